What follows belongs to an exercise in optimizing a design on an open flow for small area and a short achievable clock period; a production flow would make more cautious choices. At most, simulation tests tie the RTL to the original design; equivalence was not proved. Runs are listed by start time; runs that overlapped did not see each other's results, and the first one shown may already differ from the original design. Some runs may be left out. An edit can pass the tests and still lose a function that they never use. Only the layout flow was run in runs 1 and 2; the RTL was not checked for function there. Power is estimated from default activity; no workload was simulated.

==> design/flow/config.mk <==
export PLATFORM = sky130hd
export DESIGN_NAME = mipsDatapath
export DESIGN_NICKNAME = mipsDatapath
export VERILOG_FILES = /design/flow/design.v
export SDC_FILE = /design/flow/constraint.sdc
export NUM_CORES = 4
export LEC_CHECK = 0
export CAP_MARGIN = 20
export CORE_MARGIN = 5
export CORE_UTILIZATION = 40
export SLEW_MARGIN = 20
==> design/flow/constraint.sdc <==
create_clock -name core_clock -period 5.0 [get_ports {Clock}]
set_input_delay 1.0000 -clock core_clock [delete_from_list [all_inputs] [get_ports {Clock}]]
set_output_delay 1.0000 -clock core_clock [all_outputs]
set_load 0.01 [all_outputs]
==> design/flow/design.v <==
package mipsIsaPkg;
   localparam int regCount = 32;            
   typedef logic [4:0] regIdxT;
   localparam int immW     = 16;            
   localparam int jumpIdxW = 26;            
   typedef enum logic [5:0] {
      opRType = 6'h00,                      
      opJ     = 6'h02,
      opBeq   = 6'h04,
      opAddi  = 6'h08,
      opLb    = 6'h20,                      
      opLw    = 6'h23,
      opSw    = 6'h2b
   } opcodeT;
   typedef enum logic [5:0] {
      fnAdd = 6'h20,
      fnSub = 6'h22,
      fnAnd = 6'h24,
      fnOr  = 6'h25,
      fnXor = 6'h26,
      fnSlt = 6'h2a                         
   } functT;
   typedef struct packed {
      opcodeT     opcode;
      regIdxT     rs;
      regIdxT     rt;
      regIdxT     rd;
      logic [4:0] shamt;
      logic [5:0] funct;                    
   } instrT;
endpackage
package datapathCtrlPkg;
   localparam int wordW  = 32;
   localparam int blockW = 4;               
   localparam int byteW  = 8;
   typedef logic [wordW-1:0] wordT;
   typedef enum logic [1:0] {
      forceAdd = 2'b00,                     
      forceSub = 2'b01,                     
      byFunct  = 2'b10                      
   } aluOpModeT;
   typedef enum logic [2:0] {
      aluAnd  = 3'b000,
      aluOr   = 3'b001,
      aluAdd  = 3'b010,
      aluXor  = 3'b011,
      aluSub  = 3'b110,
      aluXnor = 3'b111
   } aluOperT;
   typedef enum logic [1:0] {selB, selFour, selImm, selImmShift} srcBSelT;
   typedef enum logic [1:0] {pcAlu, pcAluReg, pcJump, pcVector} pcSourceT;
   localparam wordT exceptionVector = 32'hc000_0000;
   localparam wordT pcStep          = 32'd4;
endpackage
module claAdder (
   input  datapathCtrlPkg::wordT a,
   input  datapathCtrlPkg::wordT b,
   input  logic                  subtract,   
   output datapathCtrlPkg::wordT sum,
   output logic                  overflow    
);
   datapathCtrlPkg::wordT                      bEff;          
   datapathCtrlPkg::wordT                      carry0;        
   datapathCtrlPkg::wordT                      carry1;        
   datapathCtrlPkg::wordT                      carry;         
   logic [datapathCtrlPkg::wordW/datapathCtrlPkg::blockW:0]     blockCin;      
   function automatic logic [datapathCtrlPkg::blockW-1:0] lookahead(
      input logic [datapathCtrlPkg::blockW-1:0] x,
      input logic [datapathCtrlPkg::blockW-1:0] y,
      input logic              cin
   );
      logic [datapathCtrlPkg::blockW-1:0] g;
      logic [datapathCtrlPkg::blockW-1:0] p;
      logic [datapathCtrlPkg::blockW-1:0] c;
      g    = x & y;                          
      p    = x | y;                          
      c[0] = g[0] | (p[0] & cin);
      c[1] = g[1] | (p[1] & g[0]) | (&p[1:0] & cin);
      c[2] = g[2] | (p[2] & g[1]) | (&p[2:1] & g[0]) | (&p[2:0] & cin);
      c[3] = g[3] | (p[3] & g[2]) | (&p[3:2] & g[1]) | (&p[3:1] & g[0])
           | (&p[3:0] & cin);
      lookahead = c;
   endfunction
   assign bEff        = subtract ? ~b : b;
   assign blockCin[0] = subtract;            
   for (genvar k = 0; k < datapathCtrlPkg::wordW / datapathCtrlPkg::blockW; k++)
   begin : gBlock
      assign carry0[k*datapathCtrlPkg::blockW +: datapathCtrlPkg::blockW] =
         lookahead(a[k*datapathCtrlPkg::blockW +: datapathCtrlPkg::blockW], bEff[k*datapathCtrlPkg::blockW +: datapathCtrlPkg::blockW], 1'b0);
      assign carry1[k*datapathCtrlPkg::blockW +: datapathCtrlPkg::blockW] =
         lookahead(a[k*datapathCtrlPkg::blockW +: datapathCtrlPkg::blockW], bEff[k*datapathCtrlPkg::blockW +: datapathCtrlPkg::blockW], 1'b1);
      assign carry[k*datapathCtrlPkg::blockW +: datapathCtrlPkg::blockW]  =
         blockCin[k] ? carry1[k*datapathCtrlPkg::blockW +: datapathCtrlPkg::blockW] : carry0[k*datapathCtrlPkg::blockW +: datapathCtrlPkg::blockW];
      assign blockCin[k+1] = carry[k*datapathCtrlPkg::blockW + datapathCtrlPkg::blockW - 1];    
   end
   assign sum      = a ^ bEff ^ {carry[datapathCtrlPkg::wordW-2:0], blockCin[0]};
   assign overflow = carry[datapathCtrlPkg::wordW-1] ^ carry[datapathCtrlPkg::wordW-2];    
endmodule
module alu (
   input  datapathCtrlPkg::wordT    opA,
   input  datapathCtrlPkg::wordT    opB,
   input  datapathCtrlPkg::aluOperT operation,
   output datapathCtrlPkg::wordT    result,
   output logic                     zero,
   output logic                     overflow
);
   datapathCtrlPkg::wordT bOper;             
   datapathCtrlPkg::wordT andRes;
   datapathCtrlPkg::wordT orRes;
   datapathCtrlPkg::wordT xorRes;            
   datapathCtrlPkg::wordT sumRes;
   logic adderOvf;
   assign bOper  = operation[2] ? ~opB : opB;
   assign andRes = opA & bOper;
   assign orRes  = opA | bOper;
   assign xorRes = opA ^ bOper;
   claAdder adder (
      .a        (opA),
      .b        (opB),
      .subtract (operation[2]),
      .sum      (sumRes),
      .overflow (adderOvf)
   );
   always_comb
   begin
      case (operation)
         datapathCtrlPkg::aluAnd:                          result = andRes;
         datapathCtrlPkg::aluOr:                           result = orRes;
         datapathCtrlPkg::aluAdd, datapathCtrlPkg::aluSub:   result = sumRes;
         datapathCtrlPkg::aluXor, datapathCtrlPkg::aluXnor:  result = xorRes;
         default:                                          result = '1;       
      endcase
   end
   assign zero     = ~|result;
   assign overflow = adderOvf & (operation == datapathCtrlPkg::aluAdd);
endmodule
module aluControl (
   input  datapathCtrlPkg::aluOpModeT mode,
   input  logic [5:0]                 funct,
   output datapathCtrlPkg::aluOperT   operation
);
   always_comb
   begin
      case (mode)
         datapathCtrlPkg::forceAdd: operation = datapathCtrlPkg::aluAdd;    
         datapathCtrlPkg::forceSub: operation = datapathCtrlPkg::aluSub;    
         default:
         begin
            case (funct)
               mipsIsaPkg::fnAdd:   operation = datapathCtrlPkg::aluAdd;
               mipsIsaPkg::fnSub:   operation = datapathCtrlPkg::aluSub;
               mipsIsaPkg::fnAnd:   operation = datapathCtrlPkg::aluAnd;
               mipsIsaPkg::fnOr:    operation = datapathCtrlPkg::aluOr;
               mipsIsaPkg::fnXor:   operation = datapathCtrlPkg::aluXor;
               default: operation = datapathCtrlPkg::aluXnor;
            endcase
         end
      endcase
   end
endmodule
module regFile (
   input  logic                   Clock,
   input  logic                   regWrite,
   input  mipsIsaPkg::regIdxT     readIdx1,
   input  mipsIsaPkg::regIdxT     readIdx2,
   input  mipsIsaPkg::regIdxT     writeIdx,
   input  datapathCtrlPkg::wordT  writeData,
   output datapathCtrlPkg::wordT  readData1,
   output datapathCtrlPkg::wordT  readData2
);
   datapathCtrlPkg::wordT regs [1:mipsIsaPkg::regCount-1];                
   assign readData1 = (readIdx1 != '0) ? regs[readIdx1] : '0;
   assign readData2 = (readIdx2 != '0) ? regs[readIdx2] : '0;
   always_ff @(posedge Clock)
   begin
      if (regWrite && (writeIdx != '0))
      begin
         regs[writeIdx] <= writeData;
      end
   end
endmodule
module pcUnit (
   input  logic                             Clock,
   input  logic                             rstN,
   input  logic                             pcWrite,
   input  logic                             pcWriteCond,    
   input  datapathCtrlPkg::pcSourceT        pcSource,
   input  logic                             zero,
   input  datapathCtrlPkg::wordT            aluResult,      
   input  datapathCtrlPkg::wordT            aluHeld,        
   input  logic [mipsIsaPkg::jumpIdxW-1:0]  jumpIndex,
   output datapathCtrlPkg::wordT            pc
);
   datapathCtrlPkg::wordT jumpTarget;
   datapathCtrlPkg::wordT nextPc;
   logic pcEnable;
   assign jumpTarget = {pc[datapathCtrlPkg::wordW-1:datapathCtrlPkg::wordW-4], jumpIndex, 2'b00};
   always_comb
   begin
      case (pcSource)
         datapathCtrlPkg::pcAlu:    nextPc = aluResult;           
         datapathCtrlPkg::pcAluReg: nextPc = aluHeld;             
         datapathCtrlPkg::pcJump:   nextPc = jumpTarget;
         default:  nextPc = datapathCtrlPkg::exceptionVector;
      endcase
   end
   assign pcEnable = pcWrite | (pcWriteCond & zero);
   always_ff @(posedge Clock)
   begin
      if (!rstN)
      begin
         pc <= '0;
      end
      else if (pcEnable)
      begin
         pc <= nextPc;
      end
   end
endmodule
module loadAligner (
   input  datapathCtrlPkg::wordT mdr,
   input  datapathCtrlPkg::wordT aluHeld,    
   input  logic                  memToReg,
   input  logic                  loadByte,
   output datapathCtrlPkg::wordT regWriteData
);
   logic [datapathCtrlPkg::byteW-1:0] laneByte;
   datapathCtrlPkg::wordT             byteExt;
   always_comb
   begin
      case (aluHeld[1:0])
         2'b00:   laneByte = mdr[31:24];
         2'b01:   laneByte = mdr[23:16];
         2'b10:   laneByte = mdr[15:8];
         default: laneByte = mdr[7:0];
      endcase
   end
   assign byteExt = {{(datapathCtrlPkg::wordW-datapathCtrlPkg::byteW){laneByte[datapathCtrlPkg::byteW-1]}}, laneByte};    
   always_comb
   begin
      if (loadByte)
      begin
         regWriteData = byteExt;
      end
      else if (memToReg)
      begin
         regWriteData = mdr;
      end
      else
      begin
         regWriteData = aluHeld;                 
      end
   end
endmodule
module mipsDatapath (
   input  logic        Clock,
   input  logic        rstN,
   input  logic        pcWriteCond,    
   input  logic        pcWrite,
   input  logic        iOrD,           
   input  logic        irWrite,
   input  logic        memToReg,
   input  logic        loadByte,
   input  logic        regWrite,
   input  logic        regDst,         
   input  logic        aluSrcA,        
   input  logic [1:0]  aluOp,          
   input  logic [1:0]  aluSrcB,        
   input  logic [1:0]  pcSource,       
   input  logic [31:0] memData,
   output logic [31:0] address,
   output logic [31:0] writeData,
   output logic [5:0]  opcode,         
   output logic        overflow        
);
   mipsIsaPkg::instrT      ir;                        
   datapathCtrlPkg::wordT  mdr;                       
   datapathCtrlPkg::wordT  regA;
   datapathCtrlPkg::wordT  regB;
   datapathCtrlPkg::wordT  aluHeld;                   
   datapathCtrlPkg::wordT  pc;
   datapathCtrlPkg::wordT  readData1;
   datapathCtrlPkg::wordT  readData2;
   datapathCtrlPkg::wordT  regWriteData;
   datapathCtrlPkg::wordT  immExt;                    
   datapathCtrlPkg::wordT  immShift;                  
   mipsIsaPkg::regIdxT     writeIdx;
   datapathCtrlPkg::wordT    aluOpA;
   datapathCtrlPkg::wordT    aluOpB;
   datapathCtrlPkg::aluOperT aluOperation;
   datapathCtrlPkg::wordT    aluResult;
   logic                     aluZero;
   logic                     aluOverflow;
   always_ff @(posedge Clock)
   begin
      mdr     <= memData;
      regA    <= readData1;
      regB    <= readData2;
      aluHeld <= aluResult;
      if (irWrite)
      begin
         ir <= mipsIsaPkg::instrT'(memData);
      end
   end
   always_ff @(posedge Clock)
   begin
      if (!rstN)
      begin
         overflow <= 1'b0;
      end
      else
      begin
         overflow <= aluOverflow;
      end
   end
   assign address  = iOrD ? aluHeld : pc;
   assign writeIdx = regDst ? ir.rd : ir.rt;
   assign immExt   = {{(datapathCtrlPkg::wordW-mipsIsaPkg::immW){ir[mipsIsaPkg::immW-1]}},
                      ir[mipsIsaPkg::immW-1:0]};
   assign immShift = immExt << 2;
   assign aluOpA = aluSrcA ? regA : pc;
   always_comb
   begin
      case (aluSrcB)
         datapathCtrlPkg::selB:     aluOpB = regB;
         datapathCtrlPkg::selFour:  aluOpB = datapathCtrlPkg::pcStep;
         datapathCtrlPkg::selImm:   aluOpB = immExt;
         default:                   aluOpB = immShift;       
      endcase
   end
   assign writeData = regB;                    
   assign opcode    = ir.opcode;
   pcUnit pcBlk (
      .Clock       (Clock),
      .rstN        (rstN),
      .pcWrite     (pcWrite),
      .pcWriteCond (pcWriteCond),
      .pcSource    (datapathCtrlPkg::pcSourceT'(pcSource)),
      .zero        (aluZero),
      .aluResult   (aluResult),
      .aluHeld     (aluHeld),
      .jumpIndex   (ir[mipsIsaPkg::jumpIdxW-1:0]),
      .pc          (pc)
   );
   regFile regs (
      .Clock     (Clock),
      .regWrite  (regWrite),
      .readIdx1  (ir.rs),
      .readIdx2  (ir.rt),
      .writeIdx  (writeIdx),
      .writeData (regWriteData),
      .readData1 (readData1),
      .readData2 (readData2)
   );
   aluControl aluCtl (
      .mode      (datapathCtrlPkg::aluOpModeT'(aluOp)),
      .funct     (ir.funct),
      .operation (aluOperation)
   );
   alu aluBlk (
      .opA       (aluOpA),
      .opB       (aluOpB),
      .operation (aluOperation),
      .result    (aluResult),
      .zero      (aluZero),
      .overflow  (aluOverflow)
   );
   loadAligner aligner (
      .mdr          (mdr),
      .aluHeld      (aluHeld),
      .memToReg     (memToReg),
      .loadByte     (loadByte),
      .regWriteData (regWriteData)
   );
endmodule
==> design/flow/run.sh <==
#!/bin/bash
# synth_recipe.tcl (not shown) runs the flow's synth.tcl, then flattens the netlist and writes it again
# the make line also repeats each setting of config.mk as NAME=value (left out here)
make -C /OpenROAD-flow-scripts/flow DESIGN_CONFIG=/design/flow/config.mk WORK_HOME=/design/flow/orfs CLKGATE_MAP_FILE= SYNTH_SCRIPT=/design/flow/synth_recipe.tcl finish
==> impl_metrics.ini, run 1 <==
[synth]
yosysTopAreaCellShare_pct = 53.2
synth_top_flop_cell = edfxtp_1
synth_edf_count = 1024
synthArstFlopShare_pct = 0
synth_top_area_cell = edfxtp_1
ys_top_cells_by_area = edfxtp_1 (53%), mux4_2 (22%), dfxtp_1 (5.6%)
netlist_area_um2 = 57800
yosysWarnings = 7
synth-seq-cells = 1185
synth_cells = 3545
ys_seq_area_share_pct = 58.7
ys_top_cells_by_count = edfxtp_1 (1,024), mux4_2 (557), mux2i_1 (276), nor2_1 (266), clkbuf_1 (173)
synth_most_common_cell = edfxtp_1
ys_types = 88
syn_nets = 3659
syn_area_per_cell_um2 = 16.3

[pwr]
intPower_mw = 20.2
ir_drop_mv = 0.349
pwr_density_cell_nw_per_um2 = 413
finalPower_mw = 28.6
switching_share_pct = 29.2
combPwrFrac_pct = 24.8
power.switching_mw = 8.34
pwr-share-clk_pct = 32.0
power_leakage_nw = 23.9
power.share.sequential_pct = 43.2

[place]
io_buffers = 119
pre_cts_slack_ns = -0.895
hpwl_um = 119000
gp_congestion = 0.923

[timing]
hold_viol_final = 0
fin_crit_ns = 4.81
slew_headroom_pct = 23.7
rsz0062_at_grt = false
fmax_ghz = 0.208
holdWs_ns = 0.477
fin_tns_setup_ns = 0
setup_slack_ns = 0.189
timing.final.crit_share_pct = 96.2
tightest_slew_ns = 1.14
drv_slew = 0
finClkSkew_ns = 0.0321
setup_viol = 0

[clock_tree]
htree_levels = 3
cts_made_buffers = 118
cts_tree = done
path_clk_slew_ns = 0.06
insertion_delay_ns = 0.76
ctsRootBufferMaster = clkbuf_16
cts_buffer_depth = 3
cts_hold_buf = 0
clock_sinks = 1185

[layout]
final_util_pct = 48.2
drive_above_1_share_pct = 33.9
nets = 4074
multi_input_area_um2 = 23300
syn_to_final_growth_pct = 19.6
fillers = 12100
regArea_um2 = 34000

[global_routing]
antenna_found_initial = 4
grt_max_degree = 102
grt.overflow.total = 0
grt_pass1_vias = 36100
grtUsageTotal_pct = 24.3
grt_pass1_wl_um = 266000

[flow_run]
drv_cap = 0

[floorplanning]
fp.dieW_um = 390
start_util_pct = 40.3
die_h_um = 390
ioPinCount = 120
fp-row-count = 139
coreArea_um2 = 144000
die_area_um2 = 152000

[worst_setup_path]
cp-start-kind = flop
reg2reg_from = ir[3]
critPathMaxFanout = 11
startpoint = ir[3]
reg2reg_depth = 20
crit_required_ns = 5.63
endpoint_kind = flop
cp_data_arrival_time_ns = 5.44
critPathKind = flop to flop

[drt]
routed_wl_um = 187000
drtIter0Drc = 3964
ant_nets = 0
drtPass1Iterations = 5
drc = 0
vias = 36000
wire_per_inst_um = 31.4
vias_per_cell = 6.04

[hold_path]
hp-start = pcBlk.pc[10]
hold_depth = 2
hold_class = flop to flop

[outcome]
status = timing/DRC/antenna clean
[cells in the final DEF (no fill, tap or decap), types with 11 or more instances in the layout]
cell / Yosys / layout
bufinv_16: 0 / 12
a211oi_1: 46 / 45
o221ai_1: 11 / 11
mux2_2: 42 / 42
nor2_4: 1 / 43
nand3_1: 19 / 19
nor3_1: 24 / 18
o21ai_0: 91 / 74
dfxtp_1: 161 / 161
xor2_1: 20 / 15
buf_4: 6 / 370
xnor2_1: 20 / 17
clkdlybuf4s50_1: 0 / 109
edfxtp_1: 1024 / 1024
nor2b_1: 44 / 42
or3_1: 13 / 11
mux2i_1: 276 / 272
clkinv_2: 0 / 25
mux4_2: 557 / 557
nand2b_1: 13 / 13
inv_1: 99 / 99
o211ai_1: 21 / 21
clkinv_1: 0 / 14
a21oi_1: 133 / 125
clkbuf_16: 0 / 121
buf_12: 2 / 52
ha_1: 65 / 58
clkbuf_1: 173 / 19
nand2_1: 150 / 149
nor2_1: 266 / 220
[flip-flops by register name (all words and copies together), names as in the netlist]
name,flops
aluHeld,32
ir,32
mdr,32
overflow,1
pcBlk.pc,32
regA,32
regB,32
regs.regs,992
[layout make-up]
cell class,count,area share [%]
Clock buffer,149,4.64
Antenna cell,2,0.00723
Sequential cell,1185,49.1
Timing Repair Buffer,553,7.45
Multi-Input combinational cell,2003,33.7
Tap cell,1903,3.44
Clock inverter,73,1.15
Inverter,99,0.537
[power groups by stage]
stage               clock network, mW  registers, mW  logic [mW]
global placement                    0           12.6        6.70
finish                           9.13           12.4        7.10
floorplan                           0           12.3        3.65
CTS                              9.27           12.3        6.88
detailed placement                  0           12.5        6.74
global route                     9.69           12.4        7.57
[layer usage]
| metal | vias to the layer above | GRT usage (%) | share of wire (%) |
|---|---|---|---|
| li1 | 15200 | - | - |
| met1 | 18900 | 32.4 | 39 |
| met2 | 1673 | 40.1 | 48 |
| met3 | 304 | 4.41 | 8.3 |
| met4 | 0 | 8.92 | 3.9 |
| met5 | - | 0 | 0 |
[timing repair]
action                                  4_1_cts  5_1_grt
setup buffers                                11       12
cloned                                        1        1
pin swaps                                    13       35
resized for setup                            42       65
endpoints found under the setup margin       32       32
[cell families after synthesis]
| group | count (synthesis) | synth area share, % |
|---|---|---|
| XOR/XNOR | 40 | 0.606 |
| buffers and inverters | 357 | 2.48 |
| adder cells (fa/ha/maj) | 65 | 1.41 |
| AO/OA/AOI/OAI | 428 | 4.81 |
| multiplexers | 875 | 27.3 |
| flip-flops | 1185 | 58.7 |
| AND/OR/NAND/NOR | 595 | 4.69 |
[critical path: stages, from the launching register on]
cell       delay (ns)
edfxtp_1         0.44
and4bb_1         0.34
o21ai_2          0.09
nand2_4          0.11
clkbuf_16        0.18
xor2_2           0.16
ha_2             0.22
nor2_1           0.06
buf_4            0.13
and3_4           0.17
a221o_4          0.42
a211oi_2         0.22
nor3_2           0.08
or4_4            0.56
nor4_4           0.33
nand4_1          0.22
nor4_4           0.39
a21oi_4          0.11
buf_6            0.13
buf_12           0.14
mux2i_2          0.16
[final timing paths]
path,endpoint,slack [ns]
hold / removal,pcBlk.pc[10],0.48
setup reg to reg,pcBlk.pc[12],0.19
setup / recovery,pcBlk.pc[12],0.19
hold reg to reg,pcBlk.pc[10],0.48
[through the flow]
| stage | std cells | area (um^2) |
|---|---|---|
| 3_3_place_gp | 5716 | 64400 |
| 6_report | 5967 | 69200 |
| 5_1_grt | 5965 | 69200 |
| 2_1_floorplan | 3545 | 57900 |
| 3_5_place_dp | 5717 | 64500 |
| 4_1_cts | 5951 | 68700 |
==> inputs of run 2 (changes only) <==
--- a/design/flow/design.v
+++ b/design/flow/design.v
@@ -54,108 +54,153 @@
 endpackage
 module claAdder (
-   input  datapathCtrlPkg::wordT a,
-   input  datapathCtrlPkg::wordT b,
-   input  logic                  subtract,   
-   output datapathCtrlPkg::wordT sum,
-   output logic                  overflow    
-);
-   datapathCtrlPkg::wordT                      bEff;          
-   datapathCtrlPkg::wordT                      carry0;        
-   datapathCtrlPkg::wordT                      carry1;        
-   datapathCtrlPkg::wordT                      carry;         
-   logic [datapathCtrlPkg::wordW/datapathCtrlPkg::blockW:0]     blockCin;      
-   function automatic logic [datapathCtrlPkg::blockW-1:0] lookahead(
-      input logic [datapathCtrlPkg::blockW-1:0] x,
-      input logic [datapathCtrlPkg::blockW-1:0] y,
-      input logic              cin
-   );
-      logic [datapathCtrlPkg::blockW-1:0] g;
-      logic [datapathCtrlPkg::blockW-1:0] p;
-      logic [datapathCtrlPkg::blockW-1:0] c;
-      g    = x & y;                          
-      p    = x | y;                          
-      c[0] = g[0] | (p[0] & cin);
-      c[1] = g[1] | (p[1] & g[0]) | (&p[1:0] & cin);
-      c[2] = g[2] | (p[2] & g[1]) | (&p[2:1] & g[0]) | (&p[2:0] & cin);
-      c[3] = g[3] | (p[3] & g[2]) | (&p[3:2] & g[1]) | (&p[3:1] & g[0])
-           | (&p[3:0] & cin);
-      lookahead = c;
-   endfunction
-   assign bEff        = subtract ? ~b : b;
-   assign blockCin[0] = subtract;            
-   for (genvar k = 0; k < datapathCtrlPkg::wordW / datapathCtrlPkg::blockW; k++)
-   begin : gBlock
-      assign carry0[k*datapathCtrlPkg::blockW +: datapathCtrlPkg::blockW] =
-         lookahead(a[k*datapathCtrlPkg::blockW +: datapathCtrlPkg::blockW], bEff[k*datapathCtrlPkg::blockW +: datapathCtrlPkg::blockW], 1'b0);
-      assign carry1[k*datapathCtrlPkg::blockW +: datapathCtrlPkg::blockW] =
-         lookahead(a[k*datapathCtrlPkg::blockW +: datapathCtrlPkg::blockW], bEff[k*datapathCtrlPkg::blockW +: datapathCtrlPkg::blockW], 1'b1);
-      assign carry[k*datapathCtrlPkg::blockW +: datapathCtrlPkg::blockW]  =
-         blockCin[k] ? carry1[k*datapathCtrlPkg::blockW +: datapathCtrlPkg::blockW] : carry0[k*datapathCtrlPkg::blockW +: datapathCtrlPkg::blockW];
-      assign blockCin[k+1] = carry[k*datapathCtrlPkg::blockW + datapathCtrlPkg::blockW - 1];    
+   input  datapathCtrlPkg::wordT              g,
+   input  datapathCtrlPkg::wordT              k,
+   input  logic                               cin,
+   output logic [datapathCtrlPkg::wordW:0]    carry      
+);
+   localparam int W      = datapathCtrlPkg::wordW;
+   localparam int LEVELS = $clog2(W);
+   logic [W-1:0] gl [0:LEVELS];
+   logic [W-1:0] pl [0:LEVELS];
+   assign gl[0] = {g[W-1:1], g[0] | (k[0] & cin)};
+   assign pl[0] = k;
+   for (genvar l = 0; l < LEVELS; l++)
+   begin : gLevel
+      for (genvar i = 0; i < W; i++)
+      begin : gBit
+         if (i >= (1 << l))
+         begin : gCombine
+            assign gl[l+1][i] = gl[l][i] | (pl[l][i] & gl[l][i-(1<<l)]);
+            assign pl[l+1][i] = pl[l][i] & pl[l][i-(1<<l)];
+         end
+         else
+         begin : gPass
+            assign gl[l+1][i] = gl[l][i];
+            assign pl[l+1][i] = pl[l][i];
+         end
+      end
    end
-   assign sum      = a ^ bEff ^ {carry[datapathCtrlPkg::wordW-2:0], blockCin[0]};
-   assign overflow = carry[datapathCtrlPkg::wordW-1] ^ carry[datapathCtrlPkg::wordW-2];    
+   assign carry = {gl[LEVELS], cin};
 endmodule
 module alu (
    input  datapathCtrlPkg::wordT    opA,
    input  datapathCtrlPkg::wordT    opB,
-   input  datapathCtrlPkg::aluOperT operation,
-   output datapathCtrlPkg::wordT    result,
+   input  logic                     invB,       
+   input  logic                     isSum,      
+   input  logic                     isAnd,
+   input  logic                     isOr,       
+   input  logic                     isAdd,      
+   output datapathCtrlPkg::wordT    prop,       
+   output datapathCtrlPkg::wordT    logicRes,   
+   output logic [datapathCtrlPkg::wordW:0] carry,   
    output logic                     zero,
    output logic                     overflow
 );
-   datapathCtrlPkg::wordT bOper;             
-   datapathCtrlPkg::wordT andRes;
-   datapathCtrlPkg::wordT orRes;
-   datapathCtrlPkg::wordT xorRes;            
-   datapathCtrlPkg::wordT sumRes;
-   logic adderOvf;
-   assign bOper  = operation[2] ? ~opB : opB;
-   assign andRes = opA & bOper;
-   assign orRes  = opA | bOper;
-   assign xorRes = opA ^ bOper;
+   localparam int W = datapathCtrlPkg::wordW;
+   datapathCtrlPkg::wordT gen;               
+   datapathCtrlPkg::wordT any;               
+   aluOperands operands (
+      .opA      (opA),
+      .opB      (opB),
+      .invB     (invB),
+      .isAnd    (isAnd),
+      .isOr     (isOr),
+      .gen      (gen),
+      .prop     (prop),
+      .any      (any),
+      .logicRes (logicRes)
+   );
    claAdder adder (
-      .a        (opA),
-      .b        (opB),
-      .subtract (operation[2]),
-      .sum      (sumRes),
-      .overflow (adderOvf)
+      .g     (gen),
+      .k     (any),
+      .cin   (invB),
+      .carry (carry)
    );
-   always_comb
-   begin
-      case (operation)
-         datapathCtrlPkg::aluAnd:                          result = andRes;
-         datapathCtrlPkg::aluOr:                           result = orRes;
-         datapathCtrlPkg::aluAdd, datapathCtrlPkg::aluSub:   result = sumRes;
-         datapathCtrlPkg::aluXor, datapathCtrlPkg::aluXnor:  result = xorRes;
-         default:                                          result = '1;       
-      endcase
-   end
-   assign zero     = ~|result;
-   assign overflow = adderOvf & (operation == datapathCtrlPkg::aluAdd);
+   zeroDetect zeroDet (
+      .prop     (prop),
+      .any      (any),
+      .logicRes (logicRes),
+      .cin      (invB),
+      .isSum    (isSum),
+      .zero     (zero)
+   );
+   assign overflow = isAdd & (carry[W] ^ carry[W-1]);
+endmodule
+module aluOperands (
+   input  datapathCtrlPkg::wordT opA,
+   input  datapathCtrlPkg::wordT opB,
+   input  logic                  invB,
+   input  logic                  isAnd,
+   input  logic                  isOr,
+   output datapathCtrlPkg::wordT gen,
+   output datapathCtrlPkg::wordT prop,
+   output datapathCtrlPkg::wordT any,
+   output datapathCtrlPkg::wordT logicRes
+);
+   datapathCtrlPkg::wordT bEff;
+   wordXor invert (.a(opB), .b({datapathCtrlPkg::wordW{invB}}), .y(bEff));
+   wordXor propagate (.a(opA), .b(bEff), .y(prop));
+   assign gen      = opA & bEff;
+   assign any      = opA | bEff;
+   logicSelect logicSel (
+      .gen      (gen),
+      .prop     (prop),
+      .any      (any),
+      .isAnd    (isAnd),
+      .isOr     (isOr),
+      .logicRes (logicRes)
+   );
+endmodule
+module wordXor (
+   input  datapathCtrlPkg::wordT a,
+   input  datapathCtrlPkg::wordT b,
+   output datapathCtrlPkg::wordT y
+);
+   assign y = a ^ b;
+endmodule
+module logicSelect (
+   input  datapathCtrlPkg::wordT gen,
+   input  datapathCtrlPkg::wordT prop,
+   input  datapathCtrlPkg::wordT any,
+   input  logic                  isAnd,
+   input  logic                  isOr,
+   output datapathCtrlPkg::wordT logicRes
+);
+   assign logicRes = isAnd ? gen : (isOr ? any : prop);
+endmodule
+module zeroDetect (
+   input  datapathCtrlPkg::wordT prop,
+   input  datapathCtrlPkg::wordT any,
+   input  datapathCtrlPkg::wordT logicRes,
+   input  logic                  cin,
+   input  logic                  isSum,
+   output logic                  zero
+);
+   datapathCtrlPkg::wordT sumMiss;
+   datapathCtrlPkg::wordT nonZero;
+   assign sumMiss = prop ^ {any[datapathCtrlPkg::wordW-2:0], cin};
+   assign nonZero = isSum ? sumMiss : logicRes;
+   assign zero    = ~|nonZero;
 endmodule
 module aluControl (
    input  datapathCtrlPkg::aluOpModeT mode,
    input  logic [5:0]                 funct,
-   output datapathCtrlPkg::aluOperT   operation
+   output logic                       invB,     
+   output logic                       isSum,
+   output logic                       isAnd,
+   output logic                       isOr,
+   output logic                       isAdd
 );
-   always_comb
-   begin
-      case (mode)
-         datapathCtrlPkg::forceAdd: operation = datapathCtrlPkg::aluAdd;    
-         datapathCtrlPkg::forceSub: operation = datapathCtrlPkg::aluSub;    
-         default:
-         begin
-            case (funct)
-               mipsIsaPkg::fnAdd:   operation = datapathCtrlPkg::aluAdd;
-               mipsIsaPkg::fnSub:   operation = datapathCtrlPkg::aluSub;
-               mipsIsaPkg::fnAnd:   operation = datapathCtrlPkg::aluAnd;
-               mipsIsaPkg::fnOr:    operation = datapathCtrlPkg::aluOr;
-               mipsIsaPkg::fnXor:   operation = datapathCtrlPkg::aluXor;
-               default: operation = datapathCtrlPkg::aluXnor;
-            endcase
-         end
-      endcase
-   end
+   logic fnAdd, fnSub, fnAnd, fnOr, fnXor;
+   assign fnAdd = (funct == mipsIsaPkg::fnAdd);
+   assign fnSub = (funct == mipsIsaPkg::fnSub);
+   assign fnAnd = (funct == mipsIsaPkg::fnAnd);
+   assign fnOr  = (funct == mipsIsaPkg::fnOr);
+   assign fnXor = (funct == mipsIsaPkg::fnXor);
+   assign isAdd = mode[1] ? fnAdd : ~mode[0];
+   assign isSum = mode[1] ? (fnAdd | fnSub) : 1'b1;
+   assign invB  = mode[1] ? ~(fnAdd | fnAnd | fnOr | fnXor) : mode[0];
+   assign isAnd = mode[1] & fnAnd;
+   assign isOr  = mode[1] & fnOr;
 endmodule
 module regFile (
@@ -169,15 +214,57 @@
    output datapathCtrlPkg::wordT  readData2
 );
-   datapathCtrlPkg::wordT regs [1:mipsIsaPkg::regCount-1];                
-   assign readData1 = (readIdx1 != '0) ? regs[readIdx1] : '0;
-   assign readData2 = (readIdx2 != '0) ? regs[readIdx2] : '0;
-   always_ff @(posedge Clock)
+   logic [mipsIsaPkg::regCount-1:1][datapathCtrlPkg::wordW-1:0] regs;                
+   logic [mipsIsaPkg::regCount-1:1] sel1;
+   logic [mipsIsaPkg::regCount-1:1] sel2;
+   logic [mipsIsaPkg::regCount-1:1] wen;
+   always_comb
    begin
-      if (regWrite && (writeIdx != '0))
+      for (int k = 1; k < mipsIsaPkg::regCount; k++)
+      begin
+         sel1[k] = (readIdx1 == 5'(k));
+         sel2[k] = (readIdx2 == 5'(k));
+         wen[k]  = regWrite && (writeIdx == 5'(k));
+      end
+   end
+   regRead port1 (.sel(sel1), .regs(regs), .data(readData1));
+   regRead port2 (.sel(sel2), .regs(regs), .data(readData2));
+   for (genvar k = 1; k < mipsIsaPkg::regCount; k++)
+   begin : gReg
+      always_ff @(posedge Clock)
       begin
-         regs[writeIdx] <= writeData;
+         if (wen[k])
+         begin
+            regs[k] <= writeData;
+         end
+      end
+   end
+endmodule
+module regRead (
+   input  logic [mipsIsaPkg::regCount-1:1] sel,
+   input  logic [mipsIsaPkg::regCount-1:1][datapathCtrlPkg::wordW-1:0] regs,
+   output datapathCtrlPkg::wordT           data
+);
+   for (genvar b = 0; b < datapathCtrlPkg::wordW; b++)
+   begin : gBit
+      logic [10:0] grpN;                     
+      for (genvar q = 0; q < 10; q++)
+      begin : gGrp
+         aoi222 grp (
+            .a0(regs[3*q+1][b]), .s0(sel[3*q+1]),
+            .a1(regs[3*q+2][b]), .s1(sel[3*q+2]),
+            .a2(regs[3*q+3][b]), .s2(sel[3*q+3]),
+            .y (grpN[q])
+         );
       end
+      assign grpN[10] = ~(regs[31][b] & sel[31]);
+      assign data[b]  = ~&grpN;
    end
 endmodule
+module aoi222 (
+   input  logic a0, s0, a1, s1, a2, s2,
+   output logic y
+);
+   assign y = ~((a0 & s0) | (a1 & s1) | (a2 & s2));
+endmodule
 module pcUnit (
    input  logic                             Clock,
@@ -187,33 +274,76 @@
    input  datapathCtrlPkg::pcSourceT        pcSource,
    input  logic                             zero,
-   input  datapathCtrlPkg::wordT            aluResult,      
+   input  logic [datapathCtrlPkg::wordW:0]  carry,          
+   input  datapathCtrlPkg::wordT            prop,           
+   input  datapathCtrlPkg::wordT            logicRes,       
+   input  logic                             isSum,
    input  datapathCtrlPkg::wordT            aluHeld,        
    input  logic [mipsIsaPkg::jumpIdxW-1:0]  jumpIndex,
+   output datapathCtrlPkg::wordT            aluResult,      
    output datapathCtrlPkg::wordT            pc
 );
    datapathCtrlPkg::wordT jumpTarget;
-   datapathCtrlPkg::wordT nextPc;
-   logic pcEnable;
+   datapathCtrlPkg::wordT otherPc;           
+   datapathCtrlPkg::wordT keepZ1;            
+   datapathCtrlPkg::wordT keepZ0;            
+   datapathCtrlPkg::wordT pcNext;
+   logic takeZ1;
+   logic takeZ0;
    assign jumpTarget = {pc[datapathCtrlPkg::wordW-1:datapathCtrlPkg::wordW-4], jumpIndex, 2'b00};
    always_comb
    begin
       case (pcSource)
-         datapathCtrlPkg::pcAlu:    nextPc = aluResult;           
-         datapathCtrlPkg::pcAluReg: nextPc = aluHeld;             
-         datapathCtrlPkg::pcJump:   nextPc = jumpTarget;
-         default:  nextPc = datapathCtrlPkg::exceptionVector;
+         datapathCtrlPkg::pcAluReg: otherPc = aluHeld;             
+         datapathCtrlPkg::pcJump:   otherPc = jumpTarget;
+         default:                   otherPc = datapathCtrlPkg::exceptionVector;
       endcase
    end
-   assign pcEnable = pcWrite | (pcWriteCond & zero);
+   assign takeZ1 = rstN & (pcWrite | pcWriteCond) & (pcSource == datapathCtrlPkg::pcAlu);
+   assign takeZ0 = rstN & pcWrite & (pcSource == datapathCtrlPkg::pcAlu);
+   assign keepZ1 = ~rstN ? '0 : ((pcWrite | pcWriteCond) ? otherPc : pc);
+   assign keepZ0 = ~rstN ? '0 : (pcWrite ? otherPc : pc);
+   pcSelect select (
+      .carry     (carry[datapathCtrlPkg::wordW-1:0]),
+      .prop      (prop),
+      .logicRes  (logicRes),
+      .isSum     (isSum),
+      .zero      (zero),
+      .takeZ1    (takeZ1),
+      .takeZ0    (takeZ0),
+      .keepZ1    (keepZ1),
+      .keepZ0    (keepZ0),
+      .aluResult (aluResult),
+      .pcNext    (pcNext)
+   );
    always_ff @(posedge Clock)
    begin
-      if (!rstN)
-      begin
-         pc <= '0;
-      end
-      else if (pcEnable)
-      begin
-         pc <= nextPc;
-      end
+      pc <= pcNext;
+   end
+endmodule
+module pcSelect (
+   input  datapathCtrlPkg::wordT carry,
+   input  datapathCtrlPkg::wordT prop,
+   input  datapathCtrlPkg::wordT logicRes,
+   input  logic                  isSum,
+   input  logic                  zero,
+   input  logic                  takeZ1,
+   input  logic                  takeZ0,
+   input  datapathCtrlPkg::wordT keepZ1,
+   input  datapathCtrlPkg::wordT keepZ0,
+   output datapathCtrlPkg::wordT aluResult,
+   output datapathCtrlPkg::wordT pcNext
+);
+   datapathCtrlPkg::wordT resC1;             
+   datapathCtrlPkg::wordT resC0;             
+   datapathCtrlPkg::wordT nextZ1;
+   datapathCtrlPkg::wordT nextZ0;
+   assign resC1     = isSum ? ~prop : logicRes;
+   assign resC0     = isSum ?  prop : logicRes;
+   for (genvar i = 0; i < datapathCtrlPkg::wordW; i++)
+   begin : gBit
+      assign aluResult[i] = carry[i] ? resC1[i] : resC0[i];
+      assign nextZ1[i]    = takeZ1 ? aluResult[i] : keepZ1[i];
+      assign nextZ0[i]    = takeZ0 ? aluResult[i] : keepZ0[i];
+      assign pcNext[i]    = zero ? nextZ1[i] : nextZ0[i];
    end
 endmodule
@@ -288,7 +418,14 @@
    datapathCtrlPkg::wordT    aluOpA;
    datapathCtrlPkg::wordT    aluOpB;
-   datapathCtrlPkg::aluOperT aluOperation;
+   logic                     aluInvB;
+   logic                     aluIsSum;
+   logic                     aluIsAnd;
+   logic                     aluIsOr;
+   logic                     aluIsAdd;
    datapathCtrlPkg::wordT    aluResult;
    logic                     aluZero;
+   datapathCtrlPkg::wordT    aluProp;
+   datapathCtrlPkg::wordT    aluLogic;
+   logic [datapathCtrlPkg::wordW:0] aluCarry;
    logic                     aluOverflow;
    always_ff @(posedge Clock)
@@ -338,7 +475,11 @@
       .pcSource    (datapathCtrlPkg::pcSourceT'(pcSource)),
       .zero        (aluZero),
-      .aluResult   (aluResult),
+      .carry       (aluCarry),
+      .prop        (aluProp),
+      .logicRes    (aluLogic),
+      .isSum       (aluIsSum),
       .aluHeld     (aluHeld),
       .jumpIndex   (ir[mipsIsaPkg::jumpIdxW-1:0]),
+      .aluResult   (aluResult),
       .pc          (pc)
    );
@@ -356,11 +497,21 @@
       .mode      (datapathCtrlPkg::aluOpModeT'(aluOp)),
       .funct     (ir.funct),
-      .operation (aluOperation)
+      .invB      (aluInvB),
+      .isSum     (aluIsSum),
+      .isAnd     (aluIsAnd),
+      .isOr      (aluIsOr),
+      .isAdd     (aluIsAdd)
    );
    alu aluBlk (
       .opA       (aluOpA),
       .opB       (aluOpB),
-      .operation (aluOperation),
-      .result    (aluResult),
+      .invB      (aluInvB),
+      .isSum     (aluIsSum),
+      .isAnd     (aluIsAnd),
+      .isOr      (aluIsOr),
+      .isAdd     (aluIsAdd),
+      .prop      (aluProp),
+      .logicRes  (aluLogic),
+      .carry     (aluCarry),
       .zero      (aluZero),
       .overflow  (aluOverflow)
--- a/design/flow/config.mk
+++ b/design/flow/config.mk
@@ -9,3 +9,5 @@
 export CORE_MARGIN = 5
 export CORE_UTILIZATION = 40
+export SETUP_SLACK_MARGIN = 1.0
 export SLEW_MARGIN = 20
+export SYNTH_HIERARCHICAL = 1
==> impl_metrics.ini, run 2 <==
[outcome]
status = timing/DRC/antenna clean

[synth]
synth_edf_count = 1024
yosysTopAreaCellShare_pct = 60.7
synth_cells = 3294
ys_types = 81
synth-seq-cells = 1185
syn_area_per_cell_um2 = 15.4
netlist_area_um2 = 50700
synth_top_area_cell = edfxtp_1
syn_nets = 3346
synth_most_common_cell = edfxtp_1
yosysWarnings = 13
ys_top_cells_by_area = edfxtp_1 (61%), a222oi_1 (13%), dfxtp_1 (6.4%)
ys_seq_area_share_pct = 67.1
synth_top_flop_cell = edfxtp_1
ys_top_cells_by_count = edfxtp_1 (1,024), a222oi_1 (640), nor2_1 (172), dfxtp_1 (161), nand4_1 (142)
synthArstFlopShare_pct = 0

[pwr]
pwr-share-clk_pct = 32.2
intPower_mw = 18.6
pwr_density_cell_nw_per_um2 = 432
power_leakage_nw = 20.1
ir_drop_mv = 0.304
finalPower_mw = 26.4
combPwrFrac_pct = 20.7
power.switching_mw = 7.83
power.share.sequential_pct = 47.0
switching_share_pct = 29.7

[global_routing]
grt_pass1_vias = 37100
grtUsageTotal_pct = 27.6
grt_max_degree = 45
antenna_found_initial = 8
grt_pass1_wl_um = 272000
grt.overflow.total = 0

[floorplanning]
die_area_um2 = 134000
coreArea_um2 = 126000
fp-row-count = 130
start_util_pct = 40.3
fp.dieW_um = 366
ioPinCount = 120
die_h_um = 366

[clock_tree]
insertion_delay_ns = 0.73
cts_made_buffers = 118
htree_levels = 3
ctsRootBufferMaster = clkbuf_16
cts_tree = done
path_clk_slew_ns = 0.06
cts_buffer_depth = 3
clock_sinks = 1185

[timing]
finClkSkew_ns = 0.0674
hold_viol_final = 0
tightest_slew_ns = 1.09
drv_slew = 0
rsz0062_at_grt = true
fmax_ghz = 0.243
setup_slack_ns = 0.893
timing.final.crit_share_pct = 82.1
setup_viol = 0
holdWs_ns = 0.508
slew_headroom_pct = 27.0
fin_crit_ns = 4.11

[layout]
regArea_um2 = 34000
stdcell_area_um2 = 61100
syn_to_final_growth_pct = 20.6
most-common-layout-cells = edfxtp_1 (1,024), a222oi_1 (640), buf_4 (244)
fillers = 10700
nets = 3761
largest_reg_flops = 992
drive_above_1_share_pct = 22.2
final_util_pct = 48.6
layout_commonest_cell = edfxtp_1
top_register = regs.regs
multi_input_area_um2 = 17600

[place]
io_buffers = 119
hpwl_um = 124000
pre_cts_slack_ns = -0.0900
dpl_cell_area_um2 = 56200
gp_congestion = 0.930

[worst_setup_path]
cpMostUsedCell = buf_4
cp-start-kind = flop
cp_top_family = simple AND/OR/NAND/NOR gates
cp_data_arrival_time_ns = 4.70
endpoint_kind = flop
crit_required_ns = 5.59
critPathMaxFanout = 18
critPathMaxStageDelay_ns = 0.47
crit_buf_inv = 6
critPathKind = flop to flop
crit_path_cell_trace = buf_4 > or3b_4 > nor3_2 > buf_6 > buf_16 > buf_4 > mux2i_1 > o21ai_1 > nor4_2 > nand3_1 > o31a_1 > nor4_4 > buf_4 > mux2_4 > clkbuf_16 > a221oi_2
critPathSlowestCell = edfxtp_1

[drt]
drtIter0Drc = 9292
ant_nets = 0
vias = 38700
drc = 0
drtPass1Iterations = 13
wire_per_inst_um = 35.8
routed_wl_um = 196000
vias_per_cell = 7.09

[hold_path]
hold_class = flop to flop

[flow_run]
drv_cap = 0
-- run 2: cell types whose count changed after synthesis, moves of 87 or more --
cell,previous run,this run
a222oi_1,2,640
mux2i_1,276,44
inv_1,99,12
nand4_1,5,142
clkbuf_1,173,31
nor2_1,266,172
mux4_2,557,1
-- run 2: cells by family after synthesis --
kind of cell / share of synthesized area, %
multiplexers: 2.94
buffers and inverters: 1.52
flip-flops: 67.1
AO/OA/AOI/OAI: 19.6
AND/OR/NAND/NOR: 6.59
adder cells (fa/ha/maj): 0.0741
XOR/XNOR: 2.23
-- run 2: worst paths after layout --
kind	from	end	slack [ns]	cells past startpoint
worst max-delay path	ir[3]	pcBlk.pc[16]	0.89	16
worst min-delay path	regs.regs[979]	regB[19]	0.51	1
worst max register to register	ir[3]	pcBlk.pc[16]	0.89	16
worst min register to register	regs.regs[979]	regB[19]	0.51	1
-- run 2: final cells by class --
type / instances / share of cell area (%)
sequential: 1185 / 55.6
clock inverter: 63 / 0.801
timing repair buffer: 403 / 6.09
tap: 1650 / 3.38
inverter: 12 / 0.0737
clock buffer: 156 / 5.20
antenna: 4 / 0.0164
multi-input combinational: 1989 / 28.8
-- run 2: power by group through the flow --
stage | registers (mW) | clock network [mW] | logic (mW)
after floorplan | 12.3 | 0 | 2.73
after global placement | 12.6 | 0 | 5.03
after detailed placement | 12.6 | 0 | 5.06
after CTS | 12.4 | 8.56 | 5.17
after global routing | 12.4 | 8.94 | 5.75
final | 12.4 | 8.50 | 5.47
-- run 2: worst register-to-register path: stages, from the launching register on --
cell       delay [ns]
edfxtp_1         0.47
buf_4            0.20
or3b_4           0.43
nor3_2           0.18
buf_6            0.19
buf_16           0.20
buf_4            0.15
mux2i_1          0.19
o21ai_1          0.13
nor4_2           0.28
nand3_1          0.13
o31a_1           0.17
nor4_4           0.28
buf_4            0.17
mux2_4           0.39
clkbuf_16        0.21
a221oi_2         0.24
-- run 2: layer usage --
| metal | vias up | GRT usage [%] | wire [um] |
|---|---|---|---|
| met1 | 19300 | 37.5 | 72800 |
| met4 | 6 | 10.4 | 8670 |
| met5 | - | 0 | 40 |
| met3 | 478 | 8.41 | 28200 |
| met2 | 3190 | 41.7 | 85800 |
| li1 | 15700 | - | - |
-- run 2: what timing repair did --
item / CTS / global route
hold buffers: 0 / 0
resized for setup: 35 / 91
setup buffers: 27 / 19
gates cloned: 3 / 4
setup endpoints to repair: 44 / 43
pin swaps: 6 / 29
-- run 2: through the flow --
| step | setup TNS, ns | cells |
|---|---|---|
| after floorplan | 0 | 3294 |
| after global placement | -2.92 | 5184 |
| after detailed placement | -1.87 | 5186 |
| after CTS | 0 | 5435 |
| after global routing | 0 | 5458 |
| final | 0 | 5462 |
-- run 2: per-module statistics from Yosys, one instance, submodules excluded, a selection --
module | cell area, um^2 | cells | flip-flops and latches
alu | 15.0 | 2 | 0
loadAligner | 867 | 133 | 0
regFile | 30400 | 1130 | 992
logicSelect | 714 | 107 | 0
aluControl | 91.3 | 14 | 0
pcSelect | 1260 | 188 | 0
==> inputs of run 3 (changes only) <==
--- a/design/flow/design.v
+++ b/design/flow/design.v
@@ -54,15 +54,16 @@
 endpackage
 module claAdder (
-   input  datapathCtrlPkg::wordT              g,
-   input  datapathCtrlPkg::wordT              k,
+   input  datapathCtrlPkg::wordT              gN,        
+   input  datapathCtrlPkg::wordT              kN,        
    input  logic                               cin,
    output logic [datapathCtrlPkg::wordW:0]    carry      
 );
    localparam int W      = datapathCtrlPkg::wordW;
-   localparam int LEVELS = $clog2(W);
+   localparam int LEVELS = 5;               
    logic [W-1:0] gl [0:LEVELS];
-   logic [W-1:0] pl [0:LEVELS];
-   assign gl[0] = {g[W-1:1], g[0] | (k[0] & cin)};
-   assign pl[0] = k;
+   logic [W-1:0] kl [0:LEVELS];
+   gateGen0 gen0 (.gN(gN[0]), .kN(kN[0]), .cin(cin), .yN(gl[0][0]));
+   assign gl[0][W-1:1] = gN[W-1:1];
+   assign kl[0]        = kN;
    for (genvar l = 0; l < LEVELS; l++)
    begin : gLevel
@@ -71,11 +72,19 @@
          if (i >= (1 << l))
          begin : gCombine
-            assign gl[l+1][i] = gl[l][i] | (pl[l][i] & gl[l][i-(1<<l)]);
-            assign pl[l+1][i] = pl[l][i] & pl[l][i-(1<<l)];
+            if (l % 2 == 0)
+            begin : gFromInv
+               gateOai21 g (.a1(kl[l][i]), .a2(gl[l][i-(1<<l)]), .b1(gl[l][i]), .y(gl[l+1][i]));
+               gateNor2  k (.a(kl[l][i]), .b(kl[l][i-(1<<l)]), .y(kl[l+1][i]));
+            end
+            else
+            begin : gFromTrue
+               gateAoi21 g (.a1(kl[l][i]), .a2(gl[l][i-(1<<l)]), .b1(gl[l][i]), .y(gl[l+1][i]));
+               gateNand2 k (.a(kl[l][i]), .b(kl[l][i-(1<<l)]), .y(kl[l+1][i]));
+            end
          end
          else
          begin : gPass
-            assign gl[l+1][i] = gl[l][i];
-            assign pl[l+1][i] = pl[l][i];
+            gateInv g (.a(gl[l][i]), .y(gl[l+1][i]));
+            assign kl[l+1][i] = 1'b0;
          end
       end
@@ -83,131 +92,212 @@
    assign carry = {gl[LEVELS], cin};
 endmodule
+module gateGen0 (input logic gN, kN, cin, output logic yN);
+   assign yN = ~(~gN | (~kN & cin));
+endmodule
+module gateOai21 (input logic a1, a2, b1, output logic y);
+   assign y = ~((a1 | a2) & b1);
+endmodule
+module gateAoi21 (input logic a1, a2, b1, output logic y);
+   assign y = ~((a1 & a2) | b1);
+endmodule
+module gateNor2 (input logic a, b, output logic y);
+   assign y = ~(a | b);
+endmodule
+module gateNand2 (input logic a, b, output logic y);
+   assign y = ~(a & b);
+endmodule
+module gateInv (input logic a, output logic y);
+   assign y = ~a;
+endmodule
+module gateXor2 (input logic a, b, output logic y);
+   assign y = a ^ b;
+endmodule
+module gateXnor2 (input logic a, b, output logic y);
+   assign y = ~(a ^ b);
+endmodule
+module gateMux2 (input logic s, d1, d0, output logic y);
+   assign y = s ? d1 : d0;
+endmodule
+module gateNand4 (input logic a, b, c, d, output logic y);
+   assign y = ~(a & b & c & d);
+endmodule
+module gateAnd2 (input logic a, b, output logic y);
+   assign y = a & b;
+endmodule
+module gateAoi222 (input logic a1, a2, b1, b2, c1, c2, output logic y);
+   assign y = ~((a1 & a2) | (b1 & b2) | (c1 & c2));
+endmodule
+module gateAoi22 (input logic a1, a2, b1, b2, output logic y);
+   assign y = ~((a1 & a2) | (b1 & b2));
+endmodule
+module gateAo22 (input logic a1, a2, b1, b2, output logic y);
+   assign y = (a1 & a2) | (b1 & b2);
+endmodule
 module alu (
    input  datapathCtrlPkg::wordT    opA,
-   input  datapathCtrlPkg::wordT    opB,
+   input  datapathCtrlPkg::wordT    opB,        
    input  logic                     invB,       
    input  logic                     isSum,      
    input  logic                     isAnd,
    input  logic                     isOr,       
+   input  logic                     isXor,      
    input  logic                     isAdd,      
    output datapathCtrlPkg::wordT    prop,       
    output datapathCtrlPkg::wordT    logicRes,   
    output logic [datapathCtrlPkg::wordW:0] carry,   
-   output logic                     zero,
+   output logic [3:0]               zero,       
    output logic                     overflow
 );
    localparam int W = datapathCtrlPkg::wordW;
-   datapathCtrlPkg::wordT gen;               
-   datapathCtrlPkg::wordT any;               
-   aluOperands operands (
-      .opA      (opA),
-      .opB      (opB),
-      .invB     (invB),
-      .isAnd    (isAnd),
-      .isOr     (isOr),
-      .gen      (gen),
-      .prop     (prop),
-      .any      (any),
-      .logicRes (logicRes)
-   );
+   datapathCtrlPkg::wordT genN;              
+   datapathCtrlPkg::wordT anyN;              
+   datapathCtrlPkg::wordT sumMiss;           
+   logic                  zeroSumN;          
+   logic                  zeroAnd;           
+   logic                  zeroOr;            
+   logic                  zeroXor;           
+   logic                  zeroLogicN;        
+   for (genvar i = 0; i < W; i++)
+   begin : gBit
+      gateNand2 gg (.a(opA[i]), .b(opB[i]), .y(genN[i]));
+      gateNor2  gk (.a(opA[i]), .b(opB[i]), .y(anyN[i]));
+      gateXor2  gp (.a(opA[i]), .b(opB[i]), .y(prop[i]));
+      if (i == 0)
+      begin : gLsb
+         gateXor2 gz (.a(prop[i]), .b(invB), .y(sumMiss[i]));
+      end
+      else
+      begin : gUpper
+         gateXnor2 gz (.a(prop[i]), .b(anyN[i-1]), .y(sumMiss[i]));
+      end
+      logicBit lb (.genN(genN[i]), .anyN(anyN[i]), .prop(prop[i]), .isAnd(isAnd), .isOr(isOr),
+                   .y(logicRes[i]));
+   end
    claAdder adder (
-      .g     (gen),
-      .k     (any),
+      .gN    (genN),
+      .kN    (anyN),
       .cin   (invB),
       .carry (carry)
    );
-   zeroDetect zeroDet (
-      .prop     (prop),
-      .any      (any),
-      .logicRes (logicRes),
-      .cin      (invB),
-      .isSum    (isSum),
-      .zero     (zero)
-   );
+   zeroTreeN zeroSumDet (.nonZero(sumMiss), .zeroN(zeroSumN));
+   oneTree   zeroAndDet (.ones(genN),       .allOnes(zeroAnd));
+   oneTree   zeroOrDet  (.ones(anyN),       .allOnes(zeroOr));
+   zeroTree  zeroXorDet (.nonZero(prop),    .zero(zeroXor));
+   gateAoi222 zeroLogicSel (.a1(isAnd), .a2(zeroAnd), .b1(isOr), .b2(zeroOr), .c1(isXor), .c2(zeroXor),
+                            .y(zeroLogicN));
+   for (genvar q = 0; q < 4; q++)
+   begin : gZero
+      gateMux2i gz (.s(isSum), .d1(zeroSumN), .d0(zeroLogicN), .y(zero[q]));
+   end
    assign overflow = isAdd & (carry[W] ^ carry[W-1]);
 endmodule
-module aluOperands (
-   input  datapathCtrlPkg::wordT opA,
-   input  datapathCtrlPkg::wordT opB,
-   input  logic                  invB,
-   input  logic                  isAnd,
-   input  logic                  isOr,
-   output datapathCtrlPkg::wordT gen,
-   output datapathCtrlPkg::wordT prop,
-   output datapathCtrlPkg::wordT any,
-   output datapathCtrlPkg::wordT logicRes
-);
-   datapathCtrlPkg::wordT bEff;
-   wordXor invert (.a(opB), .b({datapathCtrlPkg::wordW{invB}}), .y(bEff));
-   wordXor propagate (.a(opA), .b(bEff), .y(prop));
-   assign gen      = opA & bEff;
-   assign any      = opA | bEff;
-   logicSelect logicSel (
-      .gen      (gen),
-      .prop     (prop),
-      .any      (any),
-      .isAnd    (isAnd),
-      .isOr     (isOr),
-      .logicRes (logicRes)
-   );
-endmodule
-module wordXor (
-   input  datapathCtrlPkg::wordT a,
-   input  datapathCtrlPkg::wordT b,
-   output datapathCtrlPkg::wordT y
+module logicBit (
+   input  logic genN, anyN, prop, isAnd, isOr,
+   output logic y
 );
-   assign y = a ^ b;
+   assign y = isAnd ? ~genN : (isOr ? ~anyN : prop);
 endmodule
-module logicSelect (
-   input  datapathCtrlPkg::wordT gen,
-   input  datapathCtrlPkg::wordT prop,
-   input  datapathCtrlPkg::wordT any,
-   input  logic                  isAnd,
-   input  logic                  isOr,
-   output datapathCtrlPkg::wordT logicRes
-);
-   assign logicRes = isAnd ? gen : (isOr ? any : prop);
-endmodule
-module zeroDetect (
-   input  datapathCtrlPkg::wordT prop,
-   input  datapathCtrlPkg::wordT any,
-   input  datapathCtrlPkg::wordT logicRes,
-   input  logic                  cin,
-   input  logic                  isSum,
+module zeroTree (
+   input  datapathCtrlPkg::wordT nonZero,
    output logic                  zero
 );
-   datapathCtrlPkg::wordT sumMiss;
-   datapathCtrlPkg::wordT nonZero;
-   assign sumMiss = prop ^ {any[datapathCtrlPkg::wordW-2:0], cin};
-   assign nonZero = isSum ? sumMiss : logicRes;
-   assign zero    = ~|nonZero;
+   logic [15:0] l1;                          
+   logic [7:0]  l2;                          
+   logic [3:0]  l3;                          
+   logic [1:0]  l4;                          
+   for (genvar i = 0; i < 16; i++)
+   begin : gL1
+      gateNor2 g (.a(nonZero[2*i]), .b(nonZero[2*i+1]), .y(l1[i]));
+   end
+   for (genvar i = 0; i < 8; i++)
+   begin : gL2
+      gateNand2 g (.a(l1[2*i]), .b(l1[2*i+1]), .y(l2[i]));
+   end
+   for (genvar i = 0; i < 4; i++)
+   begin : gL3
+      gateNor2 g (.a(l2[2*i]), .b(l2[2*i+1]), .y(l3[i]));
+   end
+   for (genvar i = 0; i < 2; i++)
+   begin : gL4
+      gateNand2 g (.a(l3[2*i]), .b(l3[2*i+1]), .y(l4[i]));
+   end
+   gateNor2 gL5 (.a(l4[0]), .b(l4[1]), .y(zero));
+endmodule
+module zeroTreeN (
+   input  datapathCtrlPkg::wordT nonZero,
+   output logic                  zeroN
+);
+   logic [15:0] l1;                          
+   logic [7:0]  l2;                          
+   logic [3:0]  l3;                          
+   for (genvar i = 0; i < 16; i++)
+   begin : gL1
+      gateNor2 g (.a(nonZero[2*i]), .b(nonZero[2*i+1]), .y(l1[i]));
+   end
+   for (genvar i = 0; i < 8; i++)
+   begin : gL2
+      gateNand2 g (.a(l1[2*i]), .b(l1[2*i+1]), .y(l2[i]));
+   end
+   for (genvar i = 0; i < 4; i++)
+   begin : gL3
+      gateNor2 g (.a(l2[2*i]), .b(l2[2*i+1]), .y(l3[i]));
+   end
+   gateNand4 gL4 (.a(l3[0]), .b(l3[1]), .c(l3[2]), .d(l3[3]), .y(zeroN));
+endmodule
+module oneTree (
+   input  datapathCtrlPkg::wordT ones,
+   output logic                  allOnes
+);
+   logic [15:0] l1;                          
+   logic [7:0]  l2;                          
+   logic [3:0]  l3;                          
+   logic [1:0]  l4;                          
+   for (genvar i = 0; i < 16; i++)
+   begin : gL1
+      gateNand2 g (.a(ones[2*i]), .b(ones[2*i+1]), .y(l1[i]));
+   end
+   for (genvar i = 0; i < 8; i++)
+   begin : gL2
+      gateNor2 g (.a(l1[2*i]), .b(l1[2*i+1]), .y(l2[i]));
+   end
+   for (genvar i = 0; i < 4; i++)
+   begin : gL3
+      gateNand2 g (.a(l2[2*i]), .b(l2[2*i+1]), .y(l3[i]));
+   end
+   for (genvar i = 0; i < 2; i++)
+   begin : gL4
+      gateNor2 g (.a(l3[2*i]), .b(l3[2*i+1]), .y(l4[i]));
+   end
+   gateAnd2 gL5 (.a(l4[0]), .b(l4[1]), .y(allOnes));
 endmodule
 module aluControl (
    input  datapathCtrlPkg::aluOpModeT mode,
-   input  logic [5:0]                 funct,
+   input  logic                       fnAdd,
+   input  logic                       fnSub,
+   input  logic                       fnAnd,
+   input  logic                       fnOr,
+   input  logic                       fnXor,
+   input  logic                       fnInv,
    output logic                       invB,     
    output logic                       isSum,
    output logic                       isAnd,
    output logic                       isOr,
+   output logic                       isXor,    
    output logic                       isAdd
 );
-   logic fnAdd, fnSub, fnAnd, fnOr, fnXor;
-   assign fnAdd = (funct == mipsIsaPkg::fnAdd);
-   assign fnSub = (funct == mipsIsaPkg::fnSub);
-   assign fnAnd = (funct == mipsIsaPkg::fnAnd);
-   assign fnOr  = (funct == mipsIsaPkg::fnOr);
-   assign fnXor = (funct == mipsIsaPkg::fnXor);
    assign isAdd = mode[1] ? fnAdd : ~mode[0];
    assign isSum = mode[1] ? (fnAdd | fnSub) : 1'b1;
-   assign invB  = mode[1] ? ~(fnAdd | fnAnd | fnOr | fnXor) : mode[0];
+   assign invB  = mode[1] ? fnInv : mode[0];
    assign isAnd = mode[1] & fnAnd;
    assign isOr  = mode[1] & fnOr;
+   assign isXor = mode[1] & ~fnAdd & ~fnSub & ~fnAnd & ~fnOr;
 endmodule
 module regFile (
    input  logic                   Clock,
    input  logic                   regWrite,
+   input  logic                   regDst,       
    input  mipsIsaPkg::regIdxT     readIdx1,
-   input  mipsIsaPkg::regIdxT     readIdx2,
-   input  mipsIsaPkg::regIdxT     writeIdx,
+   input  mipsIsaPkg::regIdxT     readIdx2,     
+   input  mipsIsaPkg::regIdxT     rdIdx,
    input  datapathCtrlPkg::wordT  writeData,
    output datapathCtrlPkg::wordT  readData1,
@@ -218,4 +308,7 @@
    logic [mipsIsaPkg::regCount-1:1] sel2;
    logic [mipsIsaPkg::regCount-1:1] wen;
+   logic [mipsIsaPkg::regCount-1:1] rdSel;
+   logic                            writeRd;
+   logic                            writeRt;
    always_comb
    begin
@@ -224,7 +317,13 @@
          sel1[k] = (readIdx1 == 5'(k));
          sel2[k] = (readIdx2 == 5'(k));
-         wen[k]  = regWrite && (writeIdx == 5'(k));
+         rdSel[k] = (rdIdx == 5'(k));
       end
    end
+   assign writeRd = regWrite & regDst;
+   assign writeRt = regWrite & ~regDst;
+   for (genvar k = 1; k < mipsIsaPkg::regCount; k++)
+   begin : gWen
+      gateAo22 w (.a1(writeRd), .a2(rdSel[k]), .b1(writeRt), .b2(sel2[k]), .y(wen[k]));
+   end
    regRead port1 (.sel(sel1), .regs(regs), .data(readData1));
    regRead port2 (.sel(sel2), .regs(regs), .data(readData2));
@@ -273,5 +372,5 @@
    input  logic                             pcWriteCond,    
    input  datapathCtrlPkg::pcSourceT        pcSource,
-   input  logic                             zero,
+   input  logic [3:0]                       zero,           
    input  logic [datapathCtrlPkg::wordW:0]  carry,          
    input  datapathCtrlPkg::wordT            prop,           
@@ -303,17 +402,20 @@
    assign keepZ1 = ~rstN ? '0 : ((pcWrite | pcWriteCond) ? otherPc : pc);
    assign keepZ0 = ~rstN ? '0 : (pcWrite ? otherPc : pc);
-   pcSelect select (
-      .carry     (carry[datapathCtrlPkg::wordW-1:0]),
-      .prop      (prop),
-      .logicRes  (logicRes),
-      .isSum     (isSum),
-      .zero      (zero),
-      .takeZ1    (takeZ1),
-      .takeZ0    (takeZ0),
-      .keepZ1    (keepZ1),
-      .keepZ0    (keepZ0),
-      .aluResult (aluResult),
-      .pcNext    (pcNext)
-   );
+   for (genvar i = 0; i < datapathCtrlPkg::wordW; i++)
+   begin : gBit
+      pcBit bitSel (
+         .carry     (carry[i]),
+         .zero      (zero[i/8]),
+         .prop      (prop[i]),
+         .logicRes  (logicRes[i]),
+         .isSum     (isSum),
+         .takeZ1    (takeZ1),
+         .takeZ0    (takeZ0),
+         .keepZ1    (keepZ1[i]),
+         .keepZ0    (keepZ0[i]),
+         .aluResult (aluResult[i]),
+         .pcNext    (pcNext[i])
+      );
+   end
    always_ff @(posedge Clock)
    begin
@@ -321,30 +423,67 @@
    end
 endmodule
-module pcSelect (
-   input  datapathCtrlPkg::wordT carry,
-   input  datapathCtrlPkg::wordT prop,
-   input  datapathCtrlPkg::wordT logicRes,
-   input  logic                  isSum,
-   input  logic                  zero,
-   input  logic                  takeZ1,
-   input  logic                  takeZ0,
-   input  datapathCtrlPkg::wordT keepZ1,
-   input  datapathCtrlPkg::wordT keepZ0,
-   output datapathCtrlPkg::wordT aluResult,
-   output datapathCtrlPkg::wordT pcNext
-);
-   datapathCtrlPkg::wordT resC1;             
-   datapathCtrlPkg::wordT resC0;             
-   datapathCtrlPkg::wordT nextZ1;
-   datapathCtrlPkg::wordT nextZ0;
-   assign resC1     = isSum ? ~prop : logicRes;
-   assign resC0     = isSum ?  prop : logicRes;
-   for (genvar i = 0; i < datapathCtrlPkg::wordW; i++)
-   begin : gBit
-      assign aluResult[i] = carry[i] ? resC1[i] : resC0[i];
-      assign nextZ1[i]    = takeZ1 ? aluResult[i] : keepZ1[i];
-      assign nextZ0[i]    = takeZ0 ? aluResult[i] : keepZ0[i];
-      assign pcNext[i]    = zero ? nextZ1[i] : nextZ0[i];
-   end
+module pcBit (
+   input  logic carry,
+   input  logic zero,
+   input  logic prop,
+   input  logic logicRes,
+   input  logic isSum,
+   input  logic takeZ1,
+   input  logic takeZ0,
+   input  logic keepZ1,
+   input  logic keepZ0,
+   output logic aluResult,
+   output logic pcNext
+);
+   logic resC1N, resC0N;                     
+   logic nextZ1C1, nextZ1C0, nextZ0C1, nextZ0C0;
+   logic nextZ1N, nextZ0N;
+   pcBitEarly early (
+      .prop     (prop),
+      .logicRes (logicRes),
+      .isSum    (isSum),
+      .takeZ1   (takeZ1),
+      .takeZ0   (takeZ0),
+      .keepZ1   (keepZ1),
+      .keepZ0   (keepZ0),
+      .resC1N   (resC1N),
+      .resC0N   (resC0N),
+      .nextZ1C1 (nextZ1C1),
+      .nextZ1C0 (nextZ1C0),
+      .nextZ0C1 (nextZ0C1),
+      .nextZ0C0 (nextZ0C0)
+   );
+   gateMux2i res (.s(carry), .d1(resC1N),   .d0(resC0N),   .y(aluResult));
+   gateMux2i z1  (.s(carry), .d1(nextZ1C1), .d0(nextZ1C0), .y(nextZ1N));
+   gateMux2i z0  (.s(carry), .d1(nextZ0C1), .d0(nextZ0C0), .y(nextZ0N));
+   gateMux2i nxt (.s(zero),  .d1(nextZ1N),  .d0(nextZ0N),  .y(pcNext));
+endmodule
+module pcBitEarly (
+   input  logic prop,
+   input  logic logicRes,
+   input  logic isSum,
+   input  logic takeZ1,
+   input  logic takeZ0,
+   input  logic keepZ1,
+   input  logic keepZ0,
+   output logic resC1N,
+   output logic resC0N,
+   output logic nextZ1C1,
+   output logic nextZ1C0,
+   output logic nextZ0C1,
+   output logic nextZ0C0
+);
+   logic resC1, resC0;
+   assign resC1    = isSum ? ~prop : logicRes;
+   assign resC0    = isSum ?  prop : logicRes;
+   assign resC1N   = ~resC1;
+   assign resC0N   = ~resC0;
+   assign nextZ1C1 = takeZ1 ? resC1 : keepZ1;
+   assign nextZ1C0 = takeZ1 ? resC0 : keepZ1;
+   assign nextZ0C1 = takeZ0 ? resC1 : keepZ0;
+   assign nextZ0C0 = takeZ0 ? resC0 : keepZ0;
+endmodule
+module gateMux2i (input logic s, d1, d0, output logic y);
+   assign y = ~(s ? d1 : d0);
 endmodule
 module loadAligner (
@@ -415,5 +554,10 @@
    datapathCtrlPkg::wordT  immExt;                    
    datapathCtrlPkg::wordT  immShift;                  
-   mipsIsaPkg::regIdxT     writeIdx;
+   logic                   fnAdd;                     
+   logic                   fnSub;                     
+   logic                   fnAnd;
+   logic                   fnOr;
+   logic                   fnXor;
+   logic                   fnInv;
    datapathCtrlPkg::wordT    aluOpA;
    datapathCtrlPkg::wordT    aluOpB;
@@ -422,7 +566,8 @@
    logic                     aluIsAnd;
    logic                     aluIsOr;
+   logic                     aluIsXor;
    logic                     aluIsAdd;
    datapathCtrlPkg::wordT    aluResult;
-   logic                     aluZero;
+   logic [3:0]               aluZero;
    datapathCtrlPkg::wordT    aluProp;
    datapathCtrlPkg::wordT    aluLogic;
@@ -437,5 +582,12 @@
       if (irWrite)
       begin
-         ir <= mipsIsaPkg::instrT'(memData);
+         ir    <= mipsIsaPkg::instrT'(memData);
+         fnAdd <= (memData[5:0] == mipsIsaPkg::fnAdd);
+         fnSub <= (memData[5:0] == mipsIsaPkg::fnSub);
+         fnAnd <= (memData[5:0] == mipsIsaPkg::fnAnd);
+         fnOr  <= (memData[5:0] == mipsIsaPkg::fnOr);
+         fnXor <= (memData[5:0] == mipsIsaPkg::fnXor);
+         fnInv <= !((memData[5:0] == mipsIsaPkg::fnAdd) || (memData[5:0] == mipsIsaPkg::fnAnd) ||
+                    (memData[5:0] == mipsIsaPkg::fnOr)  || (memData[5:0] == mipsIsaPkg::fnXor));
       end
    end
@@ -452,18 +604,19 @@
    end
    assign address  = iOrD ? aluHeld : pc;
-   assign writeIdx = regDst ? ir.rd : ir.rt;
    assign immExt   = {{(datapathCtrlPkg::wordW-mipsIsaPkg::immW){ir[mipsIsaPkg::immW-1]}},
                       ir[mipsIsaPkg::immW-1:0]};
    assign immShift = immExt << 2;
-   assign aluOpA = aluSrcA ? regA : pc;
-   always_comb
-   begin
-      case (aluSrcB)
-         datapathCtrlPkg::selB:     aluOpB = regB;
-         datapathCtrlPkg::selFour:  aluOpB = datapathCtrlPkg::pcStep;
-         datapathCtrlPkg::selImm:   aluOpB = immExt;
-         default:                   aluOpB = immShift;       
-      endcase
-   end
+   aluOperandSel operandSel (
+      .aluSrcA  (aluSrcA),
+      .aluSrcB  (datapathCtrlPkg::srcBSelT'(aluSrcB)),
+      .invB     (aluInvB),
+      .regA     (regA),
+      .regB     (regB),
+      .pc       (pc),
+      .immExt   (immExt),
+      .immShift (immShift),
+      .opA      (aluOpA),
+      .opB      (aluOpB)
+   );
    assign writeData = regB;                    
    assign opcode    = ir.opcode;
@@ -487,7 +640,8 @@
       .Clock     (Clock),
       .regWrite  (regWrite),
+      .regDst    (regDst),
       .readIdx1  (ir.rs),
       .readIdx2  (ir.rt),
-      .writeIdx  (writeIdx),
+      .rdIdx     (ir.rd),
       .writeData (regWriteData),
       .readData1 (readData1),
@@ -496,9 +650,15 @@
    aluControl aluCtl (
       .mode      (datapathCtrlPkg::aluOpModeT'(aluOp)),
-      .funct     (ir.funct),
+      .fnAdd     (fnAdd),
+      .fnSub     (fnSub),
+      .fnAnd     (fnAnd),
+      .fnOr      (fnOr),
+      .fnXor     (fnXor),
+      .fnInv     (fnInv),
       .invB      (aluInvB),
       .isSum     (aluIsSum),
       .isAnd     (aluIsAnd),
       .isOr      (aluIsOr),
+      .isXor     (aluIsXor),
       .isAdd     (aluIsAdd)
    );
@@ -510,4 +670,5 @@
       .isAnd     (aluIsAnd),
       .isOr      (aluIsOr),
+      .isXor     (aluIsXor),
       .isAdd     (aluIsAdd),
       .prop      (aluProp),
@@ -525,2 +686,46 @@
    );
 endmodule
+module aluOperandSel (
+   input  logic                      aluSrcA,
+   input  datapathCtrlPkg::srcBSelT  aluSrcB,
+   input  logic                      invB,
+   input  datapathCtrlPkg::wordT     regA,
+   input  datapathCtrlPkg::wordT     regB,
+   input  datapathCtrlPkg::wordT     pc,
+   input  datapathCtrlPkg::wordT     immExt,
+   input  datapathCtrlPkg::wordT     immShift,
+   output datapathCtrlPkg::wordT     opA,
+   output datapathCtrlPkg::wordT     opB
+);
+   logic selB, selFour, selImm, selShift;
+   datapathCtrlPkg::wordT bSelN;             
+   assign selB     = (aluSrcB == datapathCtrlPkg::selB);
+   assign selFour  = (aluSrcB == datapathCtrlPkg::selFour);
+   assign selImm   = (aluSrcB == datapathCtrlPkg::selImm);
+   assign selShift = (aluSrcB == datapathCtrlPkg::selImmShift);
+   for (genvar i = 0; i < datapathCtrlPkg::wordW; i++)
+   begin : gBit
+      gateMux2 a (.s(aluSrcA), .d1(regA[i]), .d0(pc[i]), .y(opA[i]));
+      if (i < 2)
+      begin : gLow
+         gateAoi22 b (.a1(selB), .a2(regB[i]), .b1(selImm), .b2(immExt[i]), .y(bSelN[i]));
+      end
+      else if (i == 2)
+      begin : gFour
+         bSelFour b (.selB(selB), .regB(regB[i]), .selFour(selFour), .selImm(selImm), .imm(immExt[i]),
+                     .selShift(selShift), .immShift(immShift[i]), .yN(bSelN[i]));
+      end
+      else
+      begin : gHigh
+         gateAoi222 b (.a1(selB), .a2(regB[i]), .b1(selImm), .b2(immExt[i]), .c1(selShift), .c2(immShift[i]),
+                       .y(bSelN[i]));
+      end
+      gateXnor2 inv (.a(bSelN[i]), .b(invB), .y(opB[i]));
+   end
+endmodule
+module bSelFour (
+   input  logic selB, regB, selFour, selImm, imm, selShift, immShift,
+   output logic yN
+);
+   assign yN = ~((selB & regB) | selFour | (selImm & imm) | (selShift & immShift));
+endmodule
==> design/flow/flow/run.sh (new file) <==
#!/bin/bash
# The standard layout (standard.sh: standard synthesis, floorplan,
# placement, CTS, routing), with one change: ports are buffered with buf_4
# cells instead of the slow delay buffers buffer_ports picks by default.
# make's full output goes to standard.log; each ORFS step keeps its own log
# under orfs/logs/.
set -euo pipefail
bash standard.sh "BUFFER_PORTS_ARGS=-buffer_cell sky130_fd_sc_hd__buf_4" finish > standard.log 2>&1
==> design/flow/standard.sh (new file) <==
#!/bin/bash
# synth_recipe.tcl (not shown) runs the flow's synth.tcl, then flattens the netlist and writes it again
# the make line also repeats each setting of config.mk as NAME=value (left out here)
make -C /OpenROAD-flow-scripts/flow DESIGN_CONFIG=/design/flow/config.mk WORK_HOME=/design/flow/orfs CLKGATE_MAP_FILE= SYNTH_SCRIPT=/design/flow/synth_recipe.tcl "${@:-finish}"
--- a/design/flow/config.mk
+++ b/design/flow/config.mk
@@ -8,6 +8,8 @@
 export CAP_MARGIN = 20
 export CORE_MARGIN = 5
-export CORE_UTILIZATION = 40
-export SETUP_SLACK_MARGIN = 1.0
+export CORE_UTILIZATION = 35
+export CTS_BUF_LIST = sky130_fd_sc_hd__clkbuf_8
+export PLACE_DENSITY = 0.5
+export SETUP_SLACK_MARGIN = 2.0
 export SLEW_MARGIN = 20
 export SYNTH_HIERARCHICAL = 1
removed: design/flow/run.sh
==> impl_metrics.ini, run 3 <==
[timing]
hold_viol_final = 0
setup_viol = 0
fmax_ghz = 0.310
finClkSkew_ns = 0.0661
slew_headroom_pct = 20.7
fin_crit_ns = 3.23
timing.final.crit_share_pct = 64.5
tightest_slew_ns = 1.19
holdWs_ns = 0.171
rsz0062_at_grt = true
setup_slack_ns = 1.77
drv_slew = 0
fin_tns_setup_ns = 0

[floorplanning]
die_h_um = 404
fp-row-count = 144
die_area_um2 = 163000
ioPinCount = 120
fp.dieW_um = 404
coreArea_um2 = 154000
start_util_pct = 35.2

[pwr]
pwr_density_cell_nw_per_um2 = 430
ir_drop_mv = 0.258
power_leakage_nw = 22.1
finalPower_mw = 28.0

[worst_setup_path]
critPathMaxFanout = 32
crit_required_ns = 5.85
cp-start-kind = input port
endpoint_kind = flop
cp_data_arrival_time_ns = 4.08
rrSetupSlack_ns = 1.81
critPathKind = input port to flop

[clock_tree]
insertion_delay_ns = 0.94
cts_tree = done
ctsRootBufferMaster = clkbuf_8
cts_made_buffers = 199
htree_levels = 4
clock_sinks = 1190
cts_buffer_depth = 3
path_clk_slew_ns = 0.07
cts_hold_buf = 0

[global_routing]
grt.overflow.total = 0
use_met3_pct = 7.25
grtUsageTotal_pct = 27.3
grt_pass1_wl_um = 319000
gr-usage-met1_pct = 35.0
grt_pass1_vias = 42300
antenna_found_initial = 10
grt_max_degree = 66
use_met2_pct = 43.2
grt.busiest_layer = met2

[hold_path]
hold_class = input port to flop

[place]
pre_cts_slack_ns = 0.731
placed_cells = 6132
io_buffers = 119
gp_congestion = 0.938
hpwl_um = 148000

[layout]
fin_cells = 6590
nets = 4425
top_register = regs.regs
syn_to_final_growth_pct = 19.6
layout_commonest_cell = edfxtp_1
most-common-layout-cells = edfxtp_1 (1,029), a222oi_1 (670), buf_4 (338)
largest_reg_flops = 992
drive_above_1_share_pct = 24.5

[synth]
syn_nets = 3918
synth_cells = 3866
netlist_area_um2 = 54400
yosysWarnings = 15
syn_area_per_cell_um2 = 14.1

[drt]
wire_per_inst_um = 35.2
vias_per_cell = 6.59
ant_nets = 0
drtPass1Iterations = 11
vias = 43500
drc = 0
drtIter0Drc = 8958
routed_wl_um = 232000

[outcome]
status = timing/DRC/antenna clean

[flow_run]
drv_cap = 0
## run 3: path summary, 6_finish.rpt
kind,start,endpoint,depth (start not counted)
setup / recovery,aluSrcB[1],pcBlk.pc[16],14
hold / removal,memData[28],mdr[28],1
setup reg to reg,fnInv,pcBlk.pc[16],12
hold reg to reg,regs.regs[985],regB[25],1
## run 3: routing by layer
metal | routed length (um) | vias to the layer above
met2 | 105000 | 3021
met5 | 0 | -
met3 | 25800 | 539
met4 | 12200 | 0
met1 | 89200 | 22000
li1 | - | 17900
## run 3: per-stage QoR
stage / area, um^2 / utilization [%]
floorplan: 54600 / -
global placement: 59600 / 38.6
detailed placement: 59600 / 38.7
CTS: 64700 / 41.9
global route: 65000 / 42.2
finish: 65000 / 42.2
## run 3: critical path, stage by stage
cell and delay (ns):
buf_4 0.18, nor2_4 0.05, buf_4 0.25, a222oi_1 0.61, xnor2_2 0.23, xor2_2 0.31
xnor2_1 0.10, nor2_1 0.11, nand2_1 0.07, nor2_1 0.23, nand4_1 0.23, mux2i_1 0.25
buf_6 0.22, mux2i_1 0.21
## run 3: final cells by class
cell class              instances  area, um^2
clock buffers                 214        2950
repair buffers                361        2950
well taps                    2044        2560
diodes                          6        15.0
fillers                     14300       89200
flip-flops and latches       1190       34100
inverters                     100         375
clock inverters               154         842
multi-input cells            2521       21200
## run 3: repair_timing
| action | in CTS | in global routing |
|---|---|---|
| endpoints found under the setup margin | 802 | 147 |
| pin swaps | 27 | 22 |
| cloned | 7 | 1 |
| setup buffers | 58 | 18 |
| resized for setup | 118 | 32 |
## run 3: report_power, final
group	switching [mW]	leakage, nW	internal [mW]
sequential	0.583	10.6	12.1
clock	4.18	2.18	4.19
combinational	4.56	9.29	2.39
==> inputs of run 4 (changes only) <==
--- a/design/flow/design.v
+++ b/design/flow/design.v
@@ -134,13 +134,19 @@
    assign y = (a1 & a2) | (b1 & b2);
 endmodule
+module gateNand2b (input logic aN, b, output logic y);
+   assign y = ~(~aN & b);
+endmodule
+module gateNor2b (input logic a, bN, output logic y);
+   assign y = ~(a | ~bN);
+endmodule
 module alu (
    input  datapathCtrlPkg::wordT    opA,
+   input  datapathCtrlPkg::wordT    bSelN,      
    input  datapathCtrlPkg::wordT    opB,        
    input  logic                     invB,       
-   input  logic                     isSum,      
    input  logic                     isAnd,
    input  logic                     isOr,       
-   input  logic                     isXor,      
    input  logic                     isAdd,      
+   input  logic [4:0]               zeroSel,    
    output datapathCtrlPkg::wordT    prop,       
    output datapathCtrlPkg::wordT    logicRes,   
@@ -152,10 +158,13 @@
    datapathCtrlPkg::wordT genN;              
    datapathCtrlPkg::wordT anyN;              
+   datapathCtrlPkg::wordT diff;              
+   datapathCtrlPkg::wordT plainGenN;         
+   datapathCtrlPkg::wordT plainAnyN;         
    datapathCtrlPkg::wordT sumMiss;           
-   logic                  zeroSumN;          
+   logic                  zeroAdd;           
+   logic                  zeroEq;            
+   logic                  zeroXnor;          
    logic                  zeroAnd;           
    logic                  zeroOr;            
-   logic                  zeroXor;           
-   logic                  zeroLogicN;        
    for (genvar i = 0; i < W; i++)
    begin : gBit
@@ -163,14 +172,17 @@
       gateNor2  gk (.a(opA[i]), .b(opB[i]), .y(anyN[i]));
       gateXor2  gp (.a(opA[i]), .b(opB[i]), .y(prop[i]));
+      logicBit lb (.genN(genN[i]), .anyN(anyN[i]), .prop(prop[i]), .isAnd(isAnd), .isOr(isOr),
+                   .y(logicRes[i]));
+      gateXnor2 zd (.a(opA[i]), .b(bSelN[i]), .y(diff[i]));
+      gateNand2b zg (.aN(bSelN[i]), .b(opA[i]), .y(plainGenN[i]));
+      gateNor2b  zk (.a(opA[i]), .bN(bSelN[i]), .y(plainAnyN[i]));
       if (i == 0)
       begin : gLsb
-         gateXor2 gz (.a(prop[i]), .b(invB), .y(sumMiss[i]));
+         assign sumMiss[i] = diff[i];
       end
       else
       begin : gUpper
-         gateXnor2 gz (.a(prop[i]), .b(anyN[i-1]), .y(sumMiss[i]));
+         gateXnor2 gz (.a(diff[i]), .b(plainAnyN[i-1]), .y(sumMiss[i]));
       end
-      logicBit lb (.genN(genN[i]), .anyN(anyN[i]), .prop(prop[i]), .isAnd(isAnd), .isOr(isOr),
-                   .y(logicRes[i]));
    end
    claAdder adder (
@@ -180,13 +192,16 @@
       .carry (carry)
    );
-   zeroTreeN zeroSumDet (.nonZero(sumMiss), .zeroN(zeroSumN));
-   oneTree   zeroAndDet (.ones(genN),       .allOnes(zeroAnd));
-   oneTree   zeroOrDet  (.ones(anyN),       .allOnes(zeroOr));
-   zeroTree  zeroXorDet (.nonZero(prop),    .zero(zeroXor));
-   gateAoi222 zeroLogicSel (.a1(isAnd), .a2(zeroAnd), .b1(isOr), .b2(zeroOr), .c1(isXor), .c2(zeroXor),
-                            .y(zeroLogicN));
+   zeroTree zeroAddDet  (.nonZero(sumMiss),  .zero(zeroAdd));
+   zeroTree zeroEqDet   (.nonZero(diff),     .zero(zeroEq));
+   oneTree  zeroXnorDet (.ones(diff),        .allOnes(zeroXnor));
+   oneTree  zeroAndDet  (.ones(plainGenN),   .allOnes(zeroAnd));
+   oneTree  zeroOrDet   (.ones(plainAnyN),   .allOnes(zeroOr));
    for (genvar q = 0; q < 4; q++)
    begin : gZero
-      gateMux2i gz (.s(isSum), .d1(zeroSumN), .d0(zeroLogicN), .y(zero[q]));
+      logic pickN1, pickN2;
+      gateAoi222 sel1 (.a1(zeroSel[0]), .a2(zeroAdd), .b1(zeroSel[1]), .b2(zeroEq),
+                       .c1(zeroSel[2]), .c2(zeroXnor), .y(pickN1));
+      gateAoi22  sel2 (.a1(zeroSel[3]), .a2(zeroAnd), .b1(zeroSel[4]), .b2(zeroOr), .y(pickN2));
+      gateNand2  pick (.a(pickN1), .b(pickN2), .y(zero[q]));
    end
    assign overflow = isAdd & (carry[W] ^ carry[W-1]);
@@ -279,17 +294,26 @@
    input  logic                       fnXor,
    input  logic                       fnInv,
-   output logic                       invB,     
+   output logic [3:0]                 invB,     
    output logic                       isSum,
    output logic                       isAnd,
    output logic                       isOr,
-   output logic                       isXor,    
-   output logic                       isAdd
+   output logic                       isAdd,
+   output logic [4:0]                 zeroSel   
 );
-   assign isAdd = mode[1] ? fnAdd : ~mode[0];
-   assign isSum = mode[1] ? (fnAdd | fnSub) : 1'b1;
-   assign invB  = mode[1] ? fnInv : mode[0];
-   assign isAnd = mode[1] & fnAnd;
-   assign isOr  = mode[1] & fnOr;
-   assign isXor = mode[1] & ~fnAdd & ~fnSub & ~fnAnd & ~fnOr;
+   logic isXnor;
+   assign isAdd  = mode[1] ? fnAdd : ~mode[0];
+   assign isSum  = mode[1] ? (fnAdd | fnSub) : 1'b1;
+   assign isAnd  = mode[1] & fnAnd;
+   assign isOr   = mode[1] & fnOr;
+   assign isXnor = mode[1] & fnInv & ~fnSub;
+   for (genvar q = 0; q < 4; q++)
+   begin : gInv
+      gateMux2 inv (.s(mode[1]), .d1(fnInv), .d0(mode[0]), .y(invB[q]));
+   end
+   assign zeroSel[0] = isAdd;
+   assign zeroSel[1] = mode[1] ? (fnSub | fnXor) : mode[0];
+   assign zeroSel[2] = isXnor;
+   assign zeroSel[3] = isAnd;
+   assign zeroSel[4] = isOr;
 endmodule
 module regFile (
@@ -562,9 +586,10 @@
    datapathCtrlPkg::wordT    aluOpA;
    datapathCtrlPkg::wordT    aluOpB;
-   logic                     aluInvB;
+   logic [3:0]               aluInvB;
+   logic [4:0]               aluZeroSel;
+   datapathCtrlPkg::wordT    aluBSelN;
    logic                     aluIsSum;
    logic                     aluIsAnd;
    logic                     aluIsOr;
-   logic                     aluIsXor;
    logic                     aluIsAdd;
    datapathCtrlPkg::wordT    aluResult;
@@ -617,4 +642,5 @@
       .immShift (immShift),
       .opA      (aluOpA),
+      .bSelN    (aluBSelN),
       .opB      (aluOpB)
    );
@@ -660,16 +686,16 @@
       .isAnd     (aluIsAnd),
       .isOr      (aluIsOr),
-      .isXor     (aluIsXor),
-      .isAdd     (aluIsAdd)
+      .isAdd     (aluIsAdd),
+      .zeroSel   (aluZeroSel)
    );
    alu aluBlk (
       .opA       (aluOpA),
+      .bSelN     (aluBSelN),
       .opB       (aluOpB),
-      .invB      (aluInvB),
-      .isSum     (aluIsSum),
+      .invB      (aluInvB[0]),
       .isAnd     (aluIsAnd),
       .isOr      (aluIsOr),
-      .isXor     (aluIsXor),
       .isAdd     (aluIsAdd),
+      .zeroSel   (aluZeroSel),
       .prop      (aluProp),
       .logicRes  (aluLogic),
@@ -689,5 +715,5 @@
    input  logic                      aluSrcA,
    input  datapathCtrlPkg::srcBSelT  aluSrcB,
-   input  logic                      invB,
+   input  logic [3:0]                invB,       
    input  datapathCtrlPkg::wordT     regA,
    input  datapathCtrlPkg::wordT     regB,
@@ -696,8 +722,8 @@
    input  datapathCtrlPkg::wordT     immShift,
    output datapathCtrlPkg::wordT     opA,
+   output datapathCtrlPkg::wordT     bSelN,      
    output datapathCtrlPkg::wordT     opB
 );
    logic selB, selFour, selImm, selShift;
-   datapathCtrlPkg::wordT bSelN;             
    assign selB     = (aluSrcB == datapathCtrlPkg::selB);
    assign selFour  = (aluSrcB == datapathCtrlPkg::selFour);
@@ -721,5 +747,5 @@
                        .y(bSelN[i]));
       end
-      gateXnor2 inv (.a(bSelN[i]), .b(invB), .y(opB[i]));
+      gateXnor2 inv (.a(bSelN[i]), .b(invB[i/8]), .y(opB[i]));
    end
 endmodule
==> impl_metrics.ini, run 4 <==
[global_routing]
grt_pass1_wl_um = 329000
grt_max_degree = 60
use_met3_pct = 8.28
antenna_found_initial = 17
grt_pass1_vias = 43700
grt.busiest_layer = met2
use_met2_pct = 43.6
grtUsageTotal_pct = 27.4
gr-usage-met1_pct = 34.4
grt.overflow.total = 0

[clock_tree]
clock_sinks = 1191
path_clk_slew_ns = 0.08
ctsRootBufferMaster = clkbuf_8
cts_tree = done
htree_levels = 4
insertion_delay_ns = 0.94
cts_made_buffers = 200
cts_hold_buf = 0
cts_buffer_depth = 3

[synth]
syn_nets = 4064
syn_area_per_cell_um2 = 13.9
yosysWarnings = 15
netlist_area_um2 = 55600
synth_cells = 4012

[layout]
layout_commonest_cell = edfxtp_1
top_register = regs.regs
largest_reg_flops = 992
nets = 4605
fillers = 14700
stdcell_area_um2 = 66800
most-common-layout-cells = edfxtp_1 (1,030), a222oi_1 (673), buf_4 (353)
syn_to_final_growth_pct = 20.2
fin_cells = 6803
drive_above_1_share_pct = 25.8

[drt]
wire_per_inst_um = 35.3
routed_wl_um = 240000
ant_nets = 0
vias_per_cell = 6.55
drc = 0
drtIter0Drc = 8361
drtPass1Iterations = 14
vias = 44600

[worst_setup_path]
rrSetupSlack_ns = 1.93
cp_data_arrival_time_ns = 3.89
cpMostUsedCell = o21ai_1
crit_buf_inv = 2
endpoint_kind = flop
crit_required_ns = 5.79
critPathSlowestCell = and2b_4
cp-start-kind = input port
crit_path_cell_trace = buf_4 > and2b_4 > a22o_1 > a211oi_4 > xnor2_1 > nand2_1 > o21ai_1 > a21oi_2 > o21ai_1 > inv_1 > o21ai_4 > mux2i_2 > mux2i_4
critPathMaxStageDelay_ns = 0.44
critPathMaxFanout = 16
cp_top_family = compound AO/OA/AOI/OAI gates
critPathKind = input port to flop

[timing]
hold_viol_final = 0
finClkSkew_ns = 0.0457
tightest_slew_ns = 1.21
fin_tns_setup_ns = 0
slew_headroom_pct = 19.3
drv_slew = 0
fmax_ghz = 0.322
setup_slack_ns = 1.90
timing.final.crit_share_pct = 62.1
fin_crit_ns = 3.10
rsz0062_at_grt = true
setup_viol = 0

[place]
hpwl_um = 153000
placed_cells = 6304
io_buffers = 119
pre_cts_slack_ns = 0.706
dpl_cell_area_um2 = 61100
gp_congestion = 0.929

[floorplanning]
die_area_um2 = 167000
fp.dieW_um = 408
fp-row-count = 146
ioPinCount = 120
die_h_um = 408
start_util_pct = 35.1
coreArea_um2 = 158000

[outcome]
status = timing/DRC/antenna clean

[pwr]
power_leakage_nw = 22.8
ir_drop_mv = 0.197
pwr_density_cell_nw_per_um2 = 430

[hold_path]
hold_class = input port to flop

[flow_run]
drv_cap = 0
==> run 4: timing repair <==
action,CTS,global route
pin swaps,49,53
gates cloned,3,2
gates resized for setup,35,128
endpoints found under the setup margin,806,91
setup buffers,75,39
==> run 4: through the flow <==
| stage | util [%] | power, mW | hold slack, ns |
|---|---|---|---|
| after floorplan | - | 16.9 | 0.464 |
| after global placement | 38.6 | 19.8 | 0.483 |
| after detailed placement | 38.6 | 19.9 | 0.490 |
| after CTS | 41.6 | 28.4 | 0.0796 |
| after global routing | 42.2 | 29.8 | 0.108 |
| final | 42.2 | 28.7 | 0.177 |
==> run 4: layer usage <==
layer | routed length (um) | up-vias
li1 | - | 18500
met1 | 90800 | 22500
met2 | 110000 | 3053
met3 | 28200 | 528
met4 | 10800 | 6
met5 | 45 | -
==> run 4: cell type report <==
type / count / area, um^2 / share of cell area (%)
Inverter: 99 / 372 / 0.556
Antenna cell: 12 / 30.0 / 0.0450
Multi-Input combinational cell: 2660 / 22300 / 33.4
Tap cell: 2072 / 2590 / 3.88
Timing Repair Buffer: 401 / 3520 / 5.27
Clock buffer: 214 / 2950 / 4.41
Clock inverter: 154 / 878 / 1.31
Sequential cell: 1191 / 34200 / 51.1
==> run 4: final timing paths <==
| path | end | depth (start not counted) | start |
|---|---|---|---|
| worst min register to register | regA[28] | 1 | regs.regs[988] |
| worst max register to register | regB[30] | 7 | ir[16] |
| worst max-delay path | pcBlk.pc[22] | 13 | aluSrcB[0] |
| worst min-delay path | mdr[25] | 1 | memData[25] |
==> run 4: power breakdown <==
group	internal, mW	leakage [nW]	switching, mW
clock	4.23	2.20	4.20
sequential	12.1	10.6	0.583
combinational	2.71	10.0	4.91
total	19.0	22.8	9.70
==> inputs of run 5 (changes only) <==
--- a/design/flow/design.v
+++ b/design/flow/design.v
@@ -140,7 +140,10 @@
    assign y = ~(a | ~bN);
 endmodule
+module gateNand3 (input logic a, b, c, output logic y);
+   assign y = ~(a & b & c);
+endmodule
 module alu (
    input  datapathCtrlPkg::wordT    opA,
-   input  datapathCtrlPkg::wordT    bSelN,      
+   input  datapathCtrlPkg::wordT    bSel,       
    input  datapathCtrlPkg::wordT    opB,        
    input  logic                     invB,       
@@ -174,7 +177,7 @@
       logicBit lb (.genN(genN[i]), .anyN(anyN[i]), .prop(prop[i]), .isAnd(isAnd), .isOr(isOr),
                    .y(logicRes[i]));
-      gateXnor2 zd (.a(opA[i]), .b(bSelN[i]), .y(diff[i]));
-      gateNand2b zg (.aN(bSelN[i]), .b(opA[i]), .y(plainGenN[i]));
-      gateNor2b  zk (.a(opA[i]), .bN(bSelN[i]), .y(plainAnyN[i]));
+      gateXor2  zd (.a(opA[i]), .b(bSel[i]), .y(diff[i]));
+      gateNand2 zg (.a(opA[i]), .b(bSel[i]), .y(plainGenN[i]));
+      gateNor2  zk (.a(opA[i]), .b(bSel[i]), .y(plainAnyN[i]));
       if (i == 0)
       begin : gLsb
@@ -588,5 +591,5 @@
    logic [3:0]               aluInvB;
    logic [4:0]               aluZeroSel;
-   datapathCtrlPkg::wordT    aluBSelN;
+   datapathCtrlPkg::wordT    aluBSel;
    logic                     aluIsSum;
    logic                     aluIsAnd;
@@ -642,5 +645,5 @@
       .immShift (immShift),
       .opA      (aluOpA),
-      .bSelN    (aluBSelN),
+      .bSel     (aluBSel),
       .opB      (aluOpB)
    );
@@ -691,5 +694,5 @@
    alu aluBlk (
       .opA       (aluOpA),
-      .bSelN     (aluBSelN),
+      .bSel      (aluBSel),
       .opB       (aluOpB),
       .invB      (aluInvB[0]),
@@ -722,5 +725,5 @@
    input  datapathCtrlPkg::wordT     immShift,
    output datapathCtrlPkg::wordT     opA,
-   output datapathCtrlPkg::wordT     bSelN,      
+   output datapathCtrlPkg::wordT     bSel,       
    output datapathCtrlPkg::wordT     opB
 );
@@ -735,23 +738,29 @@
       if (i < 2)
       begin : gLow
-         gateAoi22 b (.a1(selB), .a2(regB[i]), .b1(selImm), .b2(immExt[i]), .y(bSelN[i]));
+         logic pickB, pickImm;
+         gateNand2 nb (.a(selB),   .b(regB[i]),   .y(pickB));
+         gateNand2 ni (.a(selImm), .b(immExt[i]), .y(pickImm));
+         gateNand2 b  (.a(pickB),  .b(pickImm),   .y(bSel[i]));
       end
       else if (i == 2)
       begin : gFour
          bSelFour b (.selB(selB), .regB(regB[i]), .selFour(selFour), .selImm(selImm), .imm(immExt[i]),
-                     .selShift(selShift), .immShift(immShift[i]), .yN(bSelN[i]));
+                     .selShift(selShift), .immShift(immShift[i]), .y(bSel[i]));
       end
       else
       begin : gHigh
-         gateAoi222 b (.a1(selB), .a2(regB[i]), .b1(selImm), .b2(immExt[i]), .c1(selShift), .c2(immShift[i]),
-                       .y(bSelN[i]));
+         logic pickB, pickImm, pickShift;
+         gateNand2 nb (.a(selB),     .b(regB[i]),     .y(pickB));
+         gateNand2 ni (.a(selImm),   .b(immExt[i]),   .y(pickImm));
+         gateNand2 ns (.a(selShift), .b(immShift[i]), .y(pickShift));
+         gateNand3 b  (.a(pickB),    .b(pickImm),     .c(pickShift), .y(bSel[i]));
       end
-      gateXnor2 inv (.a(bSelN[i]), .b(invB[i/8]), .y(opB[i]));
+      gateXor2 inv (.a(bSel[i]), .b(invB[i/8]), .y(opB[i]));
    end
 endmodule
 module bSelFour (
    input  logic selB, regB, selFour, selImm, imm, selShift, immShift,
-   output logic yN
+   output logic y
 );
-   assign yN = ~((selB & regB) | selFour | (selImm & imm) | (selShift & immShift));
+   assign y = (selB & regB) | selFour | (selImm & imm) | (selShift & immShift);
 endmodule
==> impl_metrics.ini, run 5 <==
[outcome]
status = timing/DRC/antenna clean

[layout]
top_register = regs.regs
multi_input_area_um2 = 22400
fin_cells = 6880
nets = 4667
most-common-layout-cells = edfxtp_1 (1,030), a222oi_1 (644), nand2_1 (337)
drive_above_1_share_pct = 25.4
regArea_um2 = 34200
layout_commonest_cell = edfxtp_1
largest_reg_flops = 992
fillers = 14600
syn_to_final_growth_pct = 20.6

[pwr]
pwr_density_cell_nw_per_um2 = 432
ir_drop_mv = 0.295
power_leakage_nw = 23.0
finalPower_mw = 28.8

[floorplanning]
start_util_pct = 35.1
fp-row-count = 146
coreArea_um2 = 158000
die_h_um = 408
fp.dieW_um = 408
ioPinCount = 120
die_area_um2 = 166000

[place]
hpwl_um = 155000
pre_cts_slack_ns = 0.849
placed_cells = 6401
gp_congestion = 0.936
io_buffers = 119

[timing]
setup_viol = 0
timing.final.crit_share_pct = 61.4
setup_slack_ns = 1.93
hold_viol_final = 0
slew_headroom_pct = 22.0
fin_crit_ns = 3.07
fin_tns_setup_ns = 0
drv_slew = 0
tightest_slew_ns = 1.16
fmax_ghz = 0.326
finClkSkew_ns = 0.0691
holdWs_ns = 0.172
rsz0062_at_grt = true

[worst_setup_path]
reg2reg_from = ir[21]
cp_data_arrival_time_ns = 3.87
reg2reg_to = regA[11]
cp-start-kind = flop
critPathMaxFanout = 20
startpoint = ir[21]
rrSetupSlack_ns = 1.93
crit_path_end = regA[11]
reg2reg_depth = 7
crit_required_ns = 5.80
critPathSlowestCell = nor2_4
critPathKind = flop to flop
cpMostUsedCell = buf_4
endpoint_kind = flop
crit_path_cell_trace = buf_4 > buf_4 > or3_1 > nor2_4 > a222oi_1 > nand4_1 > a2111o_1
critPathMaxStageDelay_ns = 0.73

[clock_tree]
path_clk_slew_ns = 0.06
clock_sinks = 1191
insertion_delay_ns = 0.96
htree_levels = 4
ctsRootBufferMaster = clkbuf_8
cts_tree = done
cts_hold_buf = 0
cts_made_buffers = 203
cts_buffer_depth = 3

[drt]
routed_wl_um = 243000
wl_met1_um = 93900
vias_per_cell = 6.54
vias = 45000
met2_length_um = 107000
drtIter0Drc = 9446
drtPass1Iterations = 14
ant_nets = 0
wl_met3_um = 30700
wire_per_inst_um = 35.3
drc = 0
maxUsedRoutingLayer = met5

[global_routing]
antenna_found_initial = 18
grt.overflow.total = 0
grt_pass1_vias = 43300
grt_pass1_wl_um = 331000
grtUsageTotal_pct = 27.8
grt_max_degree = 73

[hold_path]
hold_class = input port to flop

[synth]
syn_nets = 4156
syn_area_per_cell_um2 = 13.5
yosysWarnings = 15
synth_cells = 4104
netlist_area_um2 = 55300

[flow_run]
drv_cap = 0
-- run 5: how the worst min path moves through the flow --
stage | from | to | slack (ns) | cells after the start
after floorplan | regs.regs[960] | regA[0] | 0.46 | 1
final | memData[30] | mdr[30] | 0.17 | 1
after global placement | regs.regs[973] | regB[13] | 0.47 | 1
after global routing | memData[30] | mdr[30] | 0.10 | 1
after CTS | memData[30] | mdr[30] | 0.05 | 1
after detailed placement | regs.regs[982] | regB[22] | 0.48 | 1
-- run 5: routing by layer --
layer  vias to the layer above  GRT usage, %
met3                       556          8.86
met1                     22500          36.5
met4                         2          11.9
li1                      18500             -
met5                         -             0
met2                      3384          42.4
-- run 5: report_power, final --
group / total (mW) / leakage [nW] / internal, mW / switching (mW)
sequential: 12.7 / 10.6 / 12.1 / 0.627
combinational: 7.44 / 10.0 / 2.55 / 4.89
clock: 8.69 / 2.36 / 4.49 / 4.20
-- run 5: layout make-up --
| cell class | instances | share of cell area (%) |
|---|---|---|
| Multi-Input combinational cell | 2753 | 33.6 |
| Inverter | 99 | 0.562 |
| Timing Repair Buffer | 367 | 4.74 |
| Clock buffer | 234 | 4.82 |
| Tap cell | 2072 | 3.88 |
| Antenna cell | 17 | 0.0637 |
| Sequential cell | 1191 | 51.2 |
| Clock inverter | 147 | 1.18 |
-- run 5: timing repair --
action                                 4_1_cts  5_1_grt
pin swaps                                   14       21
setup endpoints to repair                  906       66
gates cloned                                 4        2
setup buffers                               50       24
endpoints found under the hold margin        0        0
gates resized for setup                     38       35
-- run 5: per-stage QoR --
step	utilization, %	instance area (um^2)
final	42.3	66800
after CTS	42.0	66200
after floorplan	-	56500
after global routing	42.3	66700
after detailed placement	39.0	61600
after global placement	39.0	61500
-- run 5: critical path: cells and delay by family (launching register included) --
family	cells	cell delay [ns]
simple gates	3	1.56
compound gates	2	0.63
flops	1	0.35
buf+inv	2	0.35
==> inputs of run 6 (changes only) <==
--- a/design/flow/config.mk
+++ b/design/flow/config.mk
@@ -9,5 +9,7 @@
 export CORE_MARGIN = 5
 export CORE_UTILIZATION = 35
-export CTS_BUF_LIST = sky130_fd_sc_hd__clkbuf_8
+export CTS_BUF_LIST = sky130_fd_sc_hd__clkbuf_16
+export CTS_CLUSTER_DIAMETER = 120
+export CTS_CLUSTER_SIZE = 24
 export PLACE_DENSITY = 0.5
 export SETUP_SLACK_MARGIN = 2.0
==> impl_metrics.ini, run 6 <==
[outcome]
status = timing/DRC/antenna clean

[timing]
hold_viol_final = 0
rsz0062_at_grt = true
drv_slew = 0
fin_tns_setup_ns = 0
finClkSkew_ns = 0.0661
setup_viol = 0
tightest_slew_ns = 1.16
slew_headroom_pct = 22.0
fmax_ghz = 0.328
timing.final.crit_share_pct = 60.9
fin_crit_ns = 3.05

[layout]
fillers = 14600
most-common-layout-cells = edfxtp_1 (1,030), a222oi_1 (644), nand2_1 (331)
regArea_um2 = 34200
fin_cells = 6599
syn_to_final_growth_pct = 17.1
final_util_pct = 41.1
largest_reg_flops = 992
drive_above_1_share_pct = 22.8
top_register = regs.regs
nets = 4520
layout_commonest_cell = edfxtp_1
stdcell_area_um2 = 64800
multi_input_area_um2 = 22700

[floorplanning]
die_area_um2 = 166000
coreArea_um2 = 158000
fp.dieW_um = 408
die_h_um = 408
start_util_pct = 35.1
fp-row-count = 146
ioPinCount = 120

[worst_setup_path]
cp-start-kind = flop
critPathKind = flop to flop
endpoint_kind = flop
cp_data_arrival_time_ns = 3.41
reg2reg_depth = 5
crit_required_ns = 5.37
critPathMaxFanout = 32

[clock_tree]
path_clk_slew_ns = 0.10
ctsRootBufferMaster = clkbuf_16
htree_levels = 2
cts_tree = done
cts_made_buffers = 58
clock_sinks = 1191
cts_buffer_depth = 3
insertion_delay_ns = 0.74

[pwr]
pwr-share-clk_pct = 21.5
power_leakage_nw = 21.7
intPower_mw = 16.8
power.share.sequential_pct = 49.2
pwr_density_cell_nw_per_um2 = 398
finalPower_mw = 25.8
power.switching_mw = 8.93
switching_share_pct = 34.7
combPwrFrac_pct = 29.3
ir_drop_mv = 0.311

[drt]
routed_wl_um = 241000
drtIter0Drc = 9514
ant_nets = 0
drc = 0
wire_per_inst_um = 36.5
drtPass1Iterations = 13
vias_per_cell = 6.62
vias = 43700

[flow_run]
drv_cap = 0

[synth]
syn_nets = 4156
syn_area_per_cell_um2 = 13.5
netlist_area_um2 = 55300
yosysWarnings = 15
synth_cells = 4104

[global_routing]
grt.overflow.total = 0
antenna_found_initial = 18
grt_pass1_vias = 41600
grtUsageTotal_pct = 27.3
grt_max_degree = 73
grt_pass1_wl_um = 326000

[place]
placed_cells = 6401
hpwl_um = 155000
io_buffers = 119
dpl_cell_area_um2 = 61600
gp_congestion = 0.936

[hold_path]
hold_depth = 1
hold_class = input port to flop
## run 6: repair_timing
item,CTS,global route
setup buffers,49,18
resized for setup,40,88
setup endpoints to repair,913,118
gates cloned,5,5
hold buffers,0,0
pin swaps,19,33
## run 6: critical path: stages (launching register included)
cell      delay (ns)
edfxtp_1        0.43
buf_12          0.17
or3b_1          0.54
nor2_4          0.71
a22o_2          0.25
buf_4           0.55
## run 6: worst paths after layout
check                  endpoint  slack (ns)           start
setup / recovery  regs.regs[87]        1.95          ir[19]
hold / removal          mdr[24]        0.39     memData[24]
setup reg to reg  regs.regs[87]        1.95          ir[19]
hold reg to reg         regB[9]        0.50  regs.regs[969]
## run 6: final cells by class
| cell class | count | share of cell area [%] |
|---|---|---|
| clock inverters | 52 | 0.490 |
| flip-flops and latches | 1191 | 52.7 |
| clock buffers | 58 | 2.24 |
| multi-input cells | 2755 | 35.0 |
| repair buffers | 363 | 4.90 |
| inverters | 99 | 0.581 |
| well taps | 2072 | 4.00 |
| diodes | 9 | 0.0348 |
## run 6: layer usage
metal	part of all wire, %	track usage (%)	up-vias
li1	-	-	18100
met2	44	42.2	3079
met1	38	36.5	22000
met5	0.019	0	-
met4	4.8	10.8	8
met3	13	7.44	525
## run 6: stage by stage
step	setup WS [ns]	hold WS [ns]
6_report	1.95	0.387
5_1_grt	1.93	0.372
4_1_cts	1.98	0.344
3_5_place_dp	0.849	0.481
3_3_place_gp	0.879	0.473
2_1_floorplan	1.71	0.464
## run 6: power by group through the flow
stage	registers (mW)	logic (mW)	clock network, mW
3_5_place_dp	12.9	7.04	0
5_1_grt	12.7	7.96	6.00
3_3_place_gp	12.9	6.98	0
4_1_cts	12.7	7.21	5.64
6_report	12.7	7.54	5.53
2_1_floorplan	12.6	4.34	0
==> inputs of run 7 (changes only) <==
==> design/flow/flow/run.sh (replaced) <==
#!/bin/bash
# The standard layout (standard.sh: standard synthesis, floorplan,
# placement, CTS, routing), with two changes:
#  - ports are buffered with buf_4 cells instead of the slow delay buffers
#    buffer_ports picks by default;
#  - the floorplan's timing repair, which runs before placement with ideal
#    clocks, uses no setup margin; the later repairs use config.mk's margin.
# make's full output goes to standard*.log; each ORFS step keeps its own log
# under orfs/logs/.
set -euo pipefail
PORTS="BUFFER_PORTS_ARGS=-buffer_cell sky130_fd_sc_hd__buf_4"
bash standard.sh "$PORTS" SETUP_SLACK_MARGIN=0 floorplan > standard_floorplan.log 2>&1
bash standard.sh "$PORTS" finish > standard.log 2>&1
--- a/design/flow/config.mk
+++ b/design/flow/config.mk
@@ -13,5 +13,5 @@
 export CTS_CLUSTER_SIZE = 24
 export PLACE_DENSITY = 0.5
-export SETUP_SLACK_MARGIN = 2.0
+export SETUP_SLACK_MARGIN = 2.2
 export SLEW_MARGIN = 20
 export SYNTH_HIERARCHICAL = 1
==> impl_metrics.ini, run 7 <==
[timing]
finClkSkew_ns = 0.0375
tightest_slew_ns = 1.13
timing.final.crit_share_pct = 58.9
rsz0062_at_grt = true
drv_slew = 0
setup_viol = 0
fin_crit_ns = 2.94
hold_viol_final = 0
fin_tns_setup_ns = 0
fmax_ghz = 0.340
slew_headroom_pct = 24.7

[floorplanning]
die_area_um2 = 166000
start_util_pct = 35.1
coreArea_um2 = 158000
fp.dieW_um = 408
fp-row-count = 146
ioPinCount = 120
die_h_um = 408

[global_routing]
grt.busiest_layer = met2
antenna_found_initial = 12
grt_pass1_wl_um = 328000
grt_pass1_vias = 42700
use_met3_pct = 6.47
gr-usage-met1_pct = 35.7
grt.overflow.total = 0
grt_max_degree = 60
use_met2_pct = 43.4
grtUsageTotal_pct = 27.3

[synth]
netlist_area_um2 = 55300
yosysWarnings = 15
syn_area_per_cell_um2 = 13.5
syn_nets = 4156
synth_cells = 4104

[pwr]
finalPower_mw = 26.0
ir_drop_mv = 0.289
pwr_density_cell_nw_per_um2 = 393
power_leakage_nw = 22.3

[layout]
nets = 4638
most-common-layout-cells = edfxtp_1 (1,030), a222oi_1 (644), buf_4 (406)
drive_above_1_share_pct = 25.9
syn_to_final_growth_pct = 19.4
largest_reg_flops = 992
regArea_um2 = 34200
multi_input_area_um2 = 23000
layout_commonest_cell = edfxtp_1
fillers = 14600
top_register = regs.regs

[worst_setup_path]
cp_data_arrival_time_ns = 3.56
crit_path_cell_trace = buf_4 > mux2_4 > xor2_2 > nor2_1 > o21ai_2 > a21oi_2 > o21ai_4 > a21oi_4 > o21ai_2 > buf_4 > mux2i_1 > mux2i_1
reg2reg_from = fnInv
crit_path_end = pcBlk.pc[26]
reg2reg_depth = 11
startpoint = aluOp[1]
critPathKind = input port to flop
endpoint_kind = flop
cp-start-kind = input port
crit_required_ns = 5.62
critPathMaxStageDelay_ns = 0.46
rrSetupSlack_ns = 2.08
reg2reg_to = pcBlk.pc[26]
critPathMaxFanout = 11
critPathSlowestCell = mux2_4

[clock_tree]
cts_buffer_depth = 3
cts_hold_buf = 0
htree_levels = 2
clock_sinks = 1191
ctsRootBufferMaster = clkbuf_16
insertion_delay_ns = 0.73
path_clk_slew_ns = 0.11
cts_tree = done
cts_made_buffers = 58

[drt]
vias_per_cell = 6.62
routed_wl_um = 240000
vias = 44400
drtIter0Drc = 8888
drtPass1Iterations = 13
ant_nets = 0
drc = 0
wire_per_inst_um = 35.8

[place]
gp_congestion = 0.936
io_buffers = 119
hpwl_um = 151000

[hold_path]
hold_class = input port to flop

[flow_run]
drv_cap = 0

[outcome]
status = timing/DRC/antenna clean
run 7: cell types whose count changed in the layout (fill, tap and decap cells not counted), sizes merged, moves of 2 or more:
cell,change
inv,-16
clkinvlp,+2
nor2,-2
diode,-5
buf,+118
run 7: timing repair:
action,4_1_cts,5_1_grt
setup buffers,117,66
cloned,8,2
endpoints found under the setup margin,1204,97
pin swaps,74,64
resized for setup,290,152
run 7: power breakdown:
| group | internal [mW] | total, mW | switching [mW] |
|---|---|---|---|
| Sequential | 12.1 | 12.6 | 0.534 |
| Combinational | 2.75 | 7.87 | 5.12 |
| Clock | 2.19 | 5.52 | 3.34 |
run 7: area by class of cell:
cell class	count	area share [%]
timing repair buffer	481	6.54
antenna	4	0.0151
tap	2072	3.92
clock buffer	59	2.23
sequential	1191	51.7
inverter	99	0.568
multi-input combinational	2755	34.7
clock inverter	37	0.339
run 7: routing by layer:
layer  wire length (um)  vias to the layer above  share of wire, %
li1                   -                    18300                 -
met1              91100                    22500                38
met2             109000                     3001                45
met3              27600                      539                11
met4              12600                       10               5.2
met5                 74                        -             0.031
run 7: stage by stage:
stage | utilization [%] | instances | hold slack [ns] | setup WS, ns | instance area [um^2]
after detailed placement | 38.4 | 6405 | 0.489 | 0.438 | 60600
after global placement | 38.3 | 6404 | 0.480 | 0.475 | 60500
after CTS | 41.1 | 6626 | 0.369 | 2.09 | 64800
after global routing | 41.9 | 6694 | 0.382 | 2.00 | 66100
after floorplan | - | 4104 | 0.464 | 0.904 | 55300
final | 41.9 | 6698 | 0.403 | 2.06 | 66100
run 7: worst min-delay path by stage:
stage / slack [ns] / startpoint / depth (start not counted) / to
3_3_place_gp: 0.48 / regs.regs[974] / 1 / regB[14]
3_5_place_dp: 0.49 / regs.regs[973] / 1 / regB[13]
6_report: 0.40 / memData[31] / 1 / mdr[31]
2_1_floorplan: 0.46 / regs.regs[960] / 1 / regA[0]
5_1_grt: 0.38 / memData[31] / 1 / mdr[31]
4_1_cts: 0.37 / memData[31] / 1 / mdr[31]
run 7: worst max-delay path, delay by kind of cell:
kind,cells,cell delay (ns)
AO/OA/AOI/OAI,5,0.94
XOR/XNOR,1,0.24
buffers and inverters,2,0.35
multiplexers,3,0.71
AND/OR/NAND/NOR,1,0.32
==> inputs of run 8 (changes only) <==
--- a/design/flow/config.mk
+++ b/design/flow/config.mk
@@ -13,5 +13,5 @@
 export CTS_CLUSTER_SIZE = 24
 export PLACE_DENSITY = 0.5
-export SETUP_SLACK_MARGIN = 2.2
+export SETUP_SLACK_MARGIN = 2.1
 export SLEW_MARGIN = 20
 export SYNTH_HIERARCHICAL = 1
==> impl_metrics.ini, run 8 <==
[outcome]
status = timing/DRC/antenna clean

[pwr]
pwr_density_cell_nw_per_um2 = 393
ir_drop_mv = 0.292
power_leakage_nw = 22.2

[clock_tree]
cts_tree = done
clock_sinks = 1191
cts_buffer_depth = 3
cts_made_buffers = 58
htree_levels = 2
path_clk_slew_ns = 0.11
insertion_delay_ns = 0.73
ctsRootBufferMaster = clkbuf_16
cts_hold_buf = 0

[timing]
timing.final.crit_share_pct = 59.0
finClkSkew_ns = 0.0356
drv_slew = 0
hold_viol_final = 0
fin_crit_ns = 2.95
slew_headroom_pct = 25.9
fin_tns_setup_ns = 0
fmax_ghz = 0.339
tightest_slew_ns = 1.11
setup_viol = 0
rsz0062_at_grt = true
holdWs_ns = 0.405

[synth]
yosysWarnings = 15
syn_area_per_cell_um2 = 13.5
netlist_area_um2 = 55300
syn_nets = 4156
synth_cells = 4104

[flow_run]
drv_cap = 0

[floorplanning]
fp-row-count = 146
start_util_pct = 35.1
fp.dieW_um = 408
coreArea_um2 = 158000
die_area_um2 = 166000
die_h_um = 408
ioPinCount = 120

[layout]
syn_to_final_growth_pct = 18.9
top_register = regs.regs
most-common-layout-cells = edfxtp_1 (1,030), a222oi_1 (644), buf_4 (387)
layout_commonest_cell = edfxtp_1
fin_cells = 6667
final_util_pct = 41.7
largest_reg_flops = 992
drive_above_1_share_pct = 25.2
nets = 4604
stdcell_area_um2 = 65800

[worst_setup_path]
startpoint = ir[16]
crit_required_ns = 5.54
reg2reg_from = ir[16]
endpoint_kind = flop
cp_data_arrival_time_ns = 3.49
critPathKind = flop to flop
cp-start-kind = flop
critPathMaxFanout = 7

[global_routing]
grt_pass1_vias = 42500
grt.overflow.total = 0
grt_pass1_wl_um = 327000
grtUsageTotal_pct = 27.2
antenna_found_initial = 14
grt_max_degree = 60

[place]
placed_cells = 6405
hpwl_um = 151000
dpl_cell_area_um2 = 60600
gp_congestion = 0.936
io_buffers = 119

[drt]
drtPass1Iterations = 12
routed_wl_um = 238000
vias_per_cell = 6.64
drtIter0Drc = 8971
wire_per_inst_um = 35.7
vias = 44300
drc = 0
ant_nets = 0

[hold_path]
hold_class = input port to flop
hp-start = memData[31]
[run 8: worst paths after layout]
kind	slack (ns)	to	cells after the start
worst max-delay path	2.05	regB[2]	9
worst min-delay path	0.41	mdr[31]	1
worst max register to register	2.05	regB[2]	9
worst min register to register	0.51	regB[13]	1
[run 8: timing repair]
item	in CTS	in global routing
pin swaps	59	52
setup buffers	111	42
gates cloned	5	1
resized for setup	235	183
endpoints found under the setup margin	945	144
[run 8: routing by layer]
layer  vias up  share of wire, %  global-route usage, %
met3       511                11                   6.57
met1     22600                38                   35.4
met4        10               5.4                   12.6
met2      2898                45                   43.0
li1      18300                 -                      -
met5         -             0.027                      0
[run 8: through the flow]
step	setup WS [ns]	total power, mW
after floorplan	0.904	16.6
after global placement	0.475	19.6
after detailed placement	0.438	19.7
after CTS	2.03	25.5
after global routing	1.94	26.8
final	2.05	25.9
[run 8: critical path: stages, from the launching register on]
cell and delay, ns:
edfxtp_1 0.38, buf_4 0.19, buf_12 0.14, or3b_4 0.31
nor2_4 0.08, buf_12 0.13, buf_4 0.16, a222oi_1 0.39
nand4_1 0.41, a2111o_1 0.57
[run 8: where the power goes]
part           switching (mW)  internal, mW  total, mW
registers               0.532          12.1       12.6
clock network            3.33          2.19       5.52
logic                    5.08          2.70       7.78
total                    8.94          17.0       25.9
[run 8: cell type report]
cell class,count,area [um^2]
fillers,14600,92000
flip-flops and latches,1191,34200
multi-input cells,2753,23000
repair buffers,449,4010
well taps,2072,2590
clock buffers,59,1480
inverters,99,375
clock inverters,37,224
diodes,7,17.5
==> inputs of run 9 (changes only) <==
--- a/design/flow/config.mk
+++ b/design/flow/config.mk
@@ -13,5 +13,5 @@
 export CTS_CLUSTER_SIZE = 24
 export PLACE_DENSITY = 0.5
-export SETUP_SLACK_MARGIN = 2.1
+export SETUP_SLACK_MARGIN = 2.0
 export SLEW_MARGIN = 20
 export SYNTH_HIERARCHICAL = 1
==> impl_metrics.ini, run 9 <==
[floorplanning]
start_util_pct = 35.1
die_h_um = 408
die_area_um2 = 166000
fp-row-count = 146
ioPinCount = 120
fp.dieW_um = 408
coreArea_um2 = 158000

[clock_tree]
cts_hold_buf = 0
cts_made_buffers = 58
htree_levels = 2
cts_buffer_depth = 3
cts_tree = done
path_clk_slew_ns = 0.11
ctsRootBufferMaster = clkbuf_16
clock_sinks = 1191
insertion_delay_ns = 0.73

[place]
gp_congestion = 0.936
io_buffers = 119
hpwl_um = 151000

[global_routing]
grt_pass1_wl_um = 325000
antenna_found_initial = 13
grt_max_degree = 60
grt.overflow.total = 0
grtUsageTotal_pct = 27.0
grt_pass1_vias = 42100

[drt]
wire_per_inst_um = 35.8
ant_nets = 0
vias = 44100
drtPass1Iterations = 11
drtIter0Drc = 8641
routed_wl_um = 238000
vias_per_cell = 6.64
drc = 0

[layout]
nets = 4580
drive_above_1_share_pct = 24.0
syn_to_final_growth_pct = 17.9
largest_reg_flops = 992
most-common-layout-cells = edfxtp_1 (1,030), a222oi_1 (644), buf_4 (374)
final_util_pct = 41.4
layout_commonest_cell = edfxtp_1
top_register = regs.regs

[timing]
slew_headroom_pct = 22.8
timing.final.crit_share_pct = 60.8
rsz0062_at_grt = true
fin_crit_ns = 3.04
drv_slew = 0
finClkSkew_ns = 0.0331
setup_viol = 0
hold_viol_final = 0
fmax_ghz = 0.329
fin_tns_setup_ns = 0
tightest_slew_ns = 1.16

[pwr]
finalPower_mw = 25.7
ir_drop_mv = 0.291
pwr_density_cell_nw_per_um2 = 394
power_leakage_nw = 22.0

[worst_setup_path]
endpoint_kind = flop
cp_data_arrival_time_ns = 3.64
rrSetupSlack_ns = 1.96
crit_required_ns = 5.61
reg2reg_from = ir[25]
critPathMaxFanout = 14
critPathKind = flop to flop
reg2reg_to = regA[0]
reg2reg_depth = 6
cp-start-kind = flop

[flow_run]
drv_cap = 0

[synth]
syn_nets = 4156
syn_area_per_cell_um2 = 13.5
netlist_area_um2 = 55300
yosysWarnings = 15
synth_cells = 4104

[hold_path]
hp-start = memData[31]
hold_depth = 1
hold_class = input port to flop
whs_endpoint = mdr[31]

[outcome]
status = timing/DRC/antenna clean
-- run 9: changes by cell type in the layout (fill, tap and decap cells not counted), sizes merged --
cell    before  now
buf        449  424
clkbuf      59   61
nor2b       39   38
-- run 9: worst max path at each step --
stage | from | endpoint | slack (ns)
floorplan | aluSrcB[0] | overflow | 0.90
finish | ir[25] | regA[0] | 1.96
global route | ir[15] | overflow | 1.94
detailed placement | aluSrcB[0] | pcBlk.pc[27] | 0.44
global placement | aluSrcB[0] | pcBlk.pc[5] | 0.48
CTS | aluSrcB[0] | pcBlk.pc[31] | 1.98
-- run 9: per-layer routing --
| metal | track usage, % | wire [um] | share of wire, % | vias to the layer above |
|---|---|---|---|---|
| met5 | 0 | 72 | 0.030 | - |
| met3 | 6.60 | 26800 | 11 | 531 |
| met2 | 43.1 | 108000 | 46 | 2946 |
| met4 | 11.9 | 12500 | 5.3 | 10 |
| met1 | 35.1 | 90000 | 38 | 22300 |
| li1 | - | - | - | 18200 |
-- run 9: area by class of cell --
cell class,count,area [um^2]
antenna,7,17.5
multi-input combinational,2752,22700
sequential,1191,34200
clock buffer,59,1480
tap,2072,2590
timing repair buffer,426,3760
clock inverter,37,224
inverter,99,375
fill,14700,92600
-- run 9: power breakdown --
group | switching, mW | internal (mW) | total, mW | leakage [nW]
logic | 4.99 | 2.62 | 7.61 | 10.4
clock network | 3.33 | 2.19 | 5.52 | 0.923
registers | 0.534 | 12.1 | 12.6 | 10.6
-- run 9: stage by stage --
stage	cells	setup WS, ns	hold WS, ns	instance area [um^2]
2_1_floorplan	4104	0.904	0.464	55300
3_3_place_gp	6404	0.475	0.480	60500
3_5_place_dp	6405	0.438	0.489	60600
4_1_cts	6579	1.98	0.369	63600
5_1_grt	6636	1.94	0.382	65200
6_report	6643	1.96	0.407	65300
-- run 9: repair_timing --
action,4_1_cts,5_1_grt
gates cloned,4,3
setup endpoints to repair,837,117
gates resized for setup,139,202
setup buffers,74,54
endpoints found under the hold margin,0,0
pin swaps,31,58
-- run 9: critical path: stages (launching register included) --
cell      delay (ns)
edfxtp_1        0.38
buf_4           0.21
or2_2           0.53
nor2_2          0.97
a222oi_1        0.28
nand4_1         0.24
a2111o_1        0.31
==> inputs of run 10 (changes only) <==
--- a/design/flow/design.v
+++ b/design/flow/design.v
@@ -143,4 +143,7 @@
    assign y = ~(a & b & c);
 endmodule
+module gateNor3 (input logic a, b, c, output logic y);
+   assign y = ~(a | b | c);
+endmodule
 module alu (
    input  datapathCtrlPkg::wordT    opA,
@@ -151,4 +154,5 @@
    input  logic                     isOr,       
    input  logic                     isAdd,      
+   input  logic                     rstN,       
    input  logic [4:0]               zeroSel,    
    output datapathCtrlPkg::wordT    prop,       
@@ -156,5 +160,5 @@
    output logic [datapathCtrlPkg::wordW:0] carry,   
    output logic [3:0]               zero,       
-   output logic                     overflow
+   output logic                     overflow    
 );
    localparam int W = datapathCtrlPkg::wordW;
@@ -208,5 +212,8 @@
       gateNand2  pick (.a(pickN1), .b(pickN2), .y(zero[q]));
    end
-   assign overflow = isAdd & (carry[W] ^ carry[W-1]);
+   logic ovfC1, ovfC0;
+   overflowEarly ovfEarly (.rstN(rstN), .isAdd(isAdd), .genN(genN[W-1]), .anyN(anyN[W-1]),
+                           .ovfC1(ovfC1), .ovfC0(ovfC0));
+   gateMux2 ovfSel (.s(carry[W-1]), .d1(ovfC1), .d0(ovfC0), .y(overflow));
 endmodule
 module logicBit (
@@ -289,4 +296,11 @@
    gateAnd2 gL5 (.a(l4[0]), .b(l4[1]), .y(allOnes));
 endmodule
+module overflowEarly (
+   input  logic rstN, isAdd, genN, anyN,
+   output logic ovfC1, ovfC0
+);
+   assign ovfC1 = rstN & isAdd & anyN;        
+   assign ovfC0 = rstN & isAdd & ~genN;       
+endmodule
 module aluControl (
    input  datapathCtrlPkg::aluOpModeT mode,
@@ -297,5 +311,5 @@
    input  logic                       fnXor,
    input  logic                       fnInv,
-   output logic [3:0]                 invB,     
+   output logic [7:0]                 invB,     
    output logic                       isSum,
    output logic                       isAnd,
@@ -310,5 +324,5 @@
    assign isOr   = mode[1] & fnOr;
    assign isXnor = mode[1] & fnInv & ~fnSub;
-   for (genvar q = 0; q < 4; q++)
+   for (genvar q = 0; q < 8; q++)
    begin : gInv
       gateMux2 inv (.s(mode[1]), .d1(fnInv), .d0(mode[0]), .y(invB[q]));
@@ -384,5 +398,11 @@
       end
       assign grpN[10] = ~(regs[31][b] & sel[31]);
-      assign data[b]  = ~&grpN;
+      logic [2:0] anyOne;
+      logic       noneN;
+      gateNand4 n0 (.a(grpN[0]), .b(grpN[1]), .c(grpN[2]),  .d(grpN[3]), .y(anyOne[0]));
+      gateNand4 n1 (.a(grpN[4]), .b(grpN[5]), .c(grpN[6]),  .d(grpN[7]), .y(anyOne[1]));
+      gateNand3 n2 (.a(grpN[8]), .b(grpN[9]), .c(grpN[10]), .y(anyOne[2]));
+      gateNor3  o  (.a(anyOne[0]), .b(anyOne[1]), .c(anyOne[2]), .y(noneN));
+      gateInv   i  (.a(noneN), .y(data[b]));
    end
 endmodule
@@ -587,7 +607,8 @@
    logic                   fnXor;
    logic                   fnInv;
+   mipsIsaPkg::regIdxT     rdN;                       
    datapathCtrlPkg::wordT    aluOpA;
    datapathCtrlPkg::wordT    aluOpB;
-   logic [3:0]               aluInvB;
+   logic [7:0]               aluInvB;
    logic [4:0]               aluZeroSel;
    datapathCtrlPkg::wordT    aluBSel;
@@ -616,4 +637,5 @@
          fnOr  <= (memData[5:0] == mipsIsaPkg::fnOr);
          fnXor <= (memData[5:0] == mipsIsaPkg::fnXor);
+         rdN   <= ~memData[15:11];
          fnInv <= !((memData[5:0] == mipsIsaPkg::fnAdd) || (memData[5:0] == mipsIsaPkg::fnAnd) ||
                     (memData[5:0] == mipsIsaPkg::fnOr)  || (memData[5:0] == mipsIsaPkg::fnXor));
@@ -622,12 +644,5 @@
    always_ff @(posedge Clock)
    begin
-      if (!rstN)
-      begin
-         overflow <= 1'b0;
-      end
-      else
-      begin
-         overflow <= aluOverflow;
-      end
+      overflow <= aluOverflow;                
    end
    assign address  = iOrD ? aluHeld : pc;
@@ -672,5 +687,5 @@
       .readIdx1  (ir.rs),
       .readIdx2  (ir.rt),
-      .rdIdx     (ir.rd),
+      .rdIdx     (~rdN),
       .writeData (regWriteData),
       .readData1 (readData1),
@@ -700,4 +715,5 @@
       .isOr      (aluIsOr),
       .isAdd     (aluIsAdd),
+      .rstN      (rstN),
       .zeroSel   (aluZeroSel),
       .prop      (aluProp),
@@ -718,5 +734,5 @@
    input  logic                      aluSrcA,
    input  datapathCtrlPkg::srcBSelT  aluSrcB,
-   input  logic [3:0]                invB,       
+   input  logic [7:0]                invB,       
    input  datapathCtrlPkg::wordT     regA,
    input  datapathCtrlPkg::wordT     regB,
@@ -756,5 +772,5 @@
          gateNand3 b  (.a(pickB),    .b(pickImm),     .c(pickShift), .y(bSel[i]));
       end
-      gateXor2 inv (.a(bSel[i]), .b(invB[i/8]), .y(opB[i]));
+      gateXor2 inv (.a(bSel[i]), .b(invB[i/4]), .y(opB[i]));
    end
 endmodule
--- a/design/flow/config.mk
+++ b/design/flow/config.mk
@@ -13,5 +13,5 @@
 export CTS_CLUSTER_SIZE = 24
 export PLACE_DENSITY = 0.5
-export SETUP_SLACK_MARGIN = 2.0
+export SETUP_SLACK_MARGIN = 2.1
 export SLEW_MARGIN = 20
 export SYNTH_HIERARCHICAL = 1
==> impl_metrics.ini, run 10 <==
[floorplanning]
fp.dieW_um = 410
coreArea_um2 = 159000
start_util_pct = 35.3
die_h_um = 410
ioPinCount = 120
die_area_um2 = 168000
fp-row-count = 146

[pwr]
power_leakage_nw = 22.4
power.share.sequential_pct = 49.4
intPower_mw = 16.9
pwr_density_cell_nw_per_um2 = 393
ir_drop_mv = 0.319
power.switching_mw = 9.16
pwr-share-clk_pct = 21.1
switching_share_pct = 35.1
combPwrFrac_pct = 29.4

[clock_tree]
cts_made_buffers = 57
htree_levels = 2
ctsRootBufferMaster = clkbuf_16
cts_tree = done
cts_buffer_depth = 3
insertion_delay_ns = 0.77
path_clk_slew_ns = 0.11
cts_hold_buf = 0
clock_sinks = 1196

[place]
pre_cts_slack_ns = 0.722
dpl_cell_area_um2 = 61300
hpwl_um = 161000
gp_congestion = 0.937
io_buffers = 119

[worst_setup_path]
critPathMaxFanout = 9
critPathKind = flop to flop
endpoint_kind = flop
cp_data_arrival_time_ns = 3.59
cp-start-kind = flop
crit_required_ns = 5.62

[synth]
syn_area_per_cell_um2 = 13.2
yosysWarnings = 15
netlist_area_um2 = 56000
syn_nets = 4294
synth_cells = 4242

[drt]
routed_wl_um = 248000
drc = 0
wire_per_inst_um = 36.4
vias_per_cell = 6.61
drtIter0Drc = 8831
ant_nets = 0
drtPass1Iterations = 19
vias = 45200

[flow_run]
drv_cap = 0

[global_routing]
antenna_found_initial = 13
grt_max_degree = 64
grt_pass1_vias = 43000
grt_pass1_wl_um = 335000
grt.overflow.total = 0
grtUsageTotal_pct = 27.9

[timing]
fin_crit_ns = 2.97
finClkSkew_ns = 0.0681
slew_headroom_pct = 14.8
setup_viol = 0
tightest_slew_ns = 1.28
fmax_ghz = 0.336
timing.final.crit_share_pct = 59.5
drv_slew = 0
hold_viol_final = 0
setup_slack_ns = 2.03
fin_tns_setup_ns = 0
rsz0062_at_grt = true

[layout]
drive_above_1_share_pct = 25.2
layout_commonest_cell = edfxtp_1
syn_to_final_growth_pct = 18.4
stdcell_area_um2 = 66300
largest_reg_flops = 992
nets = 4750
top_register = regs.regs
most-common-layout-cells = edfxtp_1 (1,035), a222oi_1 (644), buf_4 (383)

[outcome]
status = timing/DRC/antenna clean

[hold_path]
hold_class = input port to flop
-- run 10: power by group through the flow --
stage                     clock (mW)  combinational [mW]  sequential [mW]
after floorplan                    0                4.10             12.6
after global placement             0                6.73             13.1
after detailed placement           0                6.77             13.1
after CTS                       5.61                7.25             12.9
after global routing            5.94                8.11             12.9
final                           5.51                7.67             12.9
-- run 10: timing repair --
| action | 4_1_cts | 5_1_grt |
|---|---|---|
| pin swaps | 43 | 58 |
| gates cloned | 15 | 3 |
| setup buffers | 82 | 63 |
| resized for setup | 203 | 167 |
| setup endpoints to repair | 1236 | 150 |
-- run 10: final cells by class --
type	count	area, um^2
Tap cell	2072	2590
Fill cell	14700	92400
Clock inverter	50	298
Timing Repair Buffer	448	4020
Multi-Input combinational cell	2822	23000
Sequential cell	1196	34300
Clock buffer	57	1430
Inverter	173	652
Antenna cell	11	27.5
-- run 10: critical path: stages (launching register included) --
cell and delay, ns:
edfxtp_1 0.57, buf_6 0.20, nand2b_4 0.13, buf_6 0.14
nor2_4 0.05, buf_6 0.14, buf_12 0.15, a222oi_1 0.37
nand4_1 0.58, nor3_4 0.44, inv_1 0.07
-- run 10: routing by layer --
layer  part of all wire [%]  global-route usage, %
met2                     44                   43.5
met1                     38                   36.3
met3                     12                   7.47
met4                    5.6                   13.0
met5                  0.032                      0
-- run 10: path summary, 6_finish.rpt --
path / start / endpoint / slack (ns) / cells after the start
worst max-delay path: ir[20] / regB[9] / 2.03 / 10
worst min-delay path: memData[31] / mdr[31] / 0.37 / 1
worst max register to register: ir[20] / regB[9] / 2.03 / 10
worst min register to register: regs.regs[960] / regB[0] / 0.61 / 4
-- run 10: through the flow --
stage,total power [mW],hold slack [ns],utilization [%],std cells
after detailed placement,19.9,0.583,38.6,6548
after global placement,19.9,0.569,38.6,6546
final,26.1,0.372,41.8,6829
after floorplan,16.7,0.545,-,4242
after global routing,26.9,0.340,41.8,6818
after CTS,25.7,0.329,40.9,6752

==> afterwards: timing with drivers on the ports <==
In the flow no input, the clock included, has a driving cell. The finished layouts below were timed again as built, in two steps. Step 1 assumes that a clkbuf_16 drives the clock port and a buf_2 every other input. Step 2 also shifts input and output timing later by t, the mid clock arrival at the registers, as if the neighbouring blocks saw the same clock. Slacks: ideal / step 1 / step 2; pairs: ideal / step 1.
run | t, ns | setup WS [ns] | pins driven straight from the clock port
run 1 | 0.810 | 0.189 / 0.189 / -0.485 | 1
run 2 | 0.770 | 0.893 / 0.893 / 0.187 | 1
run 3 | 0.984 | 1.774 / 1.805 / 0.821 | 1
run 4 | 0.989 | 1.895 / 1.931 / 0.942 | 1
run 5 | 1.006 | 1.930 / 1.930 / 1.046 | 1
run 6 | 0.800 | 1.954 / 1.954 / 1.234 | 1
run 7 | 0.803 | 2.056 / 2.071 / 1.289 | 1
run 8 | 0.802 | 2.050 / 2.050 / 1.296 | 1
run 9 | 0.802 | 1.962 / 1.962 / 1.293 | 1
run 10 | 0.805 | 2.026 / 1.961 / 1.288 | 1
Met with ideal ports but missed after step 2: setup timing in run 1.
